From an optimization exercise on the open Yosys and OpenROAD flow, aimed at small area and a short achievable clock period; shortcuts taken in it are not production practice.
Only simulation tests tie the RTL to the original design; equivalence was not proved.
Order is by start time. A run may have started before the one above it ended, and the first run may already hold edits.
Some runs may be left out. An edit can pass the tests and still lose a function that they never use.
No driver is modelled on the clock port, so clocking that relies on it looks cheaper here than on a real chip.
Power is estimated from default activity; no workload was simulated.

$ cat run.sh
#!/bin/bash
# synth_recipe.tcl (not shown) runs the flow's synth.tcl, then flattens the netlist and writes it again
# the make line also repeats each setting of config.mk as NAME=value (left out here)
make -C /OpenROAD-flow-scripts/flow DESIGN_CONFIG=/design/flow/config.mk WORK_HOME=/design/flow/orfs CLKGATE_MAP_FILE= SYNTH_SCRIPT=/design/flow/synth_recipe.tcl finish
$ cat config.mk
export PLATFORM = sky130hd
export DESIGN_NAME = cache_top
export DESIGN_NICKNAME = cache_top
export VERILOG_FILES = /design/flow/design.v
export SDC_FILE = /design/flow/constraint.sdc
export NUM_CORES = 4
export LEC_CHECK = 0
export CAP_MARGIN = 20
export CORE_MARGIN = 2
export CORE_UTILIZATION = 30
export SETUP_SLACK_MARGIN = 0.2
export SLEW_MARGIN = 20
$ cat constraint.sdc
create_clock -name core_clock -period 13.0 [get_ports {clk}]
set_input_delay 2.6000 -clock core_clock [delete_from_list [all_inputs] [get_ports {clk}]]
set_output_delay 2.6000 -clock core_clock [all_outputs]
set_load 0.01 [all_outputs]
$ cat design.v
`default_nettype none
package cache_pkg;
	typedef logic [64-1:0] cache_line_t;
endpackage
`default_nettype wire
`timescale 1ns/1ps
`default_nettype none
module cache_way
(
	input  logic                     clk,
	input  logic                     reset,
	input  logic [32-1:0] address,
	input  logic                     write_enable,
	input  cache_pkg::cache_line_t   write_data,
	output logic                     match,
	output logic                     halt_match,
	output logic                     valid,
	output cache_pkg::cache_line_t   line
);
	logic [3-1:0] index;
	logic [22-1:0]   addr_tag;
	logic [4-1:0]  addr_halt;
	logic [8-1:0]    valid_bits;
	logic [22-1:0]   tag_mem [8];
	logic [4-1:0]  halt_mem [8];
	cache_pkg::cache_line_t    line_mem [8];
	logic                      tag_equal;
	assign index     = address[3 +: 3];
	assign addr_tag  = address[10 +: 22];
	assign addr_halt = address[6 +: 4];
	always_ff @(posedge clk)
	begin
		if (reset)
		begin
			valid_bits <= '0;
		end
		else if (write_enable)
		begin
			valid_bits[index] <= 1'b1;
		end
	end
	always_ff @(posedge clk)
	begin
		if (write_enable)
		begin
			tag_mem[index]  <= addr_tag;
			halt_mem[index] <= addr_halt;
			line_mem[index] <= write_data;
		end
	end
	assign valid = valid_bits[index];
	assign halt_match = valid && (halt_mem[index] == addr_halt);
	always_comb
	begin
		tag_equal = 1'b0;
		if (halt_match)
		begin
			tag_equal = (tag_mem[index] == addr_tag);
		end
	end
	assign match = halt_match && tag_equal;
	assign line  = line_mem[index];
endmodule
`default_nettype wire
`timescale 1ns/1ps
`default_nettype none
module lru_replace
(
	input  logic                      clk,
	input  logic                      reset,
	input  logic [3-1:0] index,
	input  logic                      access,
	input  logic                      hit,
	input  logic [3-1:0]   hit_way,
	input  logic [8-1:0]    valid,
	output logic [3-1:0]   victim_way
);
	logic [8-1:0][8-1:0] lru_mat [8];
	logic [8-1:0][8-1:0] set_mat;
	logic [8-1:0][8-1:0] set_mat_next;
	logic [3-1:0] touched_way;
	logic [3-1:0] invalid_way;
	logic [3-1:0] lru_way;
	logic                    invalid_found;
	logic                    lru_found;
	assign set_mat = lru_mat[index];
	assign touched_way = hit ? hit_way : victim_way;
	always_comb
	begin
		set_mat_next = set_mat;
		set_mat_next[touched_way] = '1;
		for (int r = 0; r < 8; r++)
		begin
			set_mat_next[r][touched_way] = 1'b0;
		end
	end
	always_comb
	begin
		invalid_found = 1'b0;
		invalid_way   = '0;
		for (int w = 0; w < 8; w++)
		begin
			if (!invalid_found && !valid[w])
			begin
				invalid_found = 1'b1;
				invalid_way   = 3'(w);
			end
		end
	end
	always_comb
	begin
		lru_found = 1'b0;
		lru_way   = '0;
		for (int w = 0; w < 8; w++)
		begin
			if (!lru_found && (set_mat[w] == '0))
			begin
				lru_found = 1'b1;
				lru_way   = 3'(w);
			end
		end
	end
	assign victim_way = invalid_found ? invalid_way : lru_way;
	always_ff @(posedge clk)
	begin
		if (reset)
		begin
			for (int s = 0; s < 8; s++)
			begin
				lru_mat[s] <= '0;
			end
		end
		else if (access)
		begin
			lru_mat[index] <= set_mat_next;
		end
	end
endmodule
`default_nettype wire
`timescale 1ns/1ps
`default_nettype none
module hit_select
(
	input  logic [8-1:0]     match,
	input  logic [8-1:0]     halt_match,
	input  logic [8-1:0][64-1:0] lines,
	input  logic [3-1:0] offset,
	input  logic                       read_signal,
	input  logic                       write_signal,
	output logic                       hit,
	output logic                       read_hit,
	output logic                       write_hit,
	output logic                       halt_hit,
	output logic [3-1:0]    hit_way,
	output logic [8-1:0]   read_data
);
	cache_pkg::cache_line_t hit_line;
	logic        way_found;
	assign hit       = |match;
	assign halt_hit  = |halt_match;
	assign read_hit  = hit && read_signal;
	assign write_hit = hit && write_signal;
	always_comb
	begin
		way_found = 1'b0;
		hit_way   = '0;
		for (int w = 0; w < 8; w++)
		begin
			if (!way_found && match[w])
			begin
				way_found = 1'b1;
				hit_way   = 3'(w);
			end
		end
	end
	assign hit_line = lines[hit_way];
	always_comb
	begin
		read_data = '0;
		if (read_hit)
		begin
			read_data = hit_line[offset*8 +: 8];
		end
	end
endmodule
`default_nettype wire
`timescale 1ns/1ps
`default_nettype none
module cache_top
(
	input  logic                     clk,
	input  logic                     reset,
	input  logic [32-1:0] address,
	input  logic                     read_signal,
	input  logic                     write_signal,
	input  logic [64-1:0]  write_data,
	output logic                     hit,
	output logic                     read_hit,
	output logic                     write_hit,
	output logic                     halt_hit,
	output logic [8-1:0] read_data
);
	logic [8-1:0]  way_match;
	logic [8-1:0]  way_halt_match;
	logic [8-1:0]  way_valid;
	logic [8-1:0]  way_write;
	logic [8-1:0][64-1:0] way_lines;
	logic [3-1:0] hit_way;
	logic [3-1:0] victim_way;
	logic [3-1:0] write_way;
	logic                    access;
	logic                    store;
	assign access = read_signal || write_signal;
	assign store     = write_hit || (access && !hit);
	assign write_way = hit ? hit_way : victim_way;
	always_comb
	begin
		way_write = '0;
		if (store)
		begin
			way_write[write_way] = 1'b1;
		end
	end
	generate
		for (genvar w = 0; w < 8; w++)
		begin : g_way
			cache_way way_inst
			(
				.clk          (clk),
				.reset        (reset),
				.address      (address),
				.write_enable (way_write[w]),
				.write_data   (write_data),
				.match        (way_match[w]),
				.halt_match   (way_halt_match[w]),
				.valid        (way_valid[w]),
				.line         (way_lines[w])
			);
		end
	endgenerate
	hit_select hit_select_inst
	(
		.match        (way_match),
		.halt_match   (way_halt_match),
		.lines        (way_lines),
		.offset       (address[3-1:0]),
		.read_signal  (read_signal),
		.write_signal (write_signal),
		.hit          (hit),
		.read_hit     (read_hit),
		.write_hit    (write_hit),
		.halt_hit     (halt_hit),
		.hit_way      (hit_way),
		.read_data    (read_data)
	);
	lru_replace lru_replace_inst
	(
		.clk        (clk),
		.reset      (reset),
		.index      (address[3 +: 3]),
		.access     (access),
		.hit        (hit),
		.hit_way    (hit_way),
		.valid      (way_valid),
		.victim_way (victim_way)
	);
endmodule
`default_nettype wire
==> run summary, run 1 <==
----------------------------------------------------
[Synthesis]
  Cells after Synth ... 14,000
  Area share of the largest cell type after synthesis ... 0.768
  Leading register cell type out of synthesis ... sky130_fd_sc_hd__edfxtp_1
  Netlist area before placement ... 245,000 µm²
  Number of synthesis warnings ... 4
  Flop and latch count out of synthesis ... 6,336
  Netlist cell types ... 106
  Number of synthesized flops with an enable pin ... 6,272
  Post-synthesis async set-or-reset flop share ... 0
  Syn nets ... 14,100
  Leading cell types by total area after synthesis ... sky130_fd_sc_hd__edfxtp_1, sky130_fd_sc_hd__mux2_2, sky130_fd_sc_hd__o22ai_1, sky130_fd_sc_hd__mux4_2, sky130_fd_sc_hd__mux2i_1
  Synth area leader ... sky130_fd_sc_hd__edfxtp_1
  Portion of the post-synthesis area used by sequential elements ... 0.773
  Syn avg cell area ... 17.6 µm²

[Cells and area]
  Leading cell type in the layout, fill and taps excluded ... sky130_fd_sc_hd__edfxtp_1
  Number of fillers in the final layout ... 76,400
  Nets@finish ... 14,600
  Final design utilization ... 0.347
  Final instance area ... 284,000 µm²
  Proportion of layout cells with a drive suffix above 1 ... 0.190
  Leading cell types in the layout, fill and taps excluded ... sky130_fd_sc_hd__edfxtp_1, sky130_fd_sc_hd__o22ai_1, sky130_fd_sc_hd__nor2_1
  Area grow syn2layout ... 15.6%
  Number of standard cells in the layout, taps in and fillers out ... 25,800

[Clock network]
  Clk sinks ... 6,336
  Maximum clock insertion buffer count ... 4
  Clock latency on the worst-skew pair ... 1.18 ns
  Clock root buffer ... sky130_fd_sc_hd__clkbuf_16
  Number of buffers inserted for hold repair after clock tree synthesis ... 0
  Clock edge transition at the registers on the reported setup and hold paths ... 0.06 ns
  CTS tree ... done
  Clock H-tree levels ... 6
  Number of buffers inserted during clock tree synthesis ... 600

[Detailed routing]
  Total via count after detailed routing ... 151,000
  Post-route DRC ... 0
  1st-iter DRT viols ... 28,400
  Routed len/inst ... 34.4 µm
  First-pass iteration count of the detailed router ... 7
  Detail Route Antenna Nets ... 0
  DR vias/cell ... 5.87
  Total wirelength of the detailed-routed design ... 887 mm

[Floorplanning]
  I/O pin count ... 112
  Number of rows created at floorplan ... 332
  Initial core utilization ... 0.301
  Die Y ... 908 µm
  CORE AREA ... 816,000 µm²
  Die area ... 825,000 µm²
  Horizontal extent of the die ... 908 µm

[Global route]
  Overflow left after global routing ... 0
  Number of global-route vias before repair ... 142,000
  Largest net degree at the start of global routing ... 115
  Combined global-route utilization of all metal layers ... 0.205
  Global-route wire length before repair ... 1200 mm
  Antenna violations before repair ... 88

[Worst setup path]
  Critical-path cell with the highest stage delay ... sky130_fd_sc_hd__nor4b_4
  Ordered cell list for the critical path ... buf_8 -> nand2b_4 -> buf_4 -> o22ai_1 -> o21a_1 -> nor4_1 -> nand4_1 -> nor4b_4 -> nor2_1 -> o2111ai_2 -> nand2_4 -> buf_12 -> or4_1 -> nand3_1 -> and3_1 -> o21ai_0 -> nor4b_4 -> buf_4 -> clkdlybuf4s50_1
  Crit path buf inv count ... 5
  Critical path startpoint category ... primary input
  Worst-path fanout max ... 58
  Data required time at the worst endpoint ... 10.40 ns
  Worst EP arrival ... 10.24 ns
  Classification of the worst setup path ... primary input to primary output
  Cell family with the largest share of critical-path delay ... simple AND/OR/NAND/NOR gates
  Maximum single-stage delay on the critical path ... 0.76 ns
  CP endpoint kind ... primary output

[Timing]
  Clock tree skew after final layout ... 0.126 ns
  Worst Setup Slack, final ... 0.162 ns
  Post-layout minimum cycle time ... 12.84 ns
  Count of endpoints failing setup in the final report ... 0
  Final Hold Fails ... 0
  Max-slew violation total from the final report ... 0
  Slew @ Worst Pin ... 1.25 ns
  Final critical-path share of the clock period ... 0.988
  Slew HR ... 0.157
  Max frequency ... 77.9 MHz
  RSZ-0062 raised after global routing ... yes

[Pwr]
  Total power per unit cell area ... 150 nW/µm²
  Switching power total ... 9.85 mW
  Sequential share of power ... 0.532
  Logic pwr share ... 0.064
  Total power ... 42.6 mW
  Peak ir drop on the vdd network ... 129 µV
  Sw Ratio ... 0.231
  Part of the power in the clock network ... 0.404
  Leakage power total ... 88.5 nW
  Cell-internal power ... 32.7 mW

[Placed design]
  DPL Wire Length ... 501 mm
  Placed instance count ... 24,700
  Placement Cell Area ... 265,000 µm²
  Placement-stage worst setup slack ... -0.240 ns
  Final weighted congestion in routability-driven placement ... 0.898
  Count of port buffers added during placement ... 111

[Hold path]
  Class of the tightest hold or removal check ... flip-flop to flip-flop

[Status]
  Result of the run ... no timing/DRC/antenna violations

[Job]
  Maximum capacitance violations ... 0

----------------------------------------------------
-- power by group through the flow --
stage	sequential, mW	combinational (mW)	clock, mW
6_report	22.7	2.72	17.2
5_1_grt	22.7	2.78	18.0
4_1_cts	22.7	2.63	17.3
3_5_place_dp	23.1	2.62	0
3_3_place_gp	23.1	2.60	0
2_1_floorplan	23.1	1.28	0
-- what timing repair did --
action                                  CTS  global route
gates cloned                              1             0
setup buffers                             0             8
gates resized for setup                  12            26
pin swaps                                 0             6
endpoints found under the setup margin    6             8
endpoints found under the hold margin     0             0
-- logic make-up after synthesis --
kind of cell,synth area share
XOR/XNOR,0.00593
AO/OA/AOI/OAI,0.0888
AND/OR/NAND/NOR,0.0357
flip-flops,0.773
multiplexers,0.0780
adder cells (fa/ha/maj),0.000459
buffers and inverters,0.0181
-- tightest hold or removal path, stage by stage (launching register included) --
cell and delay, ns:
sky130_fd_sc_hd__dfxtp_1 0.33, sky130_fd_sc_hd__a21oi_1 0.04, sky130_fd_sc_hd__nor2_1 0.07
-- final timing paths --
path / start / end / slack [ns] / cells after the start
max reg2reg: g_way[7].way_inst.valid_bits[5] / g_way[2].way_inst.tag_mem[3][15] / 4.76 / 17
min reg2reg: g_way[7].way_inst.valid_bits[3] / g_way[7].way_inst.valid_bits[3] / 0.47 / 2
max: address[3] / read_data[3] / 0.16 / 19
min: g_way[7].way_inst.valid_bits[3] / g_way[7].way_inst.valid_bits[3] / 0.47 / 2
-- cells in the mapped netlist, types with 92 or more instances --
cell type                     n
sky130_fd_sc_hd__clkbuf_1   499
sky130_fd_sc_hd__a22oi_1    150
sky130_fd_sc_hd__mux2_2     683
sky130_fd_sc_hd__nor2_1     961
sky130_fd_sc_hd__a21oi_1    311
sky130_fd_sc_hd__nor3_1     121
sky130_fd_sc_hd__nand2_1    268
sky130_fd_sc_hd__o221ai_1   474
sky130_fd_sc_hd__o22ai_1   1116
sky130_fd_sc_hd__buf_2      186
sky130_fd_sc_hd__xnor2_1    123
sky130_fd_sc_hd__edfxtp_1  6272
sky130_fd_sc_hd__mux2i_1    484
sky130_fd_sc_hd__a221oi_1   157
sky130_fd_sc_hd__nor4_1     121
sky130_fd_sc_hd__mux4_2     292
sky130_fd_sc_hd__buf_1      193
sky130_fd_sc_hd__o21ai_0    312
sky130_fd_sc_hd__nand3_1     92
-- metrics by stage --
step                      hold slack (ns)  setup TNS, ns
after floorplan                     0.430              0
after global placement              0.442          -2.23
after detailed placement            0.454         -0.550
after CTS                           0.470              0
after global routing                0.486              0
final                               0.466              0
-- layout make-up --
cell class              instances  area, µm²  share of cell area
repair buffers                867       9180              0.0324
well taps                   10900      13600              0.0479
clock buffers                 749      15900              0.0562
clock inverters               321       2750             0.00970
multi-input cells            6623      52400               0.185
diodes                         17       42.5            0.000150
inverters                      30        141            0.000498
flip-flops and latches       6336     190000               0.669
-- registers in the layout, summed over array words and instances, names as in the netlist --
| signal | cells |
|---|---|
| g_way.way_inst.halt_mem | 256 |
| g_way.way_inst.valid_bits | 64 |
| g_way.way_inst.tag_mem | 1408 |
| lru_replace_inst.lru_mat | 512 |
| g_way.way_inst.line_mem | 4096 |
-- routing by layer --
layer  wire length (µm)  up-vias  global-route usage  part of all wire
met5                310        -                   0           0.00035
met4              38100       46              0.0737             0.043
met3             130000     2002              0.0620              0.15
met2             382000    12100               0.304              0.43
met1             337000    78800               0.286              0.38
li1                   -    58400                   -                 -
==> run 2: changes to the inputs <==
==> design.v (replaced) <==
`default_nettype none
package cache_pkg;
	typedef logic [64-1:0] cache_line_t;
endpackage
`default_nettype wire
`timescale 1ns/1ps
`default_nettype none
module g_inv (input logic a, output logic y); assign y = ~a; endmodule
module g_nand2 (input logic a, b, output logic y); assign y = ~(a & b); endmodule
module g_nand3 (input logic a, b, c, output logic y); assign y = ~(a & b & c); endmodule
module g_nand4 (input logic a, b, c, d, output logic y); assign y = ~(a & b & c & d); endmodule
module g_nor2 (input logic a, b, output logic y); assign y = ~(a | b); endmodule
module g_nor3 (input logic a, b, c, output logic y); assign y = ~(a | b | c); endmodule
module g_xor2 (input logic a, b, output logic y); assign y = a ^ b; endmodule
module g_o22ai (input logic a1, a2, b1, b2, output logic y); assign y = ~((a1 | a2) & (b1 | b2)); endmodule
module sel_tree
#(
	parameter int N      = 32,
	parameter int LEVELS = 5      
)
(
	input  logic [2*N-1:0] sel_n,
	input  logic [2*N-1:0] d,
	output logic [1:0]     zero_seen
);
	logic [N-1:0] lvl [LEVELS];
	generate
		for (genvar i = 0; i < N; i++)
		begin : g_pair
			g_o22ai u (.a1(sel_n[2*i]), .a2(d[2*i]), .b1(sel_n[2*i+1]), .b2(d[2*i+1]), .y(lvl[0][i]));
		end
		for (genvar l = 1; l < LEVELS; l++)
		begin : g_lvl
			for (genvar i = 0; i < (N >> l); i++)
			begin : g_node
				if (l % 2 == 1)
				begin : g_nor
					g_nor2 u (.a(lvl[l-1][2*i]), .b(lvl[l-1][2*i+1]), .y(lvl[l][i]));
				end
				else
				begin : g_nand
					g_nand2 u (.a(lvl[l-1][2*i]), .b(lvl[l-1][2*i+1]), .y(lvl[l][i]));
				end
			end
			for (genvar i = (N >> l); i < N; i++)
			begin : g_unused
				assign lvl[l][i] = 1'b0;
			end
		end
	endgenerate
	assign zero_seen = lvl[LEVELS-1][1:0];
endmodule
module cache_way
(
	input  logic                                     clk,
	input  logic [32-1:0]                 address,
	input  logic [8*8-1:0]     byte_sel_n,
	input  logic                                     valid,
	input  logic                                     valid_r,
	input  logic [8-1:0]                   write_enable,
	input  cache_pkg::cache_line_t                   write_data,
	output logic                                     match_n,
	output logic                                     match_rn,
	output logic                                     halt_match,
	output logic [8-1:0][1:0]            byte_zero
);
	localparam int KEY_W = 22 + 4;
	localparam int NBYTE = 64 / 8;
	logic [3-1:0]  index;
	logic [KEY_W-1:0]           addr_key;
	logic [KEY_W-1:0]           key_q  [8];
	cache_pkg::cache_line_t     line_q [8];
	logic [8-1:0]     set_sel_n;
	logic [KEY_W-1:0]           eq;
	logic [3-1:0]  index_n;
	assign index    = address[3 +: 3];
	assign addr_key = address[6 +: KEY_W];
	generate
		for (genvar s = 0; s < 8; s++)
		begin : g_set
			always_ff @(posedge clk)
			begin
				if (write_enable[s])
				begin
					key_q[s]  <= addr_key;
					line_q[s] <= write_data;
				end
			end
		end
	endgenerate
	generate
		for (genvar i = 0; i < 3; i++)
		begin : g_index_n
			g_inv u (.a(index[i]), .y(index_n[i]));
		end
		for (genvar s = 0; s < 8; s++)
		begin : g_dec
			g_nand3 u
			(
				.a (s[0] ? index[0] : index_n[0]),
				.b (s[1] ? index[1] : index_n[1]),
				.c (s[2] ? index[2] : index_n[2]),
				.y (set_sel_n[s])
			);
		end
	endgenerate
	generate
		for (genvar b = 0; b < KEY_W; b++)
		begin : g_key
			logic [8-1:0] kb;
			logic [1:0]             zero_seen;
			logic                   key_n;
			for (genvar s = 0; s < 8; s++)
			begin : g_kb
				assign kb[s] = key_q[s][b];
			end
			sel_tree #(.N(8 / 2), .LEVELS(2)) u_sel (.sel_n(set_sel_n), .d(kb), .zero_seen(zero_seen));
			g_nand2 u_key (.a(zero_seen[0]), .b(zero_seen[1]), .y(key_n));
			g_xor2  u_eq  (.a(key_n), .b(addr_key[b]), .y(eq[b]));
		end
	endgenerate
	generate
		logic [8:0] l1;
		logic [2:0] l2;
		for (genvar i = 0; i < 8; i++)
		begin : g_l1
			g_nand3 u (.a(eq[3*i]), .b(eq[3*i+1]), .c(eq[3*i+2]), .y(l1[i]));
		end
		g_nand2 u_l1_last (.a(eq[24]), .b(eq[25]), .y(l1[8]));
		for (genvar i = 0; i < 3; i++)
		begin : g_l2
			g_nor3 u (.a(l1[3*i]), .b(l1[3*i+1]), .c(l1[3*i+2]), .y(l2[i]));
		end
		g_nand4 u_match   (.a(l2[0]), .b(l2[1]), .c(l2[2]), .d(valid),   .y(match_n));
		g_nand4 u_match_r (.a(l2[0]), .b(l2[1]), .c(l2[2]), .d(valid_r), .y(match_rn));
	endgenerate
	assign halt_match = valid && (&eq[4-1:0]);
	generate
		for (genvar b = 0; b < 8; b++)
		begin : g_byte
			logic [8*NBYTE-1:0] db;
			for (genvar s = 0; s < 8; s++)
			begin : g_s
				for (genvar o = 0; o < NBYTE; o++)
				begin : g_o
					assign db[s*NBYTE+o] = line_q[s][o*8+b];
				end
			end
			sel_tree #(.N(8 * NBYTE / 2), .LEVELS(5)) u_sel (.sel_n(byte_sel_n), .d(db), .zero_seen(byte_zero[b]));
		end
	endgenerate
endmodule
`default_nettype wire
`timescale 1ns/1ps
`default_nettype none
module lru_replace
(
	input  logic                      clk,
	input  logic                      reset,
	input  logic [8-1:0]    set_sel,
	input  logic                      access,
	input  logic                      hit,
	input  logic [8-1:0]    match,
	output logic [8-1:0]    valid,
	output logic [8-1:0]    touched
);
	localparam int PAIRS = 8 * (8 - 1) / 2;
	localparam int STATE = PAIRS + 1;
	logic [STATE-1:0]        state_q [8];
	logic [STATE-1:0]        state;
	logic [STATE-1:0]        state_next;
	logic [STATE-1:0]        state_d;
	logic [PAIRS-1:0]        order;
	logic                    full;
	logic [8-1:0]  victim;
	always_comb
	begin
		state = '0;
		for (int s = 0; s < 8; s++)
		begin
			state = state | ({STATE{set_sel[s]}} & state_q[s]);
		end
	end
	assign order = state[PAIRS-1:0];
	assign full  = state[PAIRS];
	always_comb
	begin
		for (int w = 0; w < 8 - 1; w++)
		begin
			valid[w] = full | order[((w) * 8 - (w) * ((w) + 1) / 2 + (8 - 1) - (w) - 1)];
		end
		valid[8-1] = full;
	end
	always_comb
	begin
		for (int w = 0; w < 8; w++)
		begin
			victim[w] = 1'b1;
			for (int j = 0; j < 8; j++)
			begin
				if (j > w) victim[w] = victim[w] & !order[((w) * 8 - (w) * ((w) + 1) / 2 + (j) - (w) - 1)];
				if (j < w) victim[w] = victim[w] &  order[((j) * 8 - (j) * ((j) + 1) / 2 + (w) - (j) - 1)];
			end
		end
	end
	assign touched = hit ? match : victim;
	always_comb
	begin
		for (int i = 0; i < 8; i++)
		begin
			for (int j = i + 1; j < 8; j++)
			begin
				state_next[((i) * 8 - (i) * ((i) + 1) / 2 + (j) - (i) - 1)] = touched[i] | (order[((i) * 8 - (i) * ((i) + 1) / 2 + (j) - (i) - 1)] & !touched[j]);
			end
		end
		state_next[PAIRS] = full | touched[8-1];
	end
	assign state_d = reset ? '0 : state_next;
	generate
		for (genvar s = 0; s < 8; s++)
		begin : g_set
			always_ff @(posedge clk)
			begin
				if (reset || (access && set_sel[s]))
				begin
					state_q[s] <= state_d;
				end
			end
		end
	endgenerate
endmodule
`default_nettype wire
`timescale 1ns/1ps
`default_nettype none
module hit_select
(
	input  logic [8-1:0]                     match_n,
	input  logic [8-1:0]                     match_rn,
	input  logic [8-1:0]                     halt_match,
	input  logic [8-1:0][8-1:0][1:0] byte_zero,
	input  logic                                       read_signal,
	input  logic                                       write_signal,
	output logic                                       hit,
	output logic                                       read_hit,
	output logic                                       write_hit,
	output logic                                       halt_hit,
	output logic [8-1:0]                   read_data
);
	assign hit       = !(&match_n);
	assign halt_hit  = |halt_match;
	assign read_hit  = hit && read_signal;
	assign write_hit = hit && write_signal;
	generate
		for (genvar b = 0; b < 8; b++)
		begin : g_bit
			logic [8-1:0] way_bit;
			logic [3:0]             pair_n;
			for (genvar w = 0; w < 8; w++)
			begin : g_way
				g_nor3 u (.a(match_rn[w]), .b(byte_zero[w][b][0]), .c(byte_zero[w][b][1]), .y(way_bit[w]));
			end
			for (genvar i = 0; i < 4; i++)
			begin : g_pair
				g_nor2 u (.a(way_bit[2*i]), .b(way_bit[2*i+1]), .y(pair_n[i]));
			end
			g_nand4 u_or (.a(pair_n[0]), .b(pair_n[1]), .c(pair_n[2]), .d(pair_n[3]), .y(read_data[b]));
		end
	endgenerate
endmodule
`default_nettype wire
`timescale 1ns/1ps
`default_nettype none
module cache_top
(
	input  logic                     clk,
	input  logic                     reset,
	input  logic [32-1:0] address,
	input  logic                     read_signal,
	input  logic                     write_signal,
	input  logic [64-1:0]  write_data,
	output logic                     hit,
	output logic                     read_hit,
	output logic                     write_hit,
	output logic                     halt_hit,
	output logic [8-1:0] read_data
);
	localparam int NBYTE = 64 / 8;
	logic [8-1:0]  way_match;
	logic [8-1:0]  way_match_n;
	logic [8-1:0]  way_valid_r;
	logic [8-1:0]  way_halt_match;
	logic [8-1:0]  way_valid;
	logic [8-1:0]  way_touched;
	logic [8-1:0]  way_match_rn;
	logic [8-1:0][8-1:0][1:0] way_byte_zero;
	logic [3-1:0]  index;
	logic [3-1:0] offset;
	logic [8-1:0]     set_sel;
	logic [NBYTE-1:0]           offset_sel;
	logic [8*NBYTE-1:0] byte_sel;
	logic                    access;
	logic                    store;
	assign index  = address[3 +: 3];
	assign offset = address[3-1:0];
	assign access = read_signal || write_signal;
	assign store = write_signal || (read_signal && !hit);
	assign way_match   = ~way_match_n;
	assign way_valid_r = way_valid & {8{read_signal}};
	always_comb
	begin
		for (int s = 0; s < 8; s++)
		begin
			set_sel[s] = (index == s);
		end
		for (int o = 0; o < NBYTE; o++)
		begin
			offset_sel[o] = (offset == o);
		end
		for (int s = 0; s < 8; s++)
		begin
			for (int o = 0; o < NBYTE; o++)
			begin
				byte_sel[s*NBYTE+o] = set_sel[s] && offset_sel[o];
			end
		end
	end
	generate
		for (genvar w = 0; w < 8; w++)
		begin : g_way
			cache_way way_inst
			(
				.clk          (clk),
				.address      (address),
				.byte_sel_n   (~byte_sel),
				.valid        (way_valid[w]),
				.valid_r      (way_valid_r[w]),
				.write_enable ({8{store && way_touched[w]}} & set_sel),
				.write_data   (write_data),
				.match_n      (way_match_n[w]),
				.match_rn     (way_match_rn[w]),
				.halt_match   (way_halt_match[w]),
				.byte_zero    (way_byte_zero[w])
			);
		end
	endgenerate
	hit_select hit_select_inst
	(
		.match_n      (way_match_n),
		.match_rn     (way_match_rn),
		.halt_match   (way_halt_match),
		.byte_zero    (way_byte_zero),
		.read_signal  (read_signal),
		.write_signal (write_signal),
		.hit          (hit),
		.read_hit     (read_hit),
		.write_hit    (write_hit),
		.halt_hit     (halt_hit),
		.read_data    (read_data)
	);
	lru_replace lru_replace_inst
	(
		.clk        (clk),
		.reset      (reset),
		.set_sel    (set_sel),
		.access     (access),
		.hit        (hit),
		.match      (way_match),
		.valid      (way_valid),
		.touched    (way_touched)
	);
endmodule
`default_nettype wire
==> flow/run.sh (new file) <==
#!/bin/bash
# Own layout flow: the standard ORFS flow (standard.sh, with the standard
# synthesis unchanged) with extra ORFS settings for the layout steps:
#  - MATCH_CELL_FOOTPRINT=0 lets the resizer swap a cell for any cell of the
#    same function, not only cells of the same footprint.
#  - BUFFER_PORTS_ARGS places the port buffers as plain buffers; by default
#    they are delay cells (clkdlybuf4s50_1), which the footprint rule then
#    keeps slow on the paths from the inputs and to the outputs.
# Each tool's output goes to its log under orfs/logs; make's own output goes
# to flow_make.log in this folder.
set -euo pipefail
cd "$(dirname "$0")/.."
bash standard.sh MATCH_CELL_FOOTPRINT=0 \
	"BUFFER_PORTS_ARGS=-buffer_cell sky130_fd_sc_hd__buf_6" \
	finish > flow_make.log 2>&1
==> standard.sh (new file) <==
#!/bin/bash
# synth_recipe.tcl (not shown) runs the flow's synth.tcl, then flattens the netlist and writes it again
# the make line also repeats each setting of config.mk as NAME=value (left out here)
make -C /OpenROAD-flow-scripts/flow DESIGN_CONFIG=/design/flow/config.mk WORK_HOME=/design/flow/orfs CLKGATE_MAP_FILE= SYNTH_SCRIPT=/design/flow/synth_recipe.tcl "${@:-finish}"
--- a/config.mk
+++ b/config.mk
@@ -8,5 +8,10 @@
 export CAP_MARGIN = 20
 export CORE_MARGIN = 2
-export CORE_UTILIZATION = 30
-export SETUP_SLACK_MARGIN = 0.2
+export CORE_UTILIZATION = 60
+export CTS_BUF_LIST = sky130_fd_sc_hd__clkbuf_16
+export CTS_CLUSTER_DIAMETER = 70
+export CTS_CLUSTER_SIZE = 24
+export SETUP_SLACK_MARGIN = 5
 export SLEW_MARGIN = 20
+export SYNTH_HIERARCHICAL = 1
+export TNS_END_PERCENT = 10
removed: run.sh
==> run summary, run 2 <==
----------------------------------------------------
[Worst setup path]
  Worst-case reg-to-reg path depth ... 17 (unchanged)
  Origin of the critical flop-to-flop path ... g_way[2].way_inst.key_q[7][10]
  Classification of the worst setup path ... primary input to primary output
  Ordered cell list for the critical path ... buf_16 -> or3b_4 -> clkinv_16 -> nand2_8 -> buf_4 -> o22ai_1 -> nor2_1 -> nand2_1 -> nor2_1 -> nand2_1 -> nor3_2 -> nor2_1 -> nand4_1 -> buf_6
  CP endpoint kind ... primary output
  Data required time at the worst endpoint ... 10.40 ns (about the same)
  Worst EP arrival ... 5.93 ns (-4.31 ns)
  Worst-path fanout max ... 20 (-66%)
  Critical register-to-register path endpoint ... g_way[7].way_inst.line_q[6][38]
  Critical-path cell with the highest stage delay ... sky130_fd_sc_hd__nand4_1
  Critical path startpoint category ... primary input
  Maximum single-stage delay on the critical path ... 0.56 ns (-0.20 ns)
  Worst reg-to-reg setup slack ... 7.17 ns (+2.41 ns)
  Cell occurring most often along the worst timing path ... sky130_fd_sc_hd__nor2_1

[Detailed routing]
  DR vias/cell ... 7.20 (+23%)
  First-pass iteration count of the detailed router ... 8 (+1)
  1st-iter DRT viols ... 26,000 (-8.3%)
  Routed len/inst ... 38.2 µm (+11%)
  Total via count after detailed routing ... 132,000 (-13%)
  Total wirelength of the detailed-routed design ... 700 mm (-21%)
  Detail Route Antenna Nets ... 0 (unchanged)
  Post-route DRC ... 0 (unchanged)

[Floorplanning]
  Number of rows created at floorplan ... 219 (-34%)
  Horizontal extent of the die ... 602 µm (-34%)
  Die Y ... 602 µm (-34%)
  CORE AREA ... 356,000 µm² (-56%)
  I/O pin count ... 112 (unchanged)
  Die area ... 363,000 µm² (-56%)
  Initial core utilization ... 0.603 (+0.303)

[Cells and area]
  Register ranked first by flip-flop count ... g_way.way_inst.line_q
  Leading cell types in the layout, fill and taps excluded ... sky130_fd_sc_hd__edfxtp_1, sky130_fd_sc_hd__o22ai_1, sky130_fd_sc_hd__nor2_1
  Combined flip-flop and latch cell area ... 180,000 µm² (-5.1%)
  Leading cell type in the layout, fill and taps excluded ... sky130_fd_sc_hd__edfxtp_1
  Area grow syn2layout ... 12.4%
  Nets@finish ... 13,600 (-6.9%)
  Area taken by multi-input logic gates ... 39,100 µm² (-25%)
  Largest registers ... g_way.way_inst.line_q x4096, g_way.way_inst.key_q x1664, lru_replace_inst.state_q x232
  Number of fillers in the final layout ... 23,400 (-69%)
  Final design utilization ... 0.678 (+0.330)
  Number of flip-flops in the largest register ... 4,096 (unchanged)
  Proportion of layout cells with a drive suffix above 1 ... 0.115 (-0.0753)

[Clock network]
  Clock edge transition at the registers on the reported setup and hold paths ... 0.09 ns (+0.03 ns)
  Number of buffers inserted during clock tree synthesis ... 303 (-50%)
  Maximum clock insertion buffer count ... 4 (unchanged)
  Clk sinks ... 5,992 (-5.4%)
  Clock H-tree levels ... 5 (-1)
  CTS tree ... done
  Clock latency on the worst-skew pair ... 0.98 ns (-0.20 ns)
  Clock root buffer ... sky130_fd_sc_hd__clkbuf_16
  Number of buffers inserted for hold repair after clock tree synthesis ... 0 (unchanged)

[Placed design]
  Count of port buffers added during placement ... 111 (unchanged)
  Final weighted congestion in routability-driven placement ... 0.846 (-5.9%)
  DPL Wire Length ... 339 mm (-32%)

[Synthesis]
  Portion of the post-synthesis area used by sequential elements ... 0.838 (+0.0648)
  Cells after Synth ... 12,500 (-11%)
  Leading register cell type out of synthesis ... sky130_fd_sc_hd__edfxtp_1
  Leading cell types by total area after synthesis ... sky130_fd_sc_hd__edfxtp_1, sky130_fd_sc_hd__o22ai_1, sky130_fd_sc_hd__nor2_1, sky130_fd_sc_hd__nand2_1, sky130_fd_sc_hd__xor2_1
  Synth area leader ... sky130_fd_sc_hd__edfxtp_1
  Netlist cell types ... 49 (-54%)
  List of most frequent post-synthesis cells ... sky130_fd_sc_hd__edfxtp_1, sky130_fd_sc_hd__o22ai_1, sky130_fd_sc_hd__nor2_1, sky130_fd_sc_hd__nand2_1, sky130_fd_sc_hd__xor2_1
  Flop and latch count out of synthesis ... 5,992 (-5.4%)
  Syn nets ... 12,600 (-11%)
  Number of synthesized flops with an enable pin ... 5,992 (-4.5%)
  Number of synthesis warnings ... 18 (+14)
  Syn avg cell area ... 17.2 µm² (-2.0%)
  Most repeated cell in the gate-level netlist after synthesis ... sky130_fd_sc_hd__edfxtp_1
  Netlist area before placement ... 215,000 µm² (-12%)
  Post-synthesis async set-or-reset flop share ... 0 (unchanged)
  Area share of the largest cell type after synthesis ... 0.838 (+0.0700)

[Global route]
  Antenna violations before repair ... 55 (-38%)
  Overflow left after global routing ... 0 (unchanged)
  Number of global-route vias before repair ... 124,000 (-13%)
  Combined global-route utilization of all metal layers ... 0.378 (+0.172)
  Global-route wire length before repair ... 953 mm (-21%)
  Largest net degree at the start of global routing ... 91 (-21%)

[Hold path]
  Startpoint of the most critical hold path ... lru_replace_inst.state_q[1][13]
  Endpoint with the worst hold slack ... lru_replace_inst.state_q[5][13]
  Class of the tightest hold or removal check ... flip-flop to flip-flop
  Worst hold path depth ... 4 (+2)

[Timing]
  Max-slew violation total from the final report ... 0 (unchanged)
  Post-layout minimum cycle time ... 8.53 ns (-4.31 ns)
  Max frequency ... 117 MHz (+51%)
  Clock tree skew after final layout ... 0.0331 ns (-0.0925 ns)
  Post-route setup TNS ... 0 ns (unchanged)
  Final critical-path share of the clock period ... 0.656 (-0.332)
  Count of endpoints failing setup in the final report ... 0 (unchanged)
  RSZ-0062 raised after global routing ... yes
  Slew HR ... 0.182 (+0.0257)
  Slew @ Worst Pin ... 1.23 ns (-0.0253 ns)
  Final Hold Fails ... 0 (unchanged)

[Pwr]
  Peak ir drop on the vdd network ... 203 µV (+57%)
  Total power per unit cell area ... 140 nW/µm² (-6.7%)
  Leakage power total ... 76.5 nW (-14%)

[Status]
  Result of the run ... no timing/DRC/antenna violations

[Job]
  Maximum capacitance violations ... 0 (unchanged)

----------------------------------------------------
## run 2: cell types whose count changed after synthesis, sizes merged, moves of 474 or more
| cell | change |
|---|---|
| o22ai | +1778 |
| nor2 | +768 |
| nand2 | +695 |
| mux2 | -684 |
| clkbuf | -487 |
| mux2i | -484 |
| o221ai | -474 |
## run 2: final cells by class
cell class | instances | share of cell area
flip-flops and latches | 5992 | 0.746
multi-input cells | 6474 | 0.162
clock buffers | 321 | 0.0333
repair buffers | 616 | 0.0283
well taps | 4751 | 0.0246
clock inverters | 87 | 0.00340
inverters | 61 | 0.00209
repair inverters | 7 | 0.000347
diodes | 10 | 0.000104
## run 2: layer usage
| layer | part of all wire | wire [µm] | track usage | up-vias |
|---|---|---|---|---|
| met4 | 0.036 | 25300 | 0.114 | 10 |
| li1 | - | - | - | 52600 |
| met2 | 0.44 | 310000 | 0.562 | 10800 |
| met1 | 0.36 | 255000 | 0.561 | 67300 |
| met3 | 0.16 | 110000 | 0.0917 | 1262 |
| met5 | 0.00010 | 70 | 0 | - |
## run 2: worst max-delay path: cells and delay by family
family | cells | cell delay, ns
simple gates | 9 | 2.04
buf+inv | 4 | 0.98
compound gates | 1 | 0.15
## run 2: kinds of logic (layout without fill, tap and decap cells)
| family | Yosys count | in the layout | synth area share |
|---|---|---|---|
| flops | 5992 | 5992 | 0.838 |
| compound gates | 3105 | 3105 | 0.0925 |
| simple gates | 3036 | 3161 | 0.0583 |
| xor+xnor | 208 | 208 | 0.00848 |
| buf+inv | 122 | 1092 | 0.00281 |
| other cells | 0 | 10 | 0 |
## run 2: power breakdown
group | switching [mW] | leakage [nW] | internal (mW)
sequential | 0.0312 | 54.2 | 21.4
combinational | 1.41 | 17.9 | 0.368
clock | 5.96 | 4.41 | 4.66
## run 2: Yosys stat by module, one instance, submodules excluded, a selection
module / flip-flops and latches / area, µm² / copies in the design / cells
cache_top: 0 / 1400 / 1 / 214
cache_way: 720 / 21600 / 8 / 723
g_inv: 0 / 3.75 / 24 / 1
g_nand2: 0 / 3.75 / 856 / 1
g_nand3: 0 / 5.00 / 128 / 1
g_nand4: 0 / 6.26 / 24 / 1
g_nor2: 0 / 3.75 / 1728 / 1
g_nor3: 0 / 10.0 / 88 / 1
g_o22ai: 0 / 6.26 / 2880 / 1
g_xor2: 0 / 8.76 / 208 / 1
hit_select: 0 / 61.3 / 1 / 8
lru_replace: 232 / 8940 / 1 / 521
## run 2: worst max-delay path by stage
stage                from                              end  slack (ns)  cells past startpoint
3_3_place_gp   address[3]  g_way[0].way_inst.line_q[4][59]        2.86                     18
2_1_floorplan  address[3]    g_way[7].way_inst.key_q[0][0]        4.85                     17
5_1_grt        address[4]                     read_data[2]        4.54                     17
4_1_cts        address[4]                     read_data[1]        4.62                     13
3_5_place_dp   address[5]                     read_data[4]        2.90                     13
6_report       address[4]                     read_data[1]        4.47                     14
## run 2: timing repair
item | CTS | global route
pin swaps | 120 | 78
gates cloned | 124 | 28
gates resized for setup | 497 | 112
setup endpoints to repair | 3199 | 11
setup buffers | 134 | 89
## run 2: metrics by stage
| stage | instance area (µm²) | setup slack (ns) | hold slack [ns] | power [mW] | cells |
|---|---|---|---|---|---|
| 2_1_floorplan | 216000 | 4.85 | 0.907 | 22.4 | 12500 |
| 3_3_place_gp | 225000 | 2.86 | 1.05 | 23.3 | 17500 |
| 3_5_place_dp | 225000 | 2.90 | 1.11 | 23.3 | 17500 |
| 4_1_cts | 239000 | 4.62 | 1.10 | 33.7 | 18200 |
| 5_1_grt | 241000 | 4.54 | 1.21 | 34.5 | 18300 |
| 6_report | 241000 | 4.47 | 1.11 | 33.8 | 18300 |
==> run 3: changes to the inputs <==
--- a/design.v
+++ b/design.v
@@ -298,5 +298,5 @@
 	logic [8-1:0]     set_sel;
 	logic [NBYTE-1:0]           offset_sel;
-	logic [8*NBYTE-1:0] byte_sel;
+	logic [8*NBYTE-1:0] byte_sel_n;
 	logic                    access;
 	logic                    store;
@@ -313,16 +313,45 @@
 			set_sel[s] = (index == s);
 		end
-		for (int o = 0; o < NBYTE; o++)
-		begin
-			offset_sel[o] = (offset == o);
+	end
+	logic [3-1:0]  index_n;
+	logic [3-1:0] offset_n;
+	logic [8-1:0]     set_hot;
+	generate
+		for (genvar i = 0; i < 3; i++)
+		begin : g_index_n
+			g_inv u (.a(index[i]), .y(index_n[i]));
 		end
-		for (int s = 0; s < 8; s++)
-		begin
-			for (int o = 0; o < NBYTE; o++)
-			begin
-				byte_sel[s*NBYTE+o] = set_sel[s] && offset_sel[o];
+		for (genvar i = 0; i < 3; i++)
+		begin : g_offset_n
+			g_inv u (.a(offset[i]), .y(offset_n[i]));
+		end
+		for (genvar s = 0; s < 8; s++)
+		begin : g_set_hot
+			g_nor3 u
+			(
+				.a (s[0] ? index_n[0] : index[0]),
+				.b (s[1] ? index_n[1] : index[1]),
+				.c (s[2] ? index_n[2] : index[2]),
+				.y (set_hot[s])
+			);
+		end
+		for (genvar o = 0; o < NBYTE; o++)
+		begin : g_offset_hot
+			g_nor3 u
+			(
+				.a (o[0] ? offset_n[0] : offset[0]),
+				.b (o[1] ? offset_n[1] : offset[1]),
+				.c (o[2] ? offset_n[2] : offset[2]),
+				.y (offset_sel[o])
+			);
+		end
+		for (genvar s = 0; s < 8; s++)
+		begin : g_byte_s
+			for (genvar o = 0; o < NBYTE; o++)
+			begin : g_byte_o
+				g_nand2 u (.a(set_hot[s]), .b(offset_sel[o]), .y(byte_sel_n[s*NBYTE+o]));
 			end
 		end
-	end
+	endgenerate
 	generate
 		for (genvar w = 0; w < 8; w++)
@@ -332,5 +361,5 @@
 				.clk          (clk),
 				.address      (address),
-				.byte_sel_n   (~byte_sel),
+				.byte_sel_n   (byte_sel_n),
 				.valid        (way_valid[w]),
 				.valid_r      (way_valid_r[w]),
==> run summary, run 3 <==
----------------------------------------------------
[Worst setup path]
  Worst-case reg-to-reg path depth ... 18 (+1)
  Data required time at the worst endpoint ... 10.40 ns (about the same)
  CP endpoint kind ... primary output
  Worst setup path startpoint ... address[5]
  Classification of the worst setup path ... primary input to primary output
  Origin of the critical flop-to-flop path ... g_way[7].way_inst.key_q[6][22]
  Critical register-to-register path endpoint ... g_way[0].way_inst.line_q[0][25]
  Worst reg-to-reg setup slack ... 7.33 ns (+0.16 ns)
  Worst EP arrival ... 6.01 ns (+0.08 ns)
  Critical path startpoint category ... primary input
  Worst-path fanout max ... 8 (-60%)
  Crit path to ... read_data[6]

[Cells and area]
  Combined flip-flop and latch cell area ... 180,000 µm² (unchanged)
  Area taken by multi-input logic gates ... 39,000 µm² (-0.29%)
  Final design utilization ... 0.687 (+0.00911)
  Number of flip-flops in the largest register ... 4,096 (unchanged)
  Proportion of layout cells with a drive suffix above 1 ... 0.133 (+0.0183)
  Leading cell type in the layout, fill and taps excluded ... sky130_fd_sc_hd__edfxtp_1
  Number of fillers in the final layout ... 23,200 (-1.1%)
  Nets@finish ... 13,800 (+1.8%)
  Register ranked first by flip-flop count ... g_way.way_inst.line_q
  Area grow syn2layout ... 13.8%
  Largest registers ... g_way.way_inst.line_q x4096, g_way.way_inst.key_q x1664, lru_replace_inst.state_q x232
  Leading cell types in the layout, fill and taps excluded ... sky130_fd_sc_hd__edfxtp_1, sky130_fd_sc_hd__o22ai_1, sky130_fd_sc_hd__nor2_1

[Synthesis]
  Leading register cell type out of synthesis ... sky130_fd_sc_hd__edfxtp_1
  Flop and latch count out of synthesis ... 5,992 (unchanged)
  Arithmetic-cell share of the synthesized area counting full adders, half adders and majority gates ... 0 (unchanged)
  Syn nets ... 12,600 (+0.22%)
  Synthesized-area fraction occupied by xor and xnor cells ... 0.00847 (-0.00000923)
  Number of synthesized flops with an enable pin ... 5,992 (unchanged)
  Compound-Gate Fraction of Synth Area ... 0.0929 (+0.000318)
  Portion of the post-synthesis area used by sequential elements ... 0.837 (-0.000912)
  Cells after Synth ... 12,500 (+0.22%)
  Syn avg cell area ... 17.2 µm² (-0.12%)
  Area share of the largest cell type after synthesis ... 0.837 (-0.000912)
  Synth area leader ... sky130_fd_sc_hd__edfxtp_1
  Number of synthesis warnings ... 18 (unchanged)
  Netlist area before placement ... 215,000 µm² (+0.11%)
  Multiplexer share of the synthesized area ... 0 (unchanged)
  List of most frequent post-synthesis cells ... sky130_fd_sc_hd__edfxtp_1, sky130_fd_sc_hd__o22ai_1, sky130_fd_sc_hd__nor2_1, sky130_fd_sc_hd__nand2_1, sky130_fd_sc_hd__xor2_1
  Most repeated cell in the gate-level netlist after synthesis ... sky130_fd_sc_hd__edfxtp_1
  Main combinational cell family by area after synthesis ... compound AO/OA/AOI/OAI gates
  Leading cell types by total area after synthesis ... sky130_fd_sc_hd__edfxtp_1, sky130_fd_sc_hd__o22ai_1, sky130_fd_sc_hd__nor2_1, sky130_fd_sc_hd__nand2_1, sky130_fd_sc_hd__xor2_1
  Netlist cell types ... 50 (+2.0%)
  Post-synthesis async set-or-reset flop share ... 0 (unchanged)
  Basic-gate share of the synthesized area counting and, or, nand and nor cells ... 0.0590 (+0.000635)

[Global route]
  Overflow left after global routing ... 0 (unchanged)
  Combined global-route utilization of all metal layers ... 0.409 (+0.0320)
  Antenna violations before repair ... 69 (+25%)
  Global-route wire length before repair ... 1020 mm (+6.8%)
  Largest net degree at the start of global routing ... 91 (unchanged)
  Number of global-route vias before repair ... 126,000 (+1.9%)

[Floorplanning]
  CORE AREA ... 356,000 µm² (about the same)
  Horizontal extent of the die ... 603 µm (about the same)
  Die Y ... 603 µm (about the same)
  I/O pin count ... 112 (unchanged)
  Number of rows created at floorplan ... 219 (unchanged)
  Die area ... 363,000 µm² (+0.11%)
  Initial core utilization ... 0.604 (about the same)

[Clock network]
  Clock edge transition at the registers on the reported setup and hold paths ... 0.09 ns (about the same)
  Number of buffers inserted during clock tree synthesis ... 299 (-1.3%)
  CTS tree ... done
  Clock latency on the worst-skew pair ... 1.01 ns (+0.03 ns)
  Clk sinks ... 5,992 (unchanged)
  Maximum clock insertion buffer count ... 4 (unchanged)
  Clock root buffer ... sky130_fd_sc_hd__clkbuf_16
  Clock H-tree levels ... 5 (unchanged)

[Detailed routing]
  DR vias/cell ... 7.33 (+1.8%)
  1st-iter DRT viols ... 28,200 (+8.3%)
  Total wirelength of the detailed-routed design ... 753 mm (+7.5%)
  Routed len/inst ... 40.6 µm (+6.2%)
  Total via count after detailed routing ... 136,000 (+3.1%)
  First-pass iteration count of the detailed router ... 8 (unchanged)
  Post-route DRC ... 0 (unchanged)
  Detail Route Antenna Nets ... 0 (unchanged)

[Pwr]
  Leakage power total ... 78.3 nW (+2.4%)
  Total power per unit cell area ... 139 nW/µm² (-1.1%)
  Peak ir drop on the vdd network ... 124 µV (-39%)

[Timing]
  Count of endpoints failing setup in the final report ... 0 (unchanged)
  Max-slew violation total from the final report ... 0 (unchanged)
  Slew @ Worst Pin ... 1.22 ns (-0.00138 ns)
  Post-route setup TNS ... 0 ns (unchanged)
  Final Hold Fails ... 0 (unchanged)
  Clock tree skew after final layout ... 0.0532 ns (+0.0201 ns)
  RSZ-0062 raised after global routing ... yes
  Post-layout minimum cycle time ... 8.61 ns (+0.0870 ns)
  Final critical-path share of the clock period ... 0.663 (+0.00669)
  Max frequency ... 116 MHz (-1.0%)
  Slew HR ... 0.183 (+0.000923)

[Placed design]
  DPL Wire Length ... 378 mm (+11%)
  Count of port buffers added during placement ... 111 (unchanged)
  Final weighted congestion in routability-driven placement ... 0.927 (+9.7%)

[Job]
  Maximum capacitance violations ... 0 (unchanged)

[Hold path]
  Startpoint of the most critical hold path ... lru_replace_inst.state_q[3][13]
  Class of the tightest hold or removal check ... flip-flop to flip-flop

[Status]
  Result of the run ... no timing/DRC/antenna violations

----------------------------------------------------
-- run 3: cell types whose count changed after synthesis, sizes merged, moves of 6 or more --
| cell | change |
|---|---|
| a2111oi | +32 |
| a211oi | -31 |
| nand2 | +17 |
| nor3 | +17 |
| nand4 | -8 |
| or4b | +7 |
| nor2 | +6 |
-- run 3: kinds of logic after synthesis --
| family | count (synthesis) |
|---|---|
| xor+xnor | 208 |
| flops | 5992 |
| compound gates | 3105 |
| simple gates | 3063 |
| buf+inv | 123 |
-- run 3: worst max-delay path: stages --
cell and delay (ns):
sky130_fd_sc_hd__buf_16 0.17, sky130_fd_sc_hd__clkinvlp_4 0.22, sky130_fd_sc_hd__buf_4 0.20, sky130_fd_sc_hd__nand3_4 0.14, sky130_fd_sc_hd__buf_12 0.17, sky130_fd_sc_hd__o22ai_1 0.08, sky130_fd_sc_hd__nor2_2 0.13, sky130_fd_sc_hd__nand2_1 0.08
sky130_fd_sc_hd__xor2_1 0.17, sky130_fd_sc_hd__nand3_1 0.15, sky130_fd_sc_hd__nor3_4 0.35, sky130_fd_sc_hd__nand4_1 0.24, sky130_fd_sc_hd__buf_12 0.22, sky130_fd_sc_hd__nor3_4 0.19, sky130_fd_sc_hd__nor2_1 0.08, sky130_fd_sc_hd__nand4_1 0.57
sky130_fd_sc_hd__buf_6 0.19
-- run 3: metrics by stage --
stage	instances	hold slack [ns]	setup slack (ns)	power, mW	cell area, µm²
2_1_floorplan	12500	0.907	4.17	22.4	216000
3_5_place_dp	17700	1.07	2.60	23.4	226000
5_1_grt	18500	1.21	4.38	34.5	245000
3_3_place_gp	17700	1.07	2.47	23.4	226000
6_report	18500	1.12	4.39	33.9	245000
4_1_cts	18500	1.10	4.65	33.8	244000
-- run 3: cell type report --
cell class / instances / share of cell area
inverters: 62 / 0.00136
clock inverters: 63 / 0.00274
well taps: 4751 / 0.0243
clock buffers: 320 / 0.0327
repair buffers: 882 / 0.0441
diodes: 18 / 0.000184
multi-input cells: 6461 / 0.159
flip-flops and latches: 5992 / 0.735
-- run 3: per-module statistics from Yosys (local to each module, per instance), a selection --
module	cells inside	times used
g_o22ai	1	2880
cache_top	156	1
g_nor2	1	1728
g_nand2	1	920
lru_replace	521	1
g_nand3	1	128
g_nand4	1	24
cache_way	723	8
-- run 3: worst min path at each step --
stage                                                 end  slack (ns)  cells past startpoint
after floorplan            lru_replace_inst.state_q[0][8]        0.91                      4
after global placement    lru_replace_inst.state_q[5][13]        1.07                      4
after detailed placement  lru_replace_inst.state_q[5][13]        1.07                      4
after CTS                 lru_replace_inst.state_q[5][13]        1.10                      4
after global routing       lru_replace_inst.state_q[4][8]        1.21                      4
final                     lru_replace_inst.state_q[5][13]        1.12                      4
-- run 3: routing by layer --
metal	wire length (µm)	global-route usage	vias up
met1	262000	0.585	68700
met3	123000	0.113	1994
met2	328000	0.600	12200
li1	-	-	53000
met5	162	0.00132	-
met4	39900	0.176	16
-- run 3: power breakdown --
group	internal, mW	switching [mW]
combinational	0.415	1.53
clock	4.64	5.92
sequential	21.4	0.0324
total	26.4	7.48
-- run 3: timing repair --
| action | 4_1_cts | 5_1_grt |
|---|---|---|
| setup buffers | 272 | 35 |
| hold buffers | 0 | 0 |
| endpoints found under the setup margin | 5694 | 11 |
| cloned | 138 | 6 |
| resized for setup | 870 | 28 |
| pin swaps | 155 | 30 |
==> run 4: changes to the inputs <==
--- a/design.v
+++ b/design.v
@@ -61,4 +61,5 @@
 	input  cache_pkg::cache_line_t                   write_data,
 	output logic                                     match_n,
+	output logic                                     match_hn,
 	output logic                                     match_rn,
 	output logic                                     halt_match,
@@ -133,4 +134,5 @@
 		end
 		g_nand4 u_match   (.a(l2[0]), .b(l2[1]), .c(l2[2]), .d(valid),   .y(match_n));
+		g_nand4 u_match_h (.a(l2[0]), .b(l2[1]), .c(l2[2]), .d(valid),   .y(match_hn));
 		g_nand4 u_match_r (.a(l2[0]), .b(l2[1]), .c(l2[2]), .d(valid_r), .y(match_rn));
 	endgenerate
@@ -235,5 +237,5 @@
 module hit_select
 (
-	input  logic [8-1:0]                     match_n,
+	input  logic [8-1:0]                     match_hn,
 	input  logic [8-1:0]                     match_rn,
 	input  logic [8-1:0]                     halt_match,
@@ -247,5 +249,5 @@
 	output logic [8-1:0]                   read_data
 );
-	assign hit       = !(&match_n);
+	assign hit       = !(&match_hn);
 	assign halt_hit  = |halt_match;
 	assign read_hit  = hit && read_signal;
@@ -293,4 +295,6 @@
 	logic [8-1:0]  way_touched;
 	logic [8-1:0]  way_match_rn;
+	logic [8-1:0]  way_match_hn;
+	logic                    hit_int;
 	logic [8-1:0][8-1:0][1:0] way_byte_zero;
 	logic [3-1:0]  index;
@@ -304,5 +308,6 @@
 	assign offset = address[3-1:0];
 	assign access = read_signal || write_signal;
-	assign store = write_signal || (read_signal && !hit);
+	assign hit_int = !(&way_match_n);
+	assign store   = write_signal || (read_signal && !hit_int);
 	assign way_match   = ~way_match_n;
 	assign way_valid_r = way_valid & {8{read_signal}};
@@ -367,4 +372,5 @@
 				.write_data   (write_data),
 				.match_n      (way_match_n[w]),
+				.match_hn     (way_match_hn[w]),
 				.match_rn     (way_match_rn[w]),
 				.halt_match   (way_halt_match[w]),
@@ -375,5 +381,5 @@
 	hit_select hit_select_inst
 	(
-		.match_n      (way_match_n),
+		.match_hn     (way_match_hn),
 		.match_rn     (way_match_rn),
 		.halt_match   (way_halt_match),
@@ -393,5 +399,5 @@
 		.set_sel    (set_sel),
 		.access     (access),
-		.hit        (hit),
+		.hit        (hit_int),
 		.match      (way_match),
 		.valid      (way_valid),
--- a/flow/run.sh
+++ b/flow/run.sh
@@ -4,4 +4,6 @@
 #  - MATCH_CELL_FOOTPRINT=0 lets the resizer swap a cell for any cell of the
 #    same function, not only cells of the same footprint.
+#  - POST_CTS_TCL (post_cts.tcl here) upsizes the gates that drive the
+#    output buffers and runs one more timing repair after CTS.
 #  - BUFFER_PORTS_ARGS places the port buffers as plain buffers; by default
 #    they are delay cells (clkdlybuf4s50_1), which the footprint rule then
@@ -13,3 +15,4 @@
 bash standard.sh MATCH_CELL_FOOTPRINT=0 \
 	"BUFFER_PORTS_ARGS=-buffer_cell sky130_fd_sc_hd__buf_6" \
+	"POST_CTS_TCL=$PWD/flow/post_cts.tcl" \
 	finish > flow_make.log 2>&1
==> flow/post_cts.tcl (new file) <==
# Sourced by ORFS at the end of its CTS step (POST_CTS_TCL), before the
# database is written. Two timing fixes on top of ORFS's own repair:
#  1. The gates that drive the output ports' buffers sit near the middle of
#     the design and drive a long wire to the buffer at the die's edge; the
#     resizer leaves them at the smallest drive. Upsize each to drive 4 (the
#     same cell function, a larger size), when that size exists.
#  2. One more pass of repair_timing, then legalize the placement again.
set rsz_changed 0
foreach port [get_ports -filter "direction==output"] {
  set net [get_nets [get_full_name $port]]
  set buf [get_cells -of_objects [get_pins -of_objects $net -filter "direction==output"]]
  set in [get_pins -of_objects $buf -filter "direction==input"]
  set drv [get_cells -of_objects [get_pins -of_objects [get_nets -of_objects $in] -filter "direction==output"]]
  set ref [get_property $drv ref_name]
  if {[regexp {^(.*)_([0-9]+)$} $ref -> base size] && $size < 4} {
    set new "${base}_4"
    if {[llength [get_lib_cells -quiet */$new]] > 0} {
      puts "post_cts: [get_full_name $drv] $ref -> $new"
      replace_cell $drv $new
      incr rsz_changed
    }
  }
}
puts "post_cts: upsized $rsz_changed output drivers"
estimate_parasitics -placement
puts "post_cts: worst slack before the extra repair [worst_slack -max]"
repair_timing -setup -setup_margin $::env(SETUP_SLACK_MARGIN) -repair_tns 0 -max_passes 200 -verbose
detailed_placement
check_placement -verbose
estimate_parasitics -placement
puts "post_cts: worst slack after [worst_slack -max]"
==> run summary, run 4 <==
----------------------------------------------------
[Pwr]
  Cell-internal power ... 26.2 mW (-0.71%)
  Leakage power total ... 77.6 nW (-0.89%)
  Peak ir drop on the vdd network ... 156 µV (+26%)
  Switching power total ... 7.35 mW (-1.8%)
  Sw Ratio ... 0.219 (-0.00181)
  Part of the power in the clock network ... 0.309 (-0.002)
  Logic pwr share ... 0.053 (-0.004)
  Total power ... 33.6 mW (-0.94%)
  Total power per unit cell area ... 138 nW/µm² (-0.15%)
  Sequential share of power ... 0.637 (+0.006)

[Synthesis]
  Number of synthesis warnings ... 18 (unchanged)
  Most repeated cell in the gate-level netlist after synthesis ... sky130_fd_sc_hd__edfxtp_1
  Cells after Synth ... 12,500 (+0.26%)
  Syn nets ... 12,600 (+0.26%)
  Netlist cell types ... 47 (-6.0%)
  List of most frequent post-synthesis cells ... sky130_fd_sc_hd__edfxtp_1, sky130_fd_sc_hd__o22ai_1, sky130_fd_sc_hd__nor2_1, sky130_fd_sc_hd__nand2_1, sky130_fd_sc_hd__xor2_1
  Netlist area before placement ... 215,000 µm² (-0.12%)
  Flop and latch count out of synthesis ... 5,992 (unchanged)
  Syn avg cell area ... 17.1 µm² (-0.38%)
  Portion of the post-synthesis area used by sequential elements ... 0.838 (+0.000980)
  Synth area leader ... sky130_fd_sc_hd__edfxtp_1
  Leading register cell type out of synthesis ... sky130_fd_sc_hd__edfxtp_1
  Post-synthesis async set-or-reset flop share ... 0 (unchanged)
  Area share of the largest cell type after synthesis ... 0.838 (+0.000980)
  Number of synthesized flops with an enable pin ... 5,992 (unchanged)
  Leading cell types by total area after synthesis ... sky130_fd_sc_hd__edfxtp_1, sky130_fd_sc_hd__o22ai_1, sky130_fd_sc_hd__nor2_1, sky130_fd_sc_hd__nand2_1, sky130_fd_sc_hd__xor2_1

[Placed design]
  Final weighted congestion in routability-driven placement ... 0.889 (-4.1%)
  Count of port buffers added during placement ... 111 (unchanged)
  Placed instance count ... 17,700 (-0.12%)
  DPL Wire Length ... 352 mm (-6.8%)

[Floorplanning]
  Initial core utilization ... 0.603 (about the same)
  Horizontal extent of the die ... 602 µm (about the same)
  Number of rows created at floorplan ... 219 (unchanged)
  Die Y ... 602 µm (about the same)
  CORE AREA ... 356,000 µm² (about the same)
  I/O pin count ... 112 (unchanged)
  Die area ... 363,000 µm² (-0.12%)

[Clock network]
  CTS tree ... done
  Clock latency on the worst-skew pair ... 0.99 ns (-0.02 ns)
  Clock edge transition at the registers on the reported setup and hold paths ... 0.09 ns (about the same)
  Clk sinks ... 5,992 (unchanged)

[Timing]
  Max frequency ... 121 MHz (+4.1%)
  Count of endpoints failing setup in the final report ... 0 (unchanged)
  Slew HR ... 0.160 (-0.0237)
  Clock tree skew after final layout ... 0.0493 ns (-0.00386 ns)
  Final Hold Fails ... 0 (unchanged)
  Post-route setup TNS ... 0 ns (unchanged)
  Final critical-path share of the clock period ... 0.637 (-0.0258)
  Post-layout minimum cycle time ... 8.28 ns (-0.335 ns)
  Slew @ Worst Pin ... 1.26 ns (+0.0341 ns)
  RSZ-0062 raised after global routing ... yes
  Max-slew violation total from the final report ... 0 (unchanged)

[Worst setup path]
  Worst-path fanout max ... 20 (+12)
  CP endpoint kind ... primary output
  Worst EP arrival ... 5.68 ns (-0.33 ns)
  Classification of the worst setup path ... primary input to primary output
  Data required time at the worst endpoint ... 10.40 ns (about the same)
  Critical path startpoint category ... primary input

[Global route]
  Overflow left after global routing ... 0 (unchanged)
  Combined global-route utilization of all metal layers ... 0.390 (-0.0191)
  Number of global-route vias before repair ... 124,000 (-1.5%)
  Global-route wire length before repair ... 978 mm (-4.0%)
  Antenna violations before repair ... 45 (-35%)
  Largest net degree at the start of global routing ... 91 (unchanged)

[Cells and area]
  Number of flip-flops in the largest register ... 4,096 (unchanged)
  Number of standard cells in the layout, taps in and fillers out ... 18,400 (-0.58%)
  Area grow syn2layout ... 13.1%
  Largest registers ... g_way.way_inst.line_q x4096, g_way.way_inst.key_q x1664, lru_replace_inst.state_q x232
  Register ranked first by flip-flop count ... g_way.way_inst.line_q
  Leading cell type in the layout, fill and taps excluded ... sky130_fd_sc_hd__edfxtp_1
  Leading cell types in the layout, fill and taps excluded ... sky130_fd_sc_hd__edfxtp_1, sky130_fd_sc_hd__o22ai_1, sky130_fd_sc_hd__nor2_1
  Nets@finish ... 13,700 (-0.86%)
  Proportion of layout cells with a drive suffix above 1 ... 0.121 (-0.0117)

[Job]
  Maximum capacitance violations ... 0 (unchanged)

[Detailed routing]
  Detail Route Antenna Nets ... 0 (unchanged)
  Total wirelength of the detailed-routed design ... 718 mm (-4.6%)
  1st-iter DRT viols ... 25,200 (-11%)
  First-pass iteration count of the detailed router ... 8 (unchanged)
  DR vias/cell ... 7.18 (-2.0%)
  Total via count after detailed routing ... 132,000 (-2.6%)
  Post-route DRC ... 0 (unchanged)
  Routed len/inst ... 38.9 µm (-4.0%)

[Hold path]
  Class of the tightest hold or removal check ... flip-flop to flip-flop

[Status]
  Result of the run ... no timing/DRC/antenna violations

----------------------------------------------------
run 4: worst max-delay path, stage by stage:
cell and delay [ns]:
sky130_fd_sc_hd__buf_16 0.19, sky130_fd_sc_hd__clkinvlp_4 0.24, sky130_fd_sc_hd__nor3_4 0.26, sky130_fd_sc_hd__clkbuf_16 0.22
sky130_fd_sc_hd__buf_4 0.16, sky130_fd_sc_hd__nand2_8 0.17, sky130_fd_sc_hd__buf_16 0.29, sky130_fd_sc_hd__o22ai_1 0.15
sky130_fd_sc_hd__nor2_1 0.07, sky130_fd_sc_hd__nand2_1 0.08, sky130_fd_sc_hd__nor2_1 0.05, sky130_fd_sc_hd__nand2_1 0.31
sky130_fd_sc_hd__nor3_2 0.09, sky130_fd_sc_hd__nor2_1 0.21, sky130_fd_sc_hd__nand4_4 0.25, sky130_fd_sc_hd__buf_6 0.21
run 4: final cells by class:
type	count	area, µm²
clock buffer	319	7980
multi-input combinational	6519	38500
sequential	5992	180000
inverter	53	278
timing repair buffer	715	9600
clock inverter	75	541
tap	4751	5940
antenna	18	45.0
fill	23200	113000
run 4: cell families (layout without fill, tap and decap cells):
logic type      after synthesis  in the layout  synth area share
compound gates             3042           3042            0.0897
xor+xnor                    208            208           0.00848
buf+inv                     108           1162           0.00259
flops                      5992           5992             0.838
other cells                   0             18                 0
simple gates               3174           3269            0.0613
run 4: path summary, 6_finish.rpt:
path | to | cells past startpoint | startpoint | slack [ns]
hold / removal | lru_replace_inst.state_q[5][13] | 4 | lru_replace_inst.state_q[1][13] | 1.09
setup reg to reg | g_way[3].way_inst.line_q[5][32] | 14 | lru_replace_inst.state_q[1][28] | 7.09
setup / recovery | read_data[6] | 16 | address[4] | 4.72
hold reg to reg | lru_replace_inst.state_q[5][13] | 4 | lru_replace_inst.state_q[1][13] | 1.09
run 4: per-layer routing:
layer	up-vias	routed length (µm)	global-route usage
met3	1478	113000	0.111
met1	67500	261000	0.573
met2	10700	315000	0.572
li1	52800	-	-
met5	-	103	0
met4	16	28300	0.127
run 4: through the flow:
step | hold slack [ns] | setup WS, ns | utilization | cell area (µm²)
6_report | 1.09 | 4.72 | 0.682 | 243000
5_1_grt | 1.19 | 4.74 | 0.682 | 243000
3_5_place_dp | 1.04 | 3.05 | 0.634 | 226000
3_3_place_gp | 1.03 | 2.72 | 0.633 | 225000
2_1_floorplan | 0.907 | 4.34 | - | 215000
run 4: power by group through the flow:
stage / combinational, mW / sequential, mW / clock [mW]
floorplan: 0.532 / 21.8 / 0
global placement: 1.47 / 21.8 / 0
detailed placement: 1.49 / 21.8 / 0
global route: 1.83 / 21.4 / 11.0
finish: 1.79 / 21.4 / 10.4
run 4: per-module statistics from Yosys (local to each module, per instance), excerpt:
module | flip-flops and latches | cells inside
cache_top | 0 | 181
cache_way | 720 | 723
g_inv | 0 | 1
g_nand2 | 0 | 1
g_nand3 | 0 | 1
g_nand4 | 0 | 1
g_nor2 | 0 | 1
g_nor3 | 0 | 1
g_o22ai | 0 | 1
g_xor2 | 0 | 1
hit_select | 0 | 8
lru_replace | 232 | 521
==> run 5: changes to the inputs <==
--- a/design.v
+++ b/design.v
@@ -14,4 +14,5 @@
 module g_xor2 (input logic a, b, output logic y); assign y = a ^ b; endmodule
 module g_o22ai (input logic a1, a2, b1, b2, output logic y); assign y = ~((a1 | a2) & (b1 | b2)); endmodule
+module g_a21oi (input logic a1, a2, b1, output logic y); assign y = ~((a1 & a2) | b1); endmodule
 module sel_tree
 #(
@@ -55,5 +56,5 @@
 	input  logic                                     clk,
 	input  logic [32-1:0]                 address,
-	input  logic [8*8-1:0]     byte_sel_n,
+	input  logic [8-1:0]                 offset_sel_n,
 	input  logic                                     valid,
 	input  logic                                     valid_r,
@@ -64,5 +65,5 @@
 	output logic                                     match_rn,
 	output logic                                     halt_match,
-	output logic [8-1:0][1:0]            byte_zero
+	output logic [8-1:0][1:0]            byte_none
 );
 	localparam int KEY_W = 22 + 4;
@@ -90,4 +91,5 @@
 		end
 	endgenerate
+	logic [8-1:0]     line_sel_n;
 	generate
 		for (genvar i = 0; i < 3; i++)
@@ -97,5 +99,5 @@
 		for (genvar s = 0; s < 8; s++)
 		begin : g_dec
-			g_nand3 u
+			g_nand3 u_key
 			(
 				.a (s[0] ? index[0] : index_n[0]),
@@ -104,4 +106,11 @@
 				.y (set_sel_n[s])
 			);
+			g_nand3 u_line
+			(
+				.a (s[0] ? index[0] : index_n[0]),
+				.b (s[1] ? index[1] : index_n[1]),
+				.c (s[2] ? index[2] : index_n[2]),
+				.y (line_sel_n[s])
+			);
 		end
 	endgenerate
@@ -137,17 +146,34 @@
 		g_nand4 u_match_r (.a(l2[0]), .b(l2[1]), .c(l2[2]), .d(valid_r), .y(match_rn));
 	endgenerate
-	assign halt_match = valid && (&eq[4-1:0]);
+	generate
+		logic halt_eq_n;
+		logic valid_n;
+		g_nand4 u_halt_eq (.a(eq[0]), .b(eq[1]), .c(eq[2]), .d(eq[3]), .y(halt_eq_n));
+		g_inv   u_valid_n (.a(valid), .y(valid_n));
+		g_nor2  u_halt    (.a(halt_eq_n), .b(valid_n), .y(halt_match));
+	endgenerate
+	logic [64-1:0] line_n;
+	generate
+		for (genvar i = 0; i < 64; i++)
+		begin : g_line
+			logic [8-1:0] lb;
+			logic [1:0]             zero_none;
+			for (genvar s = 0; s < 8; s++)
+			begin : g_lb
+				assign lb[s] = line_q[s][i];
+			end
+			sel_tree #(.N(8 / 2), .LEVELS(2)) u_sel (.sel_n(line_sel_n), .d(lb), .zero_seen(zero_none));
+			g_nand2 u_bit (.a(zero_none[0]), .b(zero_none[1]), .y(line_n[i]));
+		end
+	endgenerate
 	generate
 		for (genvar b = 0; b < 8; b++)
 		begin : g_byte
-			logic [8*NBYTE-1:0] db;
-			for (genvar s = 0; s < 8; s++)
-			begin : g_s
-				for (genvar o = 0; o < NBYTE; o++)
-				begin : g_o
-					assign db[s*NBYTE+o] = line_q[s][o*8+b];
-				end
+			logic [NBYTE-1:0] db;
+			for (genvar o = 0; o < NBYTE; o++)
+			begin : g_o
+				assign db[o] = line_n[o*8+b];
 			end
-			sel_tree #(.N(8 * NBYTE / 2), .LEVELS(5)) u_sel (.sel_n(byte_sel_n), .d(db), .zero_seen(byte_zero[b]));
+			sel_tree #(.N(NBYTE / 2), .LEVELS(2)) u_sel (.sel_n(offset_sel_n), .d(db), .zero_seen(byte_none[b]));
 		end
 	endgenerate
@@ -240,5 +266,5 @@
 	input  logic [8-1:0]                     match_rn,
 	input  logic [8-1:0]                     halt_match,
-	input  logic [8-1:0][8-1:0][1:0] byte_zero,
+	input  logic [8-1:0][8-1:0][1:0] byte_none,
 	input  logic                                       read_signal,
 	input  logic                                       write_signal,
@@ -249,8 +275,24 @@
 	output logic [8-1:0]                   read_data
 );
-	assign hit       = !(&match_hn);
-	assign halt_hit  = |halt_match;
-	assign read_hit  = hit && read_signal;
-	assign write_hit = hit && write_signal;
+	logic [1:0] hit_half;
+	logic       hit_n;
+	logic       read_n;
+	logic       write_n;
+	logic [3:0] halt_pair_n;
+	g_nand4 u_hit_lo   (.a(match_hn[0]), .b(match_hn[1]), .c(match_hn[2]), .d(match_hn[3]), .y(hit_half[0]));
+	g_nand4 u_hit_hi   (.a(match_hn[4]), .b(match_hn[5]), .c(match_hn[6]), .d(match_hn[7]), .y(hit_half[1]));
+	g_nor2  u_hit_n    (.a(hit_half[0]), .b(hit_half[1]), .y(hit_n));
+	g_inv   u_hit      (.a(hit_n), .y(hit));
+	g_inv   u_read_n   (.a(read_signal), .y(read_n));
+	g_inv   u_write_n  (.a(write_signal), .y(write_n));
+	g_nor2  u_read_hit (.a(hit_n), .b(read_n), .y(read_hit));
+	g_nor2  u_write_hit(.a(hit_n), .b(write_n), .y(write_hit));
+	generate
+		for (genvar i = 0; i < 4; i++)
+		begin : g_halt_pair
+			g_nor2 u (.a(halt_match[2*i]), .b(halt_match[2*i+1]), .y(halt_pair_n[i]));
+		end
+	endgenerate
+	g_nand4 u_halt_hit (.a(halt_pair_n[0]), .b(halt_pair_n[1]), .c(halt_pair_n[2]), .d(halt_pair_n[3]), .y(halt_hit));
 	generate
 		for (genvar b = 0; b < 8; b++)
@@ -260,5 +302,5 @@
 			for (genvar w = 0; w < 8; w++)
 			begin : g_way
-				g_nor3 u (.a(match_rn[w]), .b(byte_zero[w][b][0]), .c(byte_zero[w][b][1]), .y(way_bit[w]));
+				g_a21oi u (.a1(byte_none[w][b][0]), .a2(byte_none[w][b][1]), .b1(match_rn[w]), .y(way_bit[w]));
 			end
 			for (genvar i = 0; i < 4; i++)
@@ -297,10 +339,9 @@
 	logic [8-1:0]  way_match_hn;
 	logic                    hit_int;
-	logic [8-1:0][8-1:0][1:0] way_byte_zero;
+	logic [8-1:0][8-1:0][1:0] way_byte_none;
 	logic [3-1:0]  index;
 	logic [3-1:0] offset;
 	logic [8-1:0]     set_sel;
-	logic [NBYTE-1:0]           offset_sel;
-	logic [8*NBYTE-1:0] byte_sel_n;
+	logic [NBYTE-1:0]           offset_sel_n;
 	logic                    access;
 	logic                    store;
@@ -319,43 +360,20 @@
 		end
 	end
-	logic [3-1:0]  index_n;
 	logic [3-1:0] offset_n;
-	logic [8-1:0]     set_hot;
 	generate
 		for (genvar i = 0; i < 3; i++)
-		begin : g_index_n
-			g_inv u (.a(index[i]), .y(index_n[i]));
-		end
-		for (genvar i = 0; i < 3; i++)
 		begin : g_offset_n
 			g_inv u (.a(offset[i]), .y(offset_n[i]));
 		end
-		for (genvar s = 0; s < 8; s++)
-		begin : g_set_hot
-			g_nor3 u
-			(
-				.a (s[0] ? index_n[0] : index[0]),
-				.b (s[1] ? index_n[1] : index[1]),
-				.c (s[2] ? index_n[2] : index[2]),
-				.y (set_hot[s])
-			);
-		end
 		for (genvar o = 0; o < NBYTE; o++)
-		begin : g_offset_hot
-			g_nor3 u
+		begin : g_offset_sel
+			g_nand3 u
 			(
-				.a (o[0] ? offset_n[0] : offset[0]),
-				.b (o[1] ? offset_n[1] : offset[1]),
-				.c (o[2] ? offset_n[2] : offset[2]),
-				.y (offset_sel[o])
+				.a (o[0] ? offset[0] : offset_n[0]),
+				.b (o[1] ? offset[1] : offset_n[1]),
+				.c (o[2] ? offset[2] : offset_n[2]),
+				.y (offset_sel_n[o])
 			);
 		end
-		for (genvar s = 0; s < 8; s++)
-		begin : g_byte_s
-			for (genvar o = 0; o < NBYTE; o++)
-			begin : g_byte_o
-				g_nand2 u (.a(set_hot[s]), .b(offset_sel[o]), .y(byte_sel_n[s*NBYTE+o]));
-			end
-		end
 	endgenerate
 	generate
@@ -366,5 +384,5 @@
 				.clk          (clk),
 				.address      (address),
-				.byte_sel_n   (byte_sel_n),
+				.offset_sel_n (offset_sel_n),
 				.valid        (way_valid[w]),
 				.valid_r      (way_valid_r[w]),
@@ -375,5 +393,5 @@
 				.match_rn     (way_match_rn[w]),
 				.halt_match   (way_halt_match[w]),
-				.byte_zero    (way_byte_zero[w])
+				.byte_none    (way_byte_none[w])
 			);
 		end
@@ -384,5 +402,5 @@
 		.match_rn     (way_match_rn),
 		.halt_match   (way_halt_match),
-		.byte_zero    (way_byte_zero),
+		.byte_none    (way_byte_none),
 		.read_signal  (read_signal),
 		.write_signal (write_signal),
--- a/flow/post_cts.tcl
+++ b/flow/post_cts.tcl
@@ -1,9 +1,20 @@
 # Sourced by ORFS at the end of its CTS step (POST_CTS_TCL), before the
-# database is written. Two timing fixes on top of ORFS's own repair:
+# database is written. Timing fixes on top of ORFS's own repair:
 #  1. The gates that drive the output ports' buffers sit near the middle of
 #     the design and drive a long wire to the buffer at the die's edge; the
 #     resizer leaves them at the smallest drive. Upsize each to drive 4 (the
 #     same cell function, a larger size), when that size exists.
-#  2. One more pass of repair_timing, then legalize the placement again.
+#  2. On the worst path to each of the 40 worst endpoints, upsize by one step
+#     every logic gate whose stage delay is over 0.2 ns.
+#  3. One more pass of repair_timing after each, then legalize the placement.
+
+proc post_cts_next_size {ref} {
+  if {![regexp {^(.*)_([0-9]+)$} $ref -> base size]} { return "" }
+  foreach s {2 4 8 12 16} {
+    if {$s > $size && [llength [get_lib_cells -quiet */${base}_$s]] > 0} { return "${base}_$s" }
+  }
+  return ""
+}
+
 set rsz_changed 0
 foreach port [get_ports -filter "direction==output"] {
@@ -26,4 +37,33 @@
 puts "post_cts: worst slack before the extra repair [worst_slack -max]"
 repair_timing -setup -setup_margin $::env(SETUP_SLACK_MARGIN) -repair_tns 0 -max_passes 200 -verbose
+puts "post_cts: worst slack after the extra repair [worst_slack -max]"
+
+set done [dict create]
+foreach p [find_timing_paths -path_delay max -group_path_count 40 -endpoint_path_count 1] {
+  set prev_arr ""
+  foreach pt [get_property $p points] {
+    set pin [get_property $pt pin]
+    set arr [get_property $pt arrival]
+    if {[get_property $pin direction] eq "output" && ![get_property $pin is_port]} {
+      set inst [get_cells -of_objects $pin]
+      set name [get_full_name $inst]
+      set ref [get_property $inst ref_name]
+      if {$prev_arr ne "" && $arr - $prev_arr > 0.2 && ![dict exists $done $name]
+          && ![string match *df* $ref] && ![string match *clkbuf* $ref]} {
+        set new [post_cts_next_size $ref]
+        if {$new ne ""} {
+          puts "post_cts: $name $ref -> $new"
+          replace_cell $inst $new
+          dict set done $name 1
+        }
+      }
+    }
+    set prev_arr $arr
+  }
+}
+estimate_parasitics -placement
+puts "post_cts: upsized [dict size $done] slow gates, worst slack [worst_slack -max]"
+repair_timing -setup -setup_margin $::env(SETUP_SLACK_MARGIN) -repair_tns 0 -max_passes 200 -verbose
+
 detailed_placement
 check_placement -verbose
==> run summary, run 5 <==
----------------------------------------------------
[Placed design]
  Count of port buffers added during placement ... 111 (unchanged)
  Placement Cell Area ... 227,000 µm² (+0.43%)
  Placed instance count ... 17,600 (-0.27%)
  Final weighted congestion in routability-driven placement ... 0.871 (-2.0%)
  DPL Wire Length ... 330 mm (-6.4%)
  Placement-stage worst setup slack ... 1.81 ns (-1.24 ns)

[Detailed routing]
  Total wirelength of the detailed-routed design ... 682 mm (-5.0%)
  Total via count after detailed routing ... 131,000 (-0.91%)
  1st-iter DRT viols ... 22,500 (-11%)
  Post-route DRC ... 0 (unchanged)
  DR vias/cell ... 7.12 (-0.90%)
  Routed len/inst ... 37.0 µm (-5.0%)
  First-pass iteration count of the detailed router ... 8 (unchanged)
  Detail Route Antenna Nets ... 0 (unchanged)

[Timing]
  Post-route setup TNS ... 0 ns (unchanged)
  Max-slew violation total from the final report ... 0 (unchanged)
  Slew HR ... 0.255 (+0.0957)
  Clock tree skew after final layout ... 0.0461 ns (-0.00321 ns)
  RSZ-0062 raised after global routing ... yes
  Count of endpoints failing setup in the final report ... 0 (unchanged)
  Final critical-path share of the clock period ... 0.656 (+0.0188)
  Worst Setup Slack, final ... 4.48 ns (-0.245 ns)
  Final Hold Fails ... 0 (unchanged)
  Slew @ Worst Pin ... 1.12 ns (-0.142 ns)
  Max frequency ... 117 MHz (-2.9%)
  Post-layout minimum cycle time ... 8.52 ns (+0.245 ns)

[Global route]
  Combined global-route utilization of all metal layers ... 0.372 (-0.0186)
  Met2 Usage GRT ... 0.571 (about the same)
  Most crowded layer after global routing ... met2
  Largest net degree at the start of global routing ... 91 (unchanged)
  Number of global-route vias before repair ... 123,000 (-0.58%)
  Global-route wire length before repair ... 948 mm (-3.1%)
  Antenna violations before repair ... 43 (-4.4%)
  Global routing usage on met1 ... 0.528 (-0.0448)
  Routing usage on met3 ... 0.0729 (-0.0384)
  Overflow left after global routing ... 0 (unchanged)

[Cells and area]
  Leading cell type in the layout, fill and taps excluded ... sky130_fd_sc_hd__edfxtp_1
  Area grow syn2layout ... 13.1% (about the same)
  Number of standard cells in the layout, taps in and fillers out ... 18,400 (-0.011%)
  Leading cell types in the layout, fill and taps excluded ... sky130_fd_sc_hd__edfxtp_1, sky130_fd_sc_hd__o22ai_1, sky130_fd_sc_hd__nor2_1
  Largest registers ... g_way.way_inst.line_q x4096, g_way.way_inst.key_q x1664, lru_replace_inst.state_q x232
  Number of flip-flops in the largest register ... 4,096 (unchanged)
  Register ranked first by flip-flop count ... g_way.way_inst.line_q
  Proportion of layout cells with a drive suffix above 1 ... 0.122 (+0.000878)
  Nets@finish ... 13,700 (+0.029%)
  Number of fillers in the final layout ... 23,500 (+1.0%)
  Final instance area ... 243,000 µm² (+0.24%)

[Floorplanning]
  Initial core utilization ... 0.604 (about the same)
  I/O pin count ... 112 (unchanged)
  Die Y ... 603 µm (+0.12%)
  Horizontal extent of the die ... 603 µm (+0.12%)
  Number of rows created at floorplan ... 219 (unchanged)
  Die area ... 364,000 µm² (+0.24%)
  CORE AREA ... 356,000 µm² (+0.15%)

[Clock network]
  Clk sinks ... 5,992 (unchanged)
  Clock latency on the worst-skew pair ... 0.99 ns (about the same)
  CTS tree ... done
  Clock edge transition at the registers on the reported setup and hold paths ... 0.09 ns (about the same)

[Synthesis]
  Netlist area before placement ... 215,000 µm² (+0.24%)
  Number of synthesis warnings ... 15 (-3)
  Netlist cell types ... 46 (-2.1%)
  Cells after Synth ... 12,500 (-0.048%)
  Synth area leader ... sky130_fd_sc_hd__edfxtp_1
  Most repeated cell in the gate-level netlist after synthesis ... sky130_fd_sc_hd__edfxtp_1
  Leading register cell type out of synthesis ... sky130_fd_sc_hd__edfxtp_1
  Area share of the largest cell type after synthesis ... 0.836 (-0.00200)
  Number of synthesized flops with an enable pin ... 5,992 (unchanged)
  Leading cell types by total area after synthesis ... sky130_fd_sc_hd__edfxtp_1, sky130_fd_sc_hd__o22ai_1, sky130_fd_sc_hd__nor2_1, sky130_fd_sc_hd__nand2_1, sky130_fd_sc_hd__xor2_1
  Syn nets ... 12,600 (-0.048%)
  Post-synthesis async set-or-reset flop share ... 0 (unchanged)
  Portion of the post-synthesis area used by sequential elements ... 0.836 (-0.00200)
  Flop and latch count out of synthesis ... 5,992 (unchanged)
  List of most frequent post-synthesis cells ... sky130_fd_sc_hd__edfxtp_1, sky130_fd_sc_hd__o22ai_1, sky130_fd_sc_hd__nor2_1, sky130_fd_sc_hd__nand2_1, sky130_fd_sc_hd__xor2_1
  Syn avg cell area ... 17.2 µm² (+0.29%)

[Worst setup path]
  Classification of the worst setup path ... primary input to primary output
  Critical path startpoint category ... primary input
  Data required time at the worst endpoint ... 10.40 ns (about the same)
  CP endpoint kind ... primary output
  Origin of the critical flop-to-flop path ... g_way[1].way_inst.key_q[6][10]
  Crit path to ... read_data[6]
  Worst-case reg-to-reg path depth ... 16 (+2)
  Worst setup path startpoint ... address[4]
  Worst EP arrival ... 5.92 ns (+0.24 ns)
  Worst reg-to-reg setup slack ... 7.25 ns (+0.16 ns)
  Critical register-to-register path endpoint ... g_way[4].way_inst.line_q[2][35]
  Worst-path fanout max ... 8 (-60%)

[Job]
  Maximum capacitance violations ... 0 (unchanged)

[Pwr]
  Leakage power total ... 76.0 nW (-2.1%)
  Peak ir drop on the vdd network ... 122 µV (-22%)
  Total power ... 34.1 mW (+1.5%)
  Total power per unit cell area ... 140 nW/µm² (+1.3%)

[Hold path]
  Class of the tightest hold or removal check ... flip-flop to flip-flop

[Status]
  Result of the run ... no timing/DRC/antenna violations

----------------------------------------------------
## run 5: cell types whose count changed after synthesis, moves of 8 or more
cell,delta
sky130_fd_sc_hd__o22ai_1,+256
sky130_fd_sc_hd__nand2_1,-202
sky130_fd_sc_hd__nor2_1,-121
sky130_fd_sc_hd__nor3_2,-80
sky130_fd_sc_hd__a21oi_2,+64
sky130_fd_sc_hd__nand3_1,+64
sky130_fd_sc_hd__nand4_1,+11
sky130_fd_sc_hd__inv_1,+8
## run 5: final cells by class
| class | instances | area, µm² | share of cell area |
|---|---|---|---|
| Antenna cell | 16 | 40.0 | 0.000165 |
| Clock buffer | 319 | 7980 | 0.0328 |
| Clock inverter | 72 | 643 | 0.00264 |
| Inverter | 61 | 325 | 0.00134 |
| Multi-Input combinational cell | 6495 | 39300 | 0.161 |
| Sequential cell | 5992 | 180000 | 0.739 |
| Tap cell | 4751 | 5940 | 0.0244 |
| Timing Repair Buffer | 734 | 9200 | 0.0378 |
## run 5: critical path, cell delays in order
cell                         delay (ns)
sky130_fd_sc_hd__buf_16            0.16
sky130_fd_sc_hd__clkinvlp_4        0.25
sky130_fd_sc_hd__nand3_4           0.18
sky130_fd_sc_hd__buf_12            0.14
sky130_fd_sc_hd__clkbuf_4          0.20
sky130_fd_sc_hd__o22ai_1           0.08
sky130_fd_sc_hd__nor2_1            0.26
sky130_fd_sc_hd__nand2_1           0.11
sky130_fd_sc_hd__xor2_1            0.15
sky130_fd_sc_hd__nand3_1           0.14
sky130_fd_sc_hd__nor3_4            0.22
sky130_fd_sc_hd__nand4_1           0.31
sky130_fd_sc_hd__clkbuf_16         0.30
sky130_fd_sc_hd__a21oi_4           0.32
sky130_fd_sc_hd__nor2_4            0.14
sky130_fd_sc_hd__nand4_4           0.13
sky130_fd_sc_hd__buf_6             0.12
## run 5: routing by layer
layer | vias up | routed length (µm)
met2 | 9376 | 312000
met5 | - | 31
met3 | 1307 | 87000
met4 | 4 | 34000
li1 | 53400 | -
met1 | 67200 | 249000
## run 5: cell families (layout without fill, tap and decap cells)
family / Yosys count / in the layout / share of synthesized area
flip-flops: 5992 / 5992 / 0.836
AO/OA/AOI/OAI: 3360 / 3360 / 0.0994
AND/OR/NAND/NOR: 2842 / 2927 / 0.0535
XOR/XNOR: 208 / 208 / 0.00846
buffers and inverters: 116 / 1186 / 0.00273
other: 0 / 16 / 0
## run 5: per-module statistics from Yosys (local to each module, per instance), a selection
| module | cells | flip-flops and latches | area [µm²] |
|---|---|---|---|
| g_nand2 | 1 | 0 | 3.75 |
| g_nand3 | 1 | 0 | 5.00 |
| cache_top | 181 | 0 | 907 |
| g_inv | 1 | 0 | 3.75 |
| cache_way | 720 | 720 | 21600 |
| lru_replace | 521 | 232 | 8940 |
| g_nor2 | 1 | 0 | 3.75 |
| g_xor2 | 1 | 0 | 8.76 |
| g_nor3 | 1 | 0 | 10.0 |
| g_nand4 | 1 | 0 | 6.26 |
| g_o22ai | 1 | 0 | 6.26 |
| g_a21oi | 1 | 0 | 8.76 |
## run 5: power breakdown
part           leakage (nW)  switching (mW)  internal [mW]
registers              54.2          0.0306           21.4
logic                  17.5            1.68          0.571
clock network          4.29            5.87           4.57
## run 5: how the worst min path moves through the flow
| stage | startpoint | endpoint | slack [ns] | cells after the start |
|---|---|---|---|---|
| after floorplan | lru_replace_inst.state_q[1][8] | lru_replace_inst.state_q[0][8] | 0.91 | 4 |
| after global placement | lru_replace_inst.state_q[7][0] | lru_replace_inst.state_q[1][0] | 1.02 | 4 |
| after detailed placement | lru_replace_inst.state_q[1][7] | lru_replace_inst.state_q[3][7] | 1.08 | 4 |
| after global routing | lru_replace_inst.state_q[3][7] | lru_replace_inst.state_q[5][7] | 1.14 | 4 |
| final | lru_replace_inst.state_q[1][8] | lru_replace_inst.state_q[2][8] | 1.12 | 4 |
## run 5: metrics by stage
step | utilization | hold slack [ns]
final | 0.683 | 1.12
after global routing | 0.683 | 1.14
after detailed placement | 0.636 | 1.08
after global placement | 0.635 | 1.02
after floorplan | - | 0.907
==> run 6: changes to the inputs <==
--- a/design.v
+++ b/design.v
@@ -63,5 +63,5 @@
 	output logic                                     match_n,
 	output logic                                     match_hn,
-	output logic                                     match_rn,
+	output logic [1:0]                               match_rn,
 	output logic                                     halt_match,
 	output logic [8-1:0][1:0]            byte_none
@@ -144,5 +144,6 @@
 		g_nand4 u_match   (.a(l2[0]), .b(l2[1]), .c(l2[2]), .d(valid),   .y(match_n));
 		g_nand4 u_match_h (.a(l2[0]), .b(l2[1]), .c(l2[2]), .d(valid),   .y(match_hn));
-		g_nand4 u_match_r (.a(l2[0]), .b(l2[1]), .c(l2[2]), .d(valid_r), .y(match_rn));
+		g_nand4 u_match_r0 (.a(l2[0]), .b(l2[1]), .c(l2[2]), .d(valid_r), .y(match_rn[0]));
+		g_nand4 u_match_r1 (.a(l2[0]), .b(l2[1]), .c(l2[2]), .d(valid_r), .y(match_rn[1]));
 	endgenerate
 	generate
@@ -264,5 +265,5 @@
 (
 	input  logic [8-1:0]                     match_hn,
-	input  logic [8-1:0]                     match_rn,
+	input  logic [8-1:0][1:0]                match_rn,
 	input  logic [8-1:0]                     halt_match,
 	input  logic [8-1:0][8-1:0][1:0] byte_none,
@@ -302,5 +303,5 @@
 			for (genvar w = 0; w < 8; w++)
 			begin : g_way
-				g_a21oi u (.a1(byte_none[w][b][0]), .a2(byte_none[w][b][1]), .b1(match_rn[w]), .y(way_bit[w]));
+				g_a21oi u (.a1(byte_none[w][b][0]), .a2(byte_none[w][b][1]), .b1(match_rn[w][b / 4]), .y(way_bit[w]));
 			end
 			for (genvar i = 0; i < 4; i++)
@@ -336,5 +337,5 @@
 	logic [8-1:0]  way_valid;
 	logic [8-1:0]  way_touched;
-	logic [8-1:0]  way_match_rn;
+	logic [8-1:0][1:0] way_match_rn;
 	logic [8-1:0]  way_match_hn;
 	logic                    hit_int;
==> run summary, run 6 <==
----------------------------------------------------
[Synthesis]
  Synthesized-area fraction occupied by xor and xnor cells ... 0.00846 (about the same)
  Flop and latch count out of synthesis ... 5,992 (unchanged)
  Multiplexer share of the synthesized area ... 0 (unchanged)
  Syn avg cell area ... 17.2 µm² (about the same)
  Arithmetic-cell share of the synthesized area counting full adders, half adders and majority gates ... 0 (unchanged)
  Portion of the post-synthesis area used by sequential elements ... 0.836 (about the same)
  Netlist cell types ... 46 (unchanged)
  Area share of the largest cell type after synthesis ... 0.836 (about the same)
  Basic-gate share of the synthesized area counting and, or, nand and nor cells ... 0.0537 (+0.000220)
  Synth area leader ... sky130_fd_sc_hd__edfxtp_1
  Post-synthesis async set-or-reset flop share ... 0 (unchanged)
  Number of synthesized flops with an enable pin ... 5,992 (unchanged)
  List of most frequent post-synthesis cells ... sky130_fd_sc_hd__edfxtp_1, sky130_fd_sc_hd__o22ai_1, sky130_fd_sc_hd__nor2_1, sky130_fd_sc_hd__nand2_1, sky130_fd_sc_hd__xor2_1
  Leading cell types by total area after synthesis ... sky130_fd_sc_hd__edfxtp_1, sky130_fd_sc_hd__o22ai_1, sky130_fd_sc_hd__nor2_1, sky130_fd_sc_hd__nand2_1, sky130_fd_sc_hd__xor2_1
  Number of synthesis warnings ... 15 (unchanged)
  Most repeated cell in the gate-level netlist after synthesis ... sky130_fd_sc_hd__edfxtp_1
  Cells after Synth ... 12,500 (+0.064%)
  Netlist area before placement ... 215,000 µm² (about the same)
  Main combinational cell family by area after synthesis ... compound AO/OA/AOI/OAI gates
  Syn nets ... 12,600 (+0.063%)
  Compound-Gate Fraction of Synth Area ... 0.0994 (about the same)
  Leading register cell type out of synthesis ... sky130_fd_sc_hd__edfxtp_1

[Detailed routing]
  Post-route DRC ... 0 (unchanged)
  Detail Route Antenna Nets ... 0 (unchanged)
  Metal3 WL ... 94.2 mm (+8.3%)
  Routed len/inst ... 37.0 µm (about the same)
  Highest metal layer with signal wires ... met5
  Total wirelength of the detailed-routed design ... 683 mm (+0.19%)
  DR vias/cell ... 7.07 (-0.64%)
  Total via count after detailed routing ... 131,000 (-0.36%)
  Wire length the detailed router placed on met1 ... 249 mm (about the same)
  Total met2 wirelength after detailed routing ... 308 mm (-1.2%)
  1st-iter DRT viols ... 21,600 (-4.3%)
  First-pass iteration count of the detailed router ... 8 (unchanged)

[Timing]
  Count of endpoints failing setup in the final report ... 0 (unchanged)
  Max-slew violation total from the final report ... 0 (unchanged)
  RSZ-0062 raised after global routing ... yes
  Post-layout minimum cycle time ... 8.57 ns (+0.0491 ns)
  Clock tree skew after final layout ... 0.0751 ns (+0.0290 ns)
  Slew HR ... 0.217 (-0.0385)
  Slew @ Worst Pin ... 1.17 ns (+0.0578 ns)
  Max frequency ... 117 MHz (-0.57%)
  Final critical-path share of the clock period ... 0.659 (+0.00378)
  Post-route setup TNS ... 0 ns (unchanged)
  Final Hold Fails ... 0 (unchanged)

[Worst setup path]
  Critical path startpoint category ... primary input
  Worst-path fanout max ... 7 (-1)
  Critical-path cell with the highest stage delay ... sky130_fd_sc_hd__nor3_4
  Cell occurring most often along the worst timing path ... sky130_fd_sc_hd__buf_12
  CP endpoint kind ... primary output
  Maximum single-stage delay on the critical path ... 0.35 ns (+0.03 ns)
  Data required time at the worst endpoint ... 10.40 ns (about the same)
  Worst EP arrival ... 5.97 ns (+0.05 ns)
  Cell family with the largest share of critical-path delay ... simple AND/OR/NAND/NOR gates
  Classification of the worst setup path ... primary input to primary output
  Ordered cell list for the critical path ... clkbuf_16 -> clkbuf_16 -> clkinvlp_4 -> buf_12 -> buf_12 -> nand3_2 -> o22ai_1 -> nor2_1 -> nand2_1 -> xor2_1 -> nand3_1 -> nor3_4 -> nand4_1 -> buf_6 -> buf_12 -> a21oi_4 -> nor2_4 -> nand4_4 -> buf_6
  Crit path buf inv count ... 8 (+2)

[Floorplanning]
  Die Y ... 603 µm (about the same)
  Number of rows created at floorplan ... 219 (unchanged)
  I/O pin count ... 112 (unchanged)
  Horizontal extent of the die ... 603 µm (about the same)
  CORE AREA ... 356,000 µm² (unchanged)
  Initial core utilization ... 0.604 (about the same)
  Die area ... 364,000 µm² (about the same)

[Cells and area]
  Area grow syn2layout ... 13.2%
  Final design utilization ... 0.684 (+0.000877)
  Leading cell types in the layout, fill and taps excluded ... sky130_fd_sc_hd__edfxtp_1, sky130_fd_sc_hd__o22ai_1, sky130_fd_sc_hd__nor2_1
  Number of flip-flops in the largest register ... 4,096 (unchanged)
  Leading cell type in the layout, fill and taps excluded ... sky130_fd_sc_hd__edfxtp_1
  Proportion of layout cells with a drive suffix above 1 ... 0.125 (+0.00247)
  Largest registers ... g_way.way_inst.line_q x4096, g_way.way_inst.key_q x1664, lru_replace_inst.state_q x232
  Nets@finish ... 13,700 (+0.42%)
  Register ranked first by flip-flop count ... g_way.way_inst.line_q

[Hold path]
  Class of the tightest hold or removal check ... flip-flop to flip-flop

[Clock network]
  Clock latency on the worst-skew pair ... 1.01 ns (+0.02 ns)
  Clock edge transition at the registers on the reported setup and hold paths ... 0.09 ns (about the same)
  Clk sinks ... 5,992 (unchanged)
  CTS tree ... done

[Global route]
  Global-route wire length before repair ... 941 mm (-0.68%)
  Number of global-route vias before repair ... 124,000 (+0.24%)
  Overflow left after global routing ... 0 (unchanged)
  Combined global-route utilization of all metal layers ... 0.370 (-0.00194)
  Largest net degree at the start of global routing ... 91 (unchanged)
  Antenna violations before repair ... 26 (-40%)

[Pwr]
  Switching power total ... 7.57 mW (-0.14%)
  Sw Ratio ... 0.223 (+0.000470)
  Part of the power in the clock network ... 0.304 (-0.002)
  Leakage power total ... 76.2 nW (+0.31%)
  Peak ir drop on the vdd network ... 150 µV (+22%)
  Cell-internal power ... 26.4 mW (-0.41%)
  Total power per unit cell area ... 139 nW/µm² (-0.48%)
  Logic pwr share ... 0.066 (about the same)
  Sequential share of power ... 0.630 (+0.002)

[Placed design]
  DPL Wire Length ... 323 mm (-2.0%)
  Final weighted congestion in routability-driven placement ... 0.845 (-3.0%)
  Count of port buffers added during placement ... 111 (unchanged)

[Job]
  Maximum capacitance violations ... 0 (unchanged)

[Status]
  Result of the run ... no timing/DRC/antenna violations

----------------------------------------------------
[run 6: cell types whose count changed after synthesis, sizes merged]
cell / delta
nand4: +8
[run 6: stage by stage]
| stage | hold WS (ns) | cell area (µm²) | power [mW] | worst slack, ns | instances |
|---|---|---|---|---|---|
| after floorplan | 0.907 | 215000 | 22.7 | 4.34 | 12500 |
| after global placement | 1.04 | 226000 | 23.7 | 1.35 | 17600 |
| after detailed placement | 1.08 | 227000 | 23.7 | 1.97 | 17600 |
| after global routing | 1.23 | 244000 | 34.7 | 4.39 | 18500 |
| final | 1.12 | 244000 | 34.0 | 4.43 | 18500 |
[run 6: cells by family after synthesis]
kind of cell | after synthesis
AO/OA/AOI/OAI | 3360
buffers and inverters | 116
flip-flops | 5992
AND/OR/NAND/NOR | 2850
XOR/XNOR | 208
[run 6: path summary, 6_finish.rpt]
check	start	to	slack, ns	depth (start not counted)
max	address[4]	read_data[5]	4.43	19
min	lru_replace_inst.state_q[1][13]	lru_replace_inst.state_q[0][13]	1.12	4
min reg2reg	lru_replace_inst.state_q[1][13]	lru_replace_inst.state_q[0][13]	1.12	4
max reg2reg	g_way[7].way_inst.key_q[2][7]	g_way[5].way_inst.line_q[0][1]	7.02	16
[run 6: cell type report]
cell class | instances | area, µm²
well taps | 4751 | 5940
inverters | 61 | 322
fillers | 23200 | 113000
multi-input cells | 6508 | 39400
flip-flops and latches | 5992 | 180000
repair buffers | 778 | 9600
clock buffers | 311 | 7780
diodes | 9 | 22.5
clock inverters | 81 | 661
[run 6: per-layer routing]
| metal | vias up | track usage |
|---|---|---|
| li1 | 53500 | - |
| met1 | 66900 | 0.522 |
| met2 | 9175 | 0.560 |
| met3 | 1205 | 0.0928 |
| met4 | 4 | 0.149 |
| met5 | - | 0 |
[run 6: worst register-to-register path, delay by kind of cell (launching register included)]
kind / cells / cell delay (ns)
simple gates: 10 / 2.99
buf+inv: 3 / 1.68
flops: 1 / 0.39
compound gates: 2 / 0.39
xor+xnor: 1 / 0.15
[run 6: per-module statistics from Yosys, one instance, submodules excluded, excerpt]
module       cells inside  copies in the design  flip-flops and latches
g_nor3                  1                    24                       0
g_inv                   1                    38                       0
cache_top             181                     1                       0
g_nand4                 1                    51                       0
g_nand2                 1                   728                       0
g_nor2                  1                  1615                       0
g_a21oi                 1                    64                       0
lru_replace           521                     1                     232
cache_way             720                     8                     720
g_nand3                 1                   200                       0
[run 6: power groups by stage]
stage	registers, mW	logic (mW)	clock network (mW)
final	21.4	2.23	10.3
after global routing	21.4	2.32	11.0
after detailed placement	21.8	1.85	0
after global placement	21.8	1.81	0
after floorplan	21.8	0.835	0
==> run 7: changes to the inputs <==
--- a/design.v
+++ b/design.v
@@ -14,5 +14,4 @@
 module g_xor2 (input logic a, b, output logic y); assign y = a ^ b; endmodule
 module g_o22ai (input logic a1, a2, b1, b2, output logic y); assign y = ~((a1 | a2) & (b1 | b2)); endmodule
-module g_a21oi (input logic a1, a2, b1, output logic y); assign y = ~((a1 & a2) | b1); endmodule
 module sel_tree
 #(
@@ -56,5 +55,5 @@
 	input  logic                                     clk,
 	input  logic [32-1:0]                 address,
-	input  logic [8-1:0]                 offset_sel_n,
+	input  logic [8*8-1:0]     byte_sel_n,
 	input  logic                                     valid,
 	input  logic                                     valid_r,
@@ -63,7 +62,7 @@
 	output logic                                     match_n,
 	output logic                                     match_hn,
-	output logic [1:0]                               match_rn,
+	output logic                                     match_rn,
 	output logic                                     halt_match,
-	output logic [8-1:0][1:0]            byte_none
+	output logic [8-1:0][1:0]            byte_zero
 );
 	localparam int KEY_W = 22 + 4;
@@ -91,5 +90,4 @@
 		end
 	endgenerate
-	logic [8-1:0]     line_sel_n;
 	generate
 		for (genvar i = 0; i < 3; i++)
@@ -99,5 +97,5 @@
 		for (genvar s = 0; s < 8; s++)
 		begin : g_dec
-			g_nand3 u_key
+			g_nand3 u
 			(
 				.a (s[0] ? index[0] : index_n[0]),
@@ -106,11 +104,4 @@
 				.y (set_sel_n[s])
 			);
-			g_nand3 u_line
-			(
-				.a (s[0] ? index[0] : index_n[0]),
-				.b (s[1] ? index[1] : index_n[1]),
-				.c (s[2] ? index[2] : index_n[2]),
-				.y (line_sel_n[s])
-			);
 		end
 	endgenerate
@@ -144,6 +135,5 @@
 		g_nand4 u_match   (.a(l2[0]), .b(l2[1]), .c(l2[2]), .d(valid),   .y(match_n));
 		g_nand4 u_match_h (.a(l2[0]), .b(l2[1]), .c(l2[2]), .d(valid),   .y(match_hn));
-		g_nand4 u_match_r0 (.a(l2[0]), .b(l2[1]), .c(l2[2]), .d(valid_r), .y(match_rn[0]));
-		g_nand4 u_match_r1 (.a(l2[0]), .b(l2[1]), .c(l2[2]), .d(valid_r), .y(match_rn[1]));
+		g_nand4 u_match_r (.a(l2[0]), .b(l2[1]), .c(l2[2]), .d(valid_r), .y(match_rn));
 	endgenerate
 	generate
@@ -154,27 +144,16 @@
 		g_nor2  u_halt    (.a(halt_eq_n), .b(valid_n), .y(halt_match));
 	endgenerate
-	logic [64-1:0] line_n;
-	generate
-		for (genvar i = 0; i < 64; i++)
-		begin : g_line
-			logic [8-1:0] lb;
-			logic [1:0]             zero_none;
-			for (genvar s = 0; s < 8; s++)
-			begin : g_lb
-				assign lb[s] = line_q[s][i];
-			end
-			sel_tree #(.N(8 / 2), .LEVELS(2)) u_sel (.sel_n(line_sel_n), .d(lb), .zero_seen(zero_none));
-			g_nand2 u_bit (.a(zero_none[0]), .b(zero_none[1]), .y(line_n[i]));
-		end
-	endgenerate
 	generate
 		for (genvar b = 0; b < 8; b++)
 		begin : g_byte
-			logic [NBYTE-1:0] db;
-			for (genvar o = 0; o < NBYTE; o++)
-			begin : g_o
-				assign db[o] = line_n[o*8+b];
+			logic [8*NBYTE-1:0] db;
+			for (genvar s = 0; s < 8; s++)
+			begin : g_s
+				for (genvar o = 0; o < NBYTE; o++)
+				begin : g_o
+					assign db[s*NBYTE+o] = line_q[s][o*8+b];
+				end
 			end
-			sel_tree #(.N(NBYTE / 2), .LEVELS(2)) u_sel (.sel_n(offset_sel_n), .d(db), .zero_seen(byte_none[b]));
+			sel_tree #(.N(8 * NBYTE / 2), .LEVELS(5)) u_sel (.sel_n(byte_sel_n), .d(db), .zero_seen(byte_zero[b]));
 		end
 	endgenerate
@@ -265,7 +244,7 @@
 (
 	input  logic [8-1:0]                     match_hn,
-	input  logic [8-1:0][1:0]                match_rn,
+	input  logic [8-1:0]                     match_rn,
 	input  logic [8-1:0]                     halt_match,
-	input  logic [8-1:0][8-1:0][1:0] byte_none,
+	input  logic [8-1:0][8-1:0][1:0] byte_zero,
 	input  logic                                       read_signal,
 	input  logic                                       write_signal,
@@ -303,5 +282,5 @@
 			for (genvar w = 0; w < 8; w++)
 			begin : g_way
-				g_a21oi u (.a1(byte_none[w][b][0]), .a2(byte_none[w][b][1]), .b1(match_rn[w][b / 4]), .y(way_bit[w]));
+				g_nor3 u (.a(match_rn[w]), .b(byte_zero[w][b][0]), .c(byte_zero[w][b][1]), .y(way_bit[w]));
 			end
 			for (genvar i = 0; i < 4; i++)
@@ -337,12 +316,13 @@
 	logic [8-1:0]  way_valid;
 	logic [8-1:0]  way_touched;
-	logic [8-1:0][1:0] way_match_rn;
+	logic [8-1:0]  way_match_rn;
 	logic [8-1:0]  way_match_hn;
 	logic                    hit_int;
-	logic [8-1:0][8-1:0][1:0] way_byte_none;
+	logic [8-1:0][8-1:0][1:0] way_byte_zero;
 	logic [3-1:0]  index;
 	logic [3-1:0] offset;
 	logic [8-1:0]     set_sel;
-	logic [NBYTE-1:0]           offset_sel_n;
+	logic [NBYTE-1:0]           offset_sel;
+	logic [8*NBYTE-1:0] byte_sel_n;
 	logic                    access;
 	logic                    store;
@@ -361,20 +341,43 @@
 		end
 	end
+	logic [3-1:0]  index_n;
 	logic [3-1:0] offset_n;
+	logic [8-1:0]     set_hot;
 	generate
 		for (genvar i = 0; i < 3; i++)
+		begin : g_index_n
+			g_inv u (.a(index[i]), .y(index_n[i]));
+		end
+		for (genvar i = 0; i < 3; i++)
 		begin : g_offset_n
 			g_inv u (.a(offset[i]), .y(offset_n[i]));
 		end
+		for (genvar s = 0; s < 8; s++)
+		begin : g_set_hot
+			g_nor3 u
+			(
+				.a (s[0] ? index_n[0] : index[0]),
+				.b (s[1] ? index_n[1] : index[1]),
+				.c (s[2] ? index_n[2] : index[2]),
+				.y (set_hot[s])
+			);
+		end
 		for (genvar o = 0; o < NBYTE; o++)
-		begin : g_offset_sel
-			g_nand3 u
+		begin : g_offset_hot
+			g_nor3 u
 			(
-				.a (o[0] ? offset[0] : offset_n[0]),
-				.b (o[1] ? offset[1] : offset_n[1]),
-				.c (o[2] ? offset[2] : offset_n[2]),
-				.y (offset_sel_n[o])
+				.a (o[0] ? offset_n[0] : offset[0]),
+				.b (o[1] ? offset_n[1] : offset[1]),
+				.c (o[2] ? offset_n[2] : offset[2]),
+				.y (offset_sel[o])
 			);
 		end
+		for (genvar s = 0; s < 8; s++)
+		begin : g_byte_s
+			for (genvar o = 0; o < NBYTE; o++)
+			begin : g_byte_o
+				g_nand2 u (.a(set_hot[s]), .b(offset_sel[o]), .y(byte_sel_n[s*NBYTE+o]));
+			end
+		end
 	endgenerate
 	generate
@@ -385,5 +388,5 @@
 				.clk          (clk),
 				.address      (address),
-				.offset_sel_n (offset_sel_n),
+				.byte_sel_n   (byte_sel_n),
 				.valid        (way_valid[w]),
 				.valid_r      (way_valid_r[w]),
@@ -394,5 +397,5 @@
 				.match_rn     (way_match_rn[w]),
 				.halt_match   (way_halt_match[w]),
-				.byte_none    (way_byte_none[w])
+				.byte_zero    (way_byte_zero[w])
 			);
 		end
@@ -403,5 +406,5 @@
 		.match_rn     (way_match_rn),
 		.halt_match   (way_halt_match),
-		.byte_none    (way_byte_none),
+		.byte_zero    (way_byte_zero),
 		.read_signal  (read_signal),
 		.write_signal (write_signal),
==> run summary, run 7 <==
----------------------------------------------------
[Job]
  Maximum capacitance violations ... 0 (unchanged)

[Worst setup path]
  Maximum single-stage delay on the critical path ... 0.34 ns (about the same)
  Critical path startpoint category ... primary input
  Data required time at the worst endpoint ... 10.40 ns (about the same)
  Cell family with the largest share of critical-path delay ... simple AND/OR/NAND/NOR gates
  Worst EP arrival ... 5.85 ns (-0.12 ns)
  Ordered cell list for the critical path ... buf_6 -> inv_2 -> nor3_4 -> buf_12 -> nand2_8 -> buf_12 -> o22ai_1 -> nor2_1 -> nand2_1 -> nor2_1 -> nand2_1 -> nor3_4 -> nor2_1 -> nand4_4 -> buf_6
  Crit path buf inv count ... 5 (-3)
  Cell occurring most often along the worst timing path ... sky130_fd_sc_hd__nor2_1
  CP endpoint kind ... primary output
  Classification of the worst setup path ... primary input to primary output
  Critical-path cell with the highest stage delay ... sky130_fd_sc_hd__buf_12
  Worst-path fanout max ... 33 (+26)

[Cells and area]
  Number of flip-flops in the largest register ... 4,096 (unchanged)
  Combined flip-flop and latch cell area ... 180,000 µm² (unchanged)
  Area grow syn2layout ... 12.2%
  Largest registers ... g_way.way_inst.line_q x4096, g_way.way_inst.key_q x1664, lru_replace_inst.state_q x232
  Nets@finish ... 13,600 (-1.2%)
  Proportion of layout cells with a drive suffix above 1 ... 0.112 (-0.0124)
  Number of fillers in the final layout ... 23,600 (+1.3%)
  Area taken by multi-input logic gates ... 38,100 µm² (-3.3%)
  Leading cell type in the layout, fill and taps excluded ... sky130_fd_sc_hd__edfxtp_1
  Final design utilization ... 0.677 (-0.00658)
  Register ranked first by flip-flop count ... g_way.way_inst.line_q
  Leading cell types in the layout, fill and taps excluded ... sky130_fd_sc_hd__edfxtp_1, sky130_fd_sc_hd__o22ai_1, sky130_fd_sc_hd__nor2_1

[Timing]
  RSZ-0062 raised after global routing ... yes
  Slew @ Worst Pin ... 1.18 ns (+0.0101 ns)
  Post-layout minimum cycle time ... 8.45 ns (-0.121 ns)
  Max-slew violation total from the final report ... 0 (unchanged)
  Post-route setup TNS ... 0 ns (unchanged)
  Clock tree skew after final layout ... 0.0611 ns (-0.0140 ns)
  Final critical-path share of the clock period ... 0.650 (-0.00931)
  Slew HR ... 0.210 (-0.00673)
  Final Hold Fails ... 0 (unchanged)
  Count of endpoints failing setup in the final report ... 0 (unchanged)
  Worst Setup Slack, final ... 4.55 ns (+0.121 ns)
  Max frequency ... 118 MHz (+1.4%)

[Status]
  Result of the run ... no timing/DRC/antenna violations

[Synthesis]
  Post-synthesis async set-or-reset flop share ... 0 (unchanged)
  Leading register cell type out of synthesis ... sky130_fd_sc_hd__edfxtp_1
  Most repeated cell in the gate-level netlist after synthesis ... sky130_fd_sc_hd__edfxtp_1
  List of most frequent post-synthesis cells ... sky130_fd_sc_hd__edfxtp_1, sky130_fd_sc_hd__o22ai_1, sky130_fd_sc_hd__nor2_1, sky130_fd_sc_hd__nand2_1, sky130_fd_sc_hd__xor2_1
  Netlist area before placement ... 215,000 µm² (-0.26%)
  Cells after Synth ... 12,500 (+0.024%)
  Synth area leader ... sky130_fd_sc_hd__edfxtp_1
  Number of synthesized flops with an enable pin ... 5,992 (unchanged)
  Syn avg cell area ... 17.1 µm² (-0.28%)
  Leading cell types by total area after synthesis ... sky130_fd_sc_hd__edfxtp_1, sky130_fd_sc_hd__o22ai_1, sky130_fd_sc_hd__nor2_1, sky130_fd_sc_hd__nand2_1, sky130_fd_sc_hd__xor2_1
  Portion of the post-synthesis area used by sequential elements ... 0.838 (+0.00218)
  Syn nets ... 12,600 (+0.024%)
  Netlist cell types ... 45 (-2.2%)
  Number of synthesis warnings ... 18 (+3)
  Flop and latch count out of synthesis ... 5,992 (unchanged)
  Area share of the largest cell type after synthesis ... 0.838 (+0.00218)

[Floorplanning]
  Die area ... 363,000 µm² (-0.26%)
  Horizontal extent of the die ... 602 µm (-0.13%)
  Initial core utilization ... 0.603 (-0.000641)
  I/O pin count ... 112 (unchanged)
  CORE AREA ... 356,000 µm² (-0.15%)
  Die Y ... 602 µm (-0.13%)
  Number of rows created at floorplan ... 219 (unchanged)

[Clock network]
  Clock latency on the worst-skew pair ... 1.01 ns (about the same)
  Clock edge transition at the registers on the reported setup and hold paths ... 0.09 ns (about the same)
  CTS tree ... done
  Clk sinks ... 5,992 (unchanged)

[Hold path]
  Class of the tightest hold or removal check ... flip-flop to flip-flop

[Detailed routing]
  Routed len/inst ... 39.8 µm (+7.7%)
  Total via count after detailed routing ... 133,000 (+1.3%)
  Total wirelength of the detailed-routed design ... 730 mm (+6.8%)
  1st-iter DRT viols ... 26,500 (+23%)
  DR vias/cell ... 7.23 (+2.2%)
  First-pass iteration count of the detailed router ... 9 (+1)
  Post-route DRC ... 0 (unchanged)
  Detail Route Antenna Nets ... 0 (unchanged)

[Global route]
  Combined global-route utilization of all metal layers ... 0.391 (+0.0212)
  Overflow left after global routing ... 0 (unchanged)
  Largest net degree at the start of global routing ... 91 (unchanged)
  Antenna violations before repair ... 51 (+96%)
  Global-route wire length before repair ... 979 mm (+4.1%)
  Number of global-route vias before repair ... 124,000 (+0.032%)

[Placed design]
  Placement-stage worst setup slack ... 3.03 ns (+1.06 ns)
  DPL Wire Length ... 361 mm (+12%)
  Count of port buffers added during placement ... 111 (unchanged)
  Final weighted congestion in routability-driven placement ... 0.870 (+3.0%)

[Pwr]
  Peak ir drop on the vdd network ... 150 µV (+0.39%)
  Total power ... 33.9 mW (-0.27%)
  Total power per unit cell area ... 141 nW/µm² (+0.85%)
  Leakage power total ... 76.9 nW (+0.89%)

----------------------------------------------------
-- run 7: layout make-up --
cell class                      instances  area share
Sequential cell                      5992       0.747
Clock buffer                          321      0.0333
Tap cell                             4751      0.0247
Timing Repair Buffer                  623      0.0323
Inverter                               64     0.00124
Clock inverter                         77     0.00338
Multi-Input combinational cell       6496       0.158
Antenna cell                           15    0.000156
-- run 7: per-stage QoR --
stage | hold slack, ns | instances | cell area [µm²]
after floorplan | 0.907 | 12500 | 215000
after global placement | 1.02 | 17700 | 226000
after detailed placement | 1.07 | 17700 | 226000
after global routing | 1.22 | 18300 | 241000
final | 1.08 | 18300 | 241000
-- run 7: where the power goes --
group          total (mW)  leakage [nW]  internal [mW]  switching (mW)
registers            21.4          54.2           21.4          0.0309
clock network        10.7          4.36           4.69            5.98
logic                1.81          18.4          0.370            1.44
-- run 7: Yosys stat by module, one instance, submodules excluded, excerpt --
module,cell area (µm²),flip-flops and latches,cells,times used
cache_top,907,0,181,1
g_nor3,10.0,0,1,104
g_xor2,8.76,0,1,208
g_nand4,6.26,0,1,43
g_o22ai,6.26,0,1,2880
g_nor2,3.75,0,1,1743
g_inv,3.75,0,1,41
-- run 7: worst paths after layout --
| path | start | to | slack [ns] | cells after the start |
|---|---|---|---|---|
| worst min-delay path | lru_replace_inst.state_q[7][1] | lru_replace_inst.state_q[0][1] | 1.08 | 4 |
| worst min register to register | lru_replace_inst.state_q[7][1] | lru_replace_inst.state_q[0][1] | 1.08 | 4 |
| worst max register to register | lru_replace_inst.state_q[1][24] | g_way[7].way_inst.line_q[2][35] | 7.35 | 13 |
| worst max-delay path | address[2] | read_data[6] | 4.55 | 15 |
-- run 7: tightest hold or removal path: cells and delay by family (launching register included) --
family / cells / cell delay (ns)
and+or+nand+nor: 2 / 0.28
AOI/OAI and AO/OA: 2 / 0.31
DFF: 1 / 0.33
-- run 7: cell families after synthesis --
logic type,after synthesis,share of synthesized area
compound gates,3040,0.0896
xor+xnor,208,0.00848
buf+inv,119,0.00279
flops,5992,0.838
simple gates,3170,0.0613
-- run 7: metal layers --
layer	vias to the layer above	routed length, µm	global-route usage
li1	52500	-	-
met1	67400	263000	0.576
met2	11200	321000	0.574
met3	1482	116000	0.101
met4	8	29900	0.136
met5	-	176	0
==> run 8: changes to the inputs <==
--- a/design.v
+++ b/design.v
@@ -137,11 +137,5 @@
 		g_nand4 u_match_r (.a(l2[0]), .b(l2[1]), .c(l2[2]), .d(valid_r), .y(match_rn));
 	endgenerate
-	generate
-		logic halt_eq_n;
-		logic valid_n;
-		g_nand4 u_halt_eq (.a(eq[0]), .b(eq[1]), .c(eq[2]), .d(eq[3]), .y(halt_eq_n));
-		g_inv   u_valid_n (.a(valid), .y(valid_n));
-		g_nor2  u_halt    (.a(halt_eq_n), .b(valid_n), .y(halt_match));
-	endgenerate
+	assign halt_match = valid && (&eq[4-1:0]);
 	generate
 		for (genvar b = 0; b < 8; b++)
@@ -255,24 +249,8 @@
 	output logic [8-1:0]                   read_data
 );
-	logic [1:0] hit_half;
-	logic       hit_n;
-	logic       read_n;
-	logic       write_n;
-	logic [3:0] halt_pair_n;
-	g_nand4 u_hit_lo   (.a(match_hn[0]), .b(match_hn[1]), .c(match_hn[2]), .d(match_hn[3]), .y(hit_half[0]));
-	g_nand4 u_hit_hi   (.a(match_hn[4]), .b(match_hn[5]), .c(match_hn[6]), .d(match_hn[7]), .y(hit_half[1]));
-	g_nor2  u_hit_n    (.a(hit_half[0]), .b(hit_half[1]), .y(hit_n));
-	g_inv   u_hit      (.a(hit_n), .y(hit));
-	g_inv   u_read_n   (.a(read_signal), .y(read_n));
-	g_inv   u_write_n  (.a(write_signal), .y(write_n));
-	g_nor2  u_read_hit (.a(hit_n), .b(read_n), .y(read_hit));
-	g_nor2  u_write_hit(.a(hit_n), .b(write_n), .y(write_hit));
-	generate
-		for (genvar i = 0; i < 4; i++)
-		begin : g_halt_pair
-			g_nor2 u (.a(halt_match[2*i]), .b(halt_match[2*i+1]), .y(halt_pair_n[i]));
-		end
-	endgenerate
-	g_nand4 u_halt_hit (.a(halt_pair_n[0]), .b(halt_pair_n[1]), .c(halt_pair_n[2]), .d(halt_pair_n[3]), .y(halt_hit));
+	assign hit       = !(&match_hn);
+	assign halt_hit  = |halt_match;
+	assign read_hit  = hit && read_signal;
+	assign write_hit = hit && write_signal;
 	generate
 		for (genvar b = 0; b < 8; b++)
==> flow/post_cts.tcl (replaced) <==
# Sourced by ORFS at the end of its CTS step (POST_CTS_TCL), before the
# database is written. Two timing fixes on top of ORFS's own repair:
#  1. The gates that drive the output ports' buffers sit near the middle of
#     the design and drive a long wire to the buffer at the die's edge; the
#     resizer leaves them at the smallest drive. Upsize each to drive 4 (the
#     same cell function, a larger size), when that size exists.
#  2. One more pass of repair_timing, then legalize the placement again.
set rsz_changed 0
foreach port [get_ports -filter "direction==output"] {
  set net [get_nets [get_full_name $port]]
  set buf [get_cells -of_objects [get_pins -of_objects $net -filter "direction==output"]]
  set in [get_pins -of_objects $buf -filter "direction==input"]
  set drv [get_cells -of_objects [get_pins -of_objects [get_nets -of_objects $in] -filter "direction==output"]]
  set ref [get_property $drv ref_name]
  if {[regexp {^(.*)_([0-9]+)$} $ref -> base size] && $size < 4} {
    set new "${base}_4"
    if {[llength [get_lib_cells -quiet */$new]] > 0} {
      puts "post_cts: [get_full_name $drv] $ref -> $new"
      replace_cell $drv $new
      incr rsz_changed
    }
  }
}
puts "post_cts: upsized $rsz_changed output drivers"
estimate_parasitics -placement
puts "post_cts: worst slack before the extra repair [worst_slack -max]"
repair_timing -setup -setup_margin $::env(SETUP_SLACK_MARGIN) -repair_tns 0 -max_passes 200 -verbose
detailed_placement
check_placement -verbose
estimate_parasitics -placement
puts "post_cts: worst slack after [worst_slack -max]"
--- a/config.mk
+++ b/config.mk
@@ -8,5 +8,5 @@
 export CAP_MARGIN = 20
 export CORE_MARGIN = 2
-export CORE_UTILIZATION = 60
+export CORE_UTILIZATION = 70
 export CTS_BUF_LIST = sky130_fd_sc_hd__clkbuf_16
 export CTS_CLUSTER_DIAMETER = 70
==> run summary, run 8 <==
----------------------------------------------------
[Cells and area]
  Nets@finish ... 13,500 (-0.88%)
  Leading cell types in the layout, fill and taps excluded ... sky130_fd_sc_hd__edfxtp_1, sky130_fd_sc_hd__o22ai_1, sky130_fd_sc_hd__nor2_1
  Final instance area ... 238,000 µm² (-1.2%)
  Number of flip-flops in the largest register ... 4,096 (unchanged)
  Number of standard cells in the layout, taps in and fillers out ... 17,500 (-4.5%)
  Proportion of layout cells with a drive suffix above 1 ... 0.0986 (-0.0138)
  Largest registers ... g_way.way_inst.line_q x4096, g_way.way_inst.key_q x1664, lru_replace_inst.state_q x232
  Area grow syn2layout ... 10.8%
  Register ranked first by flip-flop count ... g_way.way_inst.line_q
  Final design utilization ... 0.779 (+0.102)
  Leading cell type in the layout, fill and taps excluded ... sky130_fd_sc_hd__edfxtp_1

[Global route]
  Overflow left after global routing ... 0 (unchanged)
  Largest net degree at the start of global routing ... 91 (unchanged)
  Global-route wire length before repair ... 913 mm (-6.7%)
  Antenna violations before repair ... 33 (-35%)
  Combined global-route utilization of all metal layers ... 0.422 (+0.0311)
  Number of global-route vias before repair ... 126,000 (+1.9%)

[Synthesis]
  Number of synthesized flops with an enable pin ... 5,992 (unchanged)
  Netlist cell types ... 47 (+4.4%)
  List of most frequent post-synthesis cells ... sky130_fd_sc_hd__edfxtp_1, sky130_fd_sc_hd__o22ai_1, sky130_fd_sc_hd__nor2_1, sky130_fd_sc_hd__nand2_1, sky130_fd_sc_hd__xor2_1
  Portion of the post-synthesis area used by sequential elements ... 0.838 (about the same)
  Syn avg cell area ... 17.1 µm² (about the same)
  Leading cell types by total area after synthesis ... sky130_fd_sc_hd__edfxtp_1, sky130_fd_sc_hd__o22ai_1, sky130_fd_sc_hd__nor2_1, sky130_fd_sc_hd__nand2_1, sky130_fd_sc_hd__xor2_1
  Netlist area before placement ... 215,000 µm² (about the same)
  Most repeated cell in the gate-level netlist after synthesis ... sky130_fd_sc_hd__edfxtp_1
  Post-synthesis async set-or-reset flop share ... 0 (unchanged)
  Flop and latch count out of synthesis ... 5,992 (unchanged)
  Cells after Synth ... 12,500 (-0.040%)
  Synth area leader ... sky130_fd_sc_hd__edfxtp_1
  Number of synthesis warnings ... 18 (unchanged)
  Syn nets ... 12,600 (-0.040%)
  Area share of the largest cell type after synthesis ... 0.838 (about the same)
  Leading register cell type out of synthesis ... sky130_fd_sc_hd__edfxtp_1

[Timing]
  Final critical-path share of the clock period ... 0.646 (-0.00433)
  Max-slew violation total from the final report ... 0 (unchanged)
  Slew HR ... 0.191 (-0.0192)
  Max frequency ... 119 MHz (+0.67%)
  Count of endpoints failing setup in the final report ... 0 (unchanged)
  Post-layout minimum cycle time ... 8.40 ns (-0.0563 ns)
  Worst Setup Slack, final ... 4.60 ns (+0.0563 ns)
  Clock tree skew after final layout ... 0.0484 ns (-0.0127 ns)
  Slew @ Worst Pin ... 1.21 ns (+0.0259 ns)
  Post-route setup TNS ... 0 ns (unchanged)
  Final Hold Fails ... 0 (unchanged)
  RSZ-0062 raised after global routing ... yes

[Detailed routing]
  Detail Route Antenna Nets ... 0 (unchanged)
  Routed len/inst ... 37.6 µm (-5.5%)
  Total wirelength of the detailed-routed design ... 659 mm (-9.8%)
  Total via count after detailed routing ... 132,000 (-0.38%)
  Metal3 WL ... 119 mm (+2.7%)
  Wire length the detailed router placed on met1 ... 218 mm (-17%)
  Total met2 wirelength after detailed routing ... 288 mm (-10%)
  Highest metal layer with signal wires ... met5
  DR vias/cell ... 7.54 (+4.3%)
  Post-route DRC ... 0 (unchanged)
  1st-iter DRT viols ... 25,600 (-3.4%)
  First-pass iteration count of the detailed router ... 8 (-1)

[Placed design]
  Placement-stage worst setup slack ... 2.99 ns (-0.0403 ns)
  Final weighted congestion in routability-driven placement ... 0.901 (+3.5%)
  Placed instance count ... 17,000 (-4.1%)
  Placement Cell Area ... 224,000 µm² (-0.77%)
  DPL Wire Length ... 325 mm (-10%)
  Count of port buffers added during placement ... 111 (unchanged)

[Worst setup path]
  Worst-path fanout max ... 7 (-79%)
  Data required time at the worst endpoint ... 10.40 ns (about the same)
  Worst EP arrival ... 5.80 ns (-0.05 ns)
  Critical path startpoint category ... primary input
  CP endpoint kind ... primary output
  Classification of the worst setup path ... primary input to primary output

[Clock network]
  CTS tree ... done
  Clock latency on the worst-skew pair ... 0.96 ns (-0.05 ns)
  Clk sinks ... 5,992 (unchanged)
  Clock edge transition at the registers on the reported setup and hold paths ... 0.09 ns (about the same)

[Job]
  Maximum capacitance violations ... 0 (unchanged)

[Pwr]
  Part of the power in the clock network ... 0.299 (-0.016)
  Switching power total ... 7.00 mW (-6.0%)
  Sw Ratio ... 0.213 (-0.00721)
  Cell-internal power ... 25.9 mW (-1.9%)
  Peak ir drop on the vdd network ... 161 µV (+6.9%)
  Leakage power total ... 75.6 nW (-1.7%)
  Total power per unit cell area ... 138 nW/µm² (-1.6%)
  Sequential share of power ... 0.650 (+0.018)
  Logic pwr share ... 0.051 (-0.002)

[Status]
  Result of the run ... no timing/DRC/antenna violations

[Floorplanning]
  Die Y ... 558 µm (-7.4%)
  Number of rows created at floorplan ... 203 (-7.3%)
  CORE AREA ... 306,000 µm² (-14%)
  Initial core utilization ... 0.703 (+0.0995)
  I/O pin count ... 112 (unchanged)
  Horizontal extent of the die ... 558 µm (-7.4%)
  Die area ... 311,000 µm² (-14%)

[Hold path]
  Class of the tightest hold or removal check ... flip-flop to flip-flop

----------------------------------------------------
run 8: cell count changes in the layout (fill, tap and decap cells not counted), sizes merged, moves of 11 or more:
| cell | before | now |
|---|---|---|
| buf | 598 | 510 |
| clkbuf | 346 | 327 |
| clkinv | 35 | 10 |
| inv | 78 | 51 |
| nand2 | 1067 | 1049 |
| nand3 | 157 | 176 |
| nand4 | 60 | 49 |
run 8: cell families after synthesis:
| kind of cell | Yosys count | share of synthesized area |
|---|---|---|
| AOI/OAI and AO/OA | 3042 | 0.0897 |
| xor gates and xnor gates | 208 | 0.00848 |
| buffers and inverters | 108 | 0.00259 |
| DFF | 5992 | 0.838 |
| and+or+nand+nor | 3174 | 0.0613 |
run 8: worst paths after layout:
kind | start | endpoint | slack [ns] | cells past startpoint
max reg2reg | g_way[2].way_inst.key_q[0][1] | g_way[0].way_inst.line_q[7][46] | 6.78 | 15
min reg2reg | lru_replace_inst.state_q[1][13] | lru_replace_inst.state_q[0][13] | 1.13 | 4
max | address[4] | read_data[6] | 4.60 | 17
min | lru_replace_inst.state_q[1][13] | lru_replace_inst.state_q[0][13] | 1.13 | 4
run 8: area by class of cell:
cell class	count	area (µm²)
Antenna cell	14	35.0
Clock inverter	32	254
Tap cell	4100	5130
Timing Repair Buffer	536	7010
Multi-Input combinational cell	6487	37800
Fill cell	16600	67500
Inverter	53	278
Clock buffer	301	7530
Sequential cell	5992	180000
run 8: power by group through the flow:
| stage | Combinational, mW | Clock, mW | Sequential, mW |
|---|---|---|---|
| after detailed placement | 1.42 | 0 | 21.8 |
| final | 1.69 | 9.84 | 21.4 |
| after global routing | 1.72 | 10.4 | 21.4 |
| after floorplan | 0.532 | 0 | 21.8 |
| after global placement | 1.39 | 0 | 21.8 |
run 8: modules after synthesis, one instance, submodules excluded, excerpt:
module	area (µm²)	copies in the design	flops+latches
g_xor2	8.76	208	0
cache_top	907	1	0
cache_way	21600	8	720
g_nand4	6.26	32	0
g_inv	3.75	30	0
g_nor2	3.75	1728	0
g_o22ai	6.26	2880	0
g_nand2	3.75	920	0
hit_select	61.3	1	0
g_nand3	5.00	128	0
g_nor3	10.0	104	0
lru_replace	8940	1	232
run 8: worst max-delay path, stage by stage:
cell                         delay [ns]
sky130_fd_sc_hd__buf_16            0.15
sky130_fd_sc_hd__clkinvlp_4        0.25
sky130_fd_sc_hd__buf_8             0.23
sky130_fd_sc_hd__nand3_4           0.17
sky130_fd_sc_hd__o22ai_1           0.12
sky130_fd_sc_hd__nor2_1            0.14
sky130_fd_sc_hd__nand2_1           0.10
sky130_fd_sc_hd__xor2_1            0.21
sky130_fd_sc_hd__nand3_1           0.16
sky130_fd_sc_hd__nor3_4            0.40
sky130_fd_sc_hd__nand4_1           0.35
sky130_fd_sc_hd__buf_12            0.27
sky130_fd_sc_hd__buf_12            0.15
sky130_fd_sc_hd__nor3_4            0.19
sky130_fd_sc_hd__nor2_2            0.07
sky130_fd_sc_hd__nand4_4           0.09
sky130_fd_sc_hd__buf_6             0.11
run 8: layer usage:
layer  global-route usage  up-vias
li1                     -    52200
met3                0.135     1960
met4                0.167       12
met5                    0        -
met2                0.615    12400
met1                0.604    65500
run 8: through the flow:
stage / power, mW / hold slack (ns)
2_1_floorplan: 22.4 / 0.907
3_3_place_gp: 23.2 / 1.03
3_5_place_dp: 23.3 / 1.06
5_1_grt: 33.6 / 1.18
6_report: 32.9 / 1.13

[separate check: timing with driven ports]
Ports are ideal in the flow. The routed layouts listed here were re-timed in OpenROAD.
Step 1: set_driving_cell puts a clkbuf_16 on clk and a buf_2 on each other input, an assumption about the parent block.
Step 2 adds t to the input delays and takes it off the output delays; t is the mean of the earliest and latest rising clock arrival at the registers after step 1. Input paths then give back, and output paths get back, about the clock's delay inside the block.
Slacks: no drivers / after step 1 / after step 2; pairs: no drivers / after step 1.
run | t, ns | setup slack, ns | worst hold slack (ns)
run 1 | 1.255 | 0.162 / 0.047 / 0.047 | 0.466 / 0.466 / 0.466
run 2 | 1.094 | 4.473 / 3.984 / 3.540 | 1.113 / 1.113 / 1.113
run 3 | 1.093 | 4.386 / 4.053 / 3.939 | 1.120 / 1.120 / 1.120
run 4 | 1.086 | 4.721 / 4.307 / 3.701 | 1.093 / 1.093 / 1.093
run 5 | 1.096 | 4.476 / 3.969 / 3.589 | 1.118 / 1.118 / 1.118
run 6 | 1.087 | 4.427 / 3.863 / 3.365 | 1.116 / 1.116 / 1.116
run 7 | 1.111 | 4.548 / 4.040 / 3.736 | 1.082 / 1.082 / 1.082
run 8 | 1.062 | 4.604 / 4.251 / 3.398 | 1.127 / 1.127 / 1.127
After both steps setup and hold are still met in every run listed. For run 8, which loses most, drivers alone change the setup slack by -0.353 ns; drivers and shift together by -1.206 ns.
